What follows belongs to an exercise in optimizing a design on an open flow for small area; a production flow would make more cautious choices.
At most, simulation tests tie the RTL to the original design; equivalence was not proved.
Runs are listed by start time; runs that overlapped did not see each other's results, and the first one shown may already differ from the original design.
Not every run is shown, and edits may drop behaviour that the tests do not exercise.
Only the layout flow was run in run 2; the RTL was not checked for function there.
No activity file was given, so power comes from the tool's default toggle rates.

===== flow/config.mk =====
export PLATFORM = sky130hd
export DESIGN_NAME = data_mem_sweep
export DESIGN_NICKNAME = data_mem_sweep
export VERILOG_FILES = /design/flow/design.v
export SDC_FILE = /design/flow/constraint.sdc
export NUM_CORES = 4
export LEC_CHECK = 0
export CAP_MARGIN = 20
export CORE_MARGIN = 2
export CORE_UTILIZATION = 55
export SLEW_MARGIN = 20

===== flow/run.sh =====
#!/bin/bash
# synth_recipe.tcl (not shown) runs the flow's synth.tcl, then flattens the netlist and writes it again
# the make line also repeats each setting of config.mk as NAME=value (left out here)
make -C /OpenROAD-flow-scripts/flow DESIGN_CONFIG=/design/flow/config.mk WORK_HOME=/design/flow/orfs CLKGATE_MAP_FILE= SYNTH_SCRIPT=/design/flow/synth_recipe.tcl finish

===== flow/constraint.sdc =====
create_clock -name core_clock -period 10.0 [get_ports {Clk}]
set_input_delay 2.0000 -clock core_clock [delete_from_list [all_inputs] [get_ports {Clk}]]
set_output_delay 2.0000 -clock core_clock [all_outputs]
set_load 0.01 [all_outputs]

===== flow/design.v =====
module data_mem_sweep #(
  parameter int DW    = 8,
  parameter int AW    = 8,
  parameter int DEPTH = 1 << AW,
  parameter int CW    = 16
) (
  input  logic          Clk,
  input  logic          Reset,
  input  logic          WriteEn,
  input  logic          ClearReq,
  input  logic [AW-1:0] DataAddress,
  input  logic [DW-1:0] DataIn,
  output logic [DW-1:0] DataOut,
  output logic          Busy,
  output logic          WrErr,
  output logic [CW-1:0] WrCount
);
  typedef enum logic {
    CLEAR = 1'b0,
    READY = 1'b1
  } state_t;
  localparam logic [AW:0]   DEPTH_W = (AW+1)'(DEPTH);
  localparam logic [AW-1:0] LAST    = AW'(DEPTH - 1);
  localparam logic [CW-1:0] CNT_MAX = '1;
  state_t        state, state_n;
  logic [AW-1:0] ptr, ptr_n;
  logic          busy_n;
  logic [DW-1:0] core [DEPTH];
  logic addr_ok;
  logic wr_ok;
  logic wr_drop;
  assign addr_ok = ({1'b0, DataAddress} < DEPTH_W);
  assign wr_ok   = (state == READY) && WriteEn && !ClearReq && addr_ok;
  assign wr_drop = WriteEn && !wr_ok;
  always_comb begin
    state_n = state;
    ptr_n   = ptr;
    busy_n  = Busy;
    case (state)
      CLEAR: begin
        ptr_n = ptr + AW'(1);
        if (ptr == LAST) begin
          state_n = READY;
          busy_n  = 1'b0;
          ptr_n   = '0;
        end
      end
      READY: begin
        if (ClearReq) begin
          state_n = CLEAR;
          ptr_n   = '0;
          busy_n  = 1'b1;
        end
      end
      default: begin
        state_n = CLEAR;
        ptr_n   = '0;
        busy_n  = 1'b1;
      end
    endcase
  end
  always_ff @(posedge Clk) begin
    if (Reset) begin
      state   <= CLEAR;
      ptr     <= '0;
      Busy    <= 1'b1;
      WrErr   <= 1'b0;
      WrCount <= '0;
    end else begin
      state <= state_n;
      ptr   <= ptr_n;
      Busy  <= busy_n;
      WrErr <= wr_drop;
      if (wr_ok && (WrCount != CNT_MAX)) begin
        WrCount <= WrCount + CW'(1);
      end
    end
  end
  always_ff @(posedge Clk) begin
    if (!Reset) begin
      if (state == CLEAR) begin
        core[ptr] <= '0;
      end else if (wr_ok) begin
        core[DataAddress] <= DataIn;
      end
    end
  end
  always_comb begin
    DataOut = '0;
    if (!Busy && addr_ok) begin
      DataOut = core[DataAddress];
    end
  end
endmodule

==> qor.txt, run 1 <==
CP Class - primary input to output pin
First-pass GRT wire length - 317 mm
DP HPWL - 140 mm
Port Buffers - 45
Reg clk slew, reported paths - 0.06 ns
Worst Setup Slack, final - 0.542 ns
Wire length per cell - 35.1 µm
Tcrit/Tclk final - 0.946
Final setup fails - 0
Clk sink count - 2075
Clock Tree Buf Depth - 3
Cells after Synth - 4168
Worst min path class - register to register
CTS Buf Count - 204
Most common cell after layout, fill and taps aside - edfxtp_1
Final Wtd Congestion - 0.914
Leakage - 28.4 nW
Total power - 17.5 mW
Top cell type's share of synthesized area - 0.757
Mean area per synthesized cell - 19.5 µm²
Most common cell on crit path - clkdlybuf4s50_1
Highest Clock Rate - 0.106 GHz
Largest stage delay on the critical path - 1.27 ns
Arrival @ worst endpoint - 7.46 ns
Vias per std cell - 6.65
Worst slew margin - 0.0747
Initial antenna violation count - 5
Routed Antenna Nets - 0
Main area contributors after synthesis - edfxtp_1 76%, mux4_2 10%, mux2i_1 3.5%, nor2_1 1.6%, o22ai_1 0.71%
Critical Path RT - 8.00 ns
Multi-input logic area - 0.0179 mm²
Mapped Area - 0.0812 mm²
Fraction of layout cells with a size suffix above 1 - 0.184
Yosys warns - 1
Die Span Y - 388 µm
Tot GR Track Use - 0.300
Worst slew pin tran - 1.37 ns
Placed Instances - 6012
Seq/Total Area, Yosys - 0.764
CP cell instances - clkdlybuf4s50_1, nand2b_1, nor2_1, nand2_1, a2111oi_0, nor3_1, o2111ai_1, o22ai_1, clkdlybuf4s50_1
# IOs - 46
Post-synth top area cell - edfxtp_1
Routed WL - 225 mm
Total iterations of the first detailed-routing run - 8
Ys async rst share - 0
Setup TNS - 0 ns
Fin cells - 6401
Top delay family on crit path - simple AND/OR/NAND/NOR gates
Die width - 388 µm
Distinct cells, synth - 65
CP max-delay cell - clkdlybuf4s50_1
Core area - 0.147 mm²
Total number of vias - 42500
Synth Net Count - 4190
Post-route design area - 0.0905 mm²
Period minus WS final - 9.46 ns
FF+latch count, synth - 2075
Setup bufs post-CTS - 0
Fin util - 0.615
Initial Util - 0.552
Peak VDD IR - 0.000165 V
Setup crit start kind - primary input
PwrDens - 194 mW/mm²
Post-route DRC - 0
Highest fanout seen on the critical path - 21
H-tree lvl count - 4
Worst slack, placed - 0.726 ns
Largest net degree at the start of global routing - 215
Vias in the first global route - 41600
Final hold vios - 0
Status - no timing/DRC/antenna violations
WP buf/inv - 2
FILL cells - 10500
Row cnt - 141
Hold-fix buffers, CTS - 0
Final hold slack - 0.512 ns
FF+latch area - 0.0620 mm²
Worst-skew pair later-pin latency - 0.83 ns
RSZ-0062 raised after global routing - false
Area Growth Syn to Fin - 11.3%
Crit path capture type - output pin
Max_cap viols - 0
Max Slew Vio Count - 0
Placed cell areas - 0.0839 mm²
Nets@finish - 4313
Ys flop type - edfxtp_1
Clock skew - 0.0187 ns
Global route overflow - 0
CTS tree - built
Commonest cells after routing, fill and taps aside - 2048 x edfxtp_1, 374 x mux4_2, 348 x nor2_1, 282 x mux2i_1, 208 x clkbuf_16
EDFF count, synth - 2048
# resized after CTS - 0
Initial DRC Count - 5726
Die Area - 0.151 mm²
Root Buffer - clkbuf_16
layout make-up:
type                    count  area share
diodes                      2   0.0000553
clock inverters           127      0.0120
well taps                1930      0.0267
clock buffers             257      0.0597
repair buffers            166      0.0171
multi-input cells        1835       0.198
inverters                   9    0.000387
flip-flops and latches   2075       0.686
cell usage after synthesis, types with 6 or more instances:
cell	number
dfxtp_1	27
buf_6	24
a221oi_1	12
buf_1	13
o311a_1	6
o221ai_1	52
nand4_1	17
nand3_1	58
a21oi_1	58
xnor2_1	7
xor2_1	6
nor3_1	50
a22oi_1	48
nor4_1	16
o21ai_0	47
inv_1	9
nor2_1	356
a211oi_1	23
clkbuf_1	129
o211ai_1	6
nand2_1	109
or3_1	20
mux4_2	374
a32oi_1	8
a31oi_1	7
a2111oi_0	26
o22ai_1	92
o21ai_1	19
and2_1	17
nand2b_1	10
edfxtp_1	2048
buf_4	46
buf_2	36
nor2b_1	10
mux2_2	14
mux2i_1	282
a211o_1	10
o31ai_1	7
nand3b_1	15
o32ai_1	6
o2111ai_1	6
worst reg2reg max path, cell delays in order, from the launching register on:
cell and delay, ns:
dfxtp_1 0.61, nand2b_1 0.18, nor2_2 0.13, buf_4 0.35, nand2_1 0.22, o21ai_1 0.40, nand3_1 1.02, buf_4 0.58
nor2_1 0.70
kinds of logic (layout without fill, tap and decap cells):
kind of cell	count (synthesis)	after routing	synth area share
other	0	2	0
AOI/OAI and AO/OA	450	450	0.0386
muxes	672	672	0.141
xor gates and xnor gates	13	13	0.00140
buffers and inverters	258	559	0.0169
adders and majority gates	2	2	0.000308
and+or+nand+nor	698	698	0.0383
DFF	2075	2075	0.764
sequential cells by signal (all words and copies together), names as in the netlist:
name,cells
state,1
WrErr,1
Busy,1
WrCount,16
ptr,8
core,2048
where the power goes:
part | switching [mW] | leakage, nW | internal, mW
clock | 3.26 | 3.18 | 4.24
sequential | 0.00340 | 18.9 | 9.41
combinational | 0.392 | 6.27 | 0.205
final timing paths:
kind | start | end | slack [ns] | cells after the start
setup / recovery | DataAddress[5] | DataOut[7] | 0.54 | 9
setup reg to reg | state | core[37][5] | 5.44 | 8
hold reg to reg | WrCount[9] | WrCount[9] | 0.51 | 2
hold / removal | WrCount[9] | WrCount[9] | 0.51 | 2
per-layer routing:
layer  GRT usage  wire length [µm]
met5           0                59
met4      0.0965              7950
met3      0.0726             21800
met2       0.451            103000
met1       0.439             92300
==> inputs of run 2 (changes only) <==
==> flow/design.v (replaced) <==
module data_mem_sweep #(
  parameter int DW    = 8,
  parameter int AW    = 8,
  parameter int DEPTH = 1 << AW,
  parameter int CW    = 16
) (
  input  logic          Clk,
  input  logic          Reset,
  input  logic          WriteEn,
  input  logic          ClearReq,
  input  logic [AW-1:0] DataAddress,
  input  logic [DW-1:0] DataIn,
  output logic [DW-1:0] DataOut,
  output logic          Busy,
  output logic          WrErr,
  output logic [CW-1:0] WrCount
);
  logic [7:0] ptr;
  logic wr_ok;
  assign wr_ok = !Busy && WriteEn && !ClearReq;
  logic arr_we;
  assign arr_we = !Reset && (Busy || wr_ok);
  logic [7:0] a;
  assign a = Busy ? ptr : DataAddress;
  logic [DW-1:0] dcol;
  assign dcol = arr_we ? (DataIn & {DW{!Busy}}) : {DW{1'b1}};
  logic [15:0] rhi, rlo;
  always_comb begin
    for (int i = 0; i < 16; i++) begin
      rhi[i] = (a[7:4] == 4'(i));
      rlo[i] = (a[3:0] == 4'(i));
    end
  end
  logic [255:0] sel_n, setw;
  logic [DW*256-1:0] rd_q;
  for (genvar w = 0; w < 256; w++) begin : g_word
    logic [DW-1:0] q;
    assign sel_n[w] = !(rhi[w/16] && rlo[w%16]);
    assign setw[w]  = !sel_n[w] && arr_we;
    data_mem_sweep_word #(.DW(DW)) u_word (
      .Clk(Clk), .set(setw[w]), .sel_n(sel_n[w]), .d(dcol), .q(q)
    );
    assign rd_q[DW*w +: DW] = q;
  end
  logic [DW-1:0] grp [32];
  for (genvar g = 0; g < 32; g++) begin : g_rd
    data_mem_sweep_rd8 #(.DW(DW)) u_rd (
      .q(rd_q[DW*8*g +: DW*8]), .sel_n(sel_n[8*g +: 8]), .y(grp[g])
    );
  end
  always_comb begin
    DataOut = {DW{!Busy}};
    for (int g = 0; g < 32; g++) DataOut = DataOut & grp[g];
  end
  always_ff @(posedge Clk) begin
    if (Reset) begin
      ptr     <= '0;
      Busy    <= 1'b1;
      WrErr   <= 1'b0;
      WrCount <= '0;
    end else begin
      WrErr <= WriteEn && !wr_ok;
      if (Busy) begin
        ptr <= ptr + 8'd1;
        if (ptr == 8'hFF) Busy <= 1'b0;
      end else if (ClearReq) begin
        Busy <= 1'b1;
      end
      if (wr_ok && (WrCount != 16'hFFFF)) WrCount <= WrCount + 16'd1;
    end
  end
endmodule
module data_mem_sweep_word #(
  parameter int DW = 8
) (
  input  logic          Clk,
  input  logic          set,
  input  logic          sel_n,
  input  logic [DW-1:0] d,
  output logic [DW-1:0] q
);
  always_ff @(posedge Clk) begin
    q <= (q | {DW{set}}) & ({DW{sel_n}} | d);
  end
endmodule
module data_mem_sweep_rd8 #(
  parameter int DW = 8
) (
  input  logic [DW*8-1:0] q,
  input  logic [7:0]    sel_n,
  output logic [DW-1:0] y
);
  always_comb begin
    y = '1;
    for (int i = 0; i < 8; i++) y = y & (q[DW*i +: DW] | {DW{sel_n[i]}});
  end
endmodule
--- a/flow/config.mk
+++ b/flow/config.mk
@@ -9,3 +9,4 @@
 export CORE_MARGIN = 2
 export CORE_UTILIZATION = 55
 export SLEW_MARGIN = 20
+export SYNTH_HIERARCHICAL = 1
==> qor.txt, run 2 <==
Reg clk slew, reported paths - 0.06 ns (about the same)
Critical R2R Capture - g_word[98].u_word.q[5]
CP Class - primary input to output pin
Final hold vios - 0 (unchanged)
Crit path capture type - output pin
Most common cell after layout, fill and taps aside - dfxtp_1
Routed WL - 247 mm (+9.6%)
Tcrit/Tclk final - 0.961 (+0.0157)
Core area - 0.143 mm² (-2.5%)
H-tree lvl count - 4 (unchanged)
Reg2reg start - Busy
Row cnt - 139 (-1.4%)
Main area contributors after synthesis - dfxtp_1 52%, o22a_1 23%, o22ai_1 8.1%, buf_6 4.6%, nor4_2 4.0%
Commonest cells after routing, fill and taps aside - 2073 x dfxtp_1, 2051 x o22a_1, 1027 x o22ai_1, 291 x nand2_1, 286 x nor2_1
Wire length per cell - 28.3 µm (-19%)
Clk sink count - 2074 (-0.048%)
Area Growth Syn to Fin - 5.94%
Vias in the first global route - 55500 (+33%)
RSZ-0062 raised after global routing - false
Ys async rst share - 0 (unchanged)
CTS Buf Count - 205 (+0.49%)
Total iterations of the first detailed-routing run - 6 (-2)
Max reg flops - 2048 (unchanged)
Top cell type's share of synthesized area - 0.523 (-0.234)
Port Buffers - 45 (unchanged)
Tot GR Track Use - 0.326 (+0.0255)
Post-route DRC - 0 (unchanged)
Largest regs - g_word.u_word.q x2048, WrCount x16, ptr x8
DP HPWL - 158 mm (+12%)
Nets@finish - 6658 (+54%)
Global route overflow - 0 (unchanged)
Die width - 384 µm (-1.2%)
Cells after Synth - 7116 (+71%)
Highest Clock Rate - 0.104 GHz (-1.6%)
Worst reg-to-reg setup slack - 5.35 ns (-0.09 ns)
CTS tree - built
Clock skew - 0.0300 ns (+0.0113 ns)
Max Slew Vio Count - 0 (unchanged)
Largest net degree at the start of global routing - 167 (-22%)
Post-synth top area cell - dfxtp_1
Final setup fails - 0 (unchanged)
Vias per std cell - 6.87 (+3.3%)
Peak VDD IR - 0.000160 V (-3.2%)
Hold-fix buffers, CTS - 0 (unchanged)
Setup bufs post-CTS - 0 (unchanged)
Worst slew pin tran - 1.18 ns (-0.192 ns)
Synth Net Count - 7138 (+70%)
Leakage - 30.8 nW (+8.5%)
Worst-skew pair later-pin latency - 0.84 ns (about the same)
Ys flop type - dfxtp_1
Initial Util - 0.553 (+0.000809)
Final Wtd Congestion - 0.881 (-3.7%)
Worst slew margin - 0.208 (+0.133)
Mean area per synthesized cell - 11.1 µm² (-43%)
FF+latch count, synth - 2074 (-0.048%)
Seq/Total Area, Yosys - 0.523 (-0.240)
Max_cap viols - 0 (unchanged)
Count leader, synth - dfxtp_1
Worst min path class - register to register
Synth top cells by count - 2074 x dfxtp_1, 2051 x o22a_1, 1027 x o22ai_1, 321 x buf_6, 305 x nor2_1
Status - no timing/DRC/antenna violations
Highest fanout seen on the critical path - 16 (-24%)
First-pass GRT wire length - 365 mm (+15%)
Critical Path RT - 8.00 ns (about the same)
FILL cells - 12200 (+16%)
Period minus WS final - 9.61 ns (+0.157 ns)
Top reg by flops - g_word.u_word.q
Arrival @ worst endpoint - 7.61 ns (+0.15 ns)
Root Buffer - clkbuf_16
Mapped Area - 0.0793 mm² (-2.3%)
Crit path launch - DataAddress[7]
Worst R2R Path Depth - 8 (unchanged)
Distinct cells, synth - 50 (-23%)
# resized after CTS - 0 (unchanged)
EDFF count, synth - 0 (-100%)
Setup crit start kind - primary input
Fraction of layout cells with a size suffix above 1 - 0.110 (-0.0748)
Setup TNS - 0 ns (unchanged)
# IOs - 46 (unchanged)
PwrDens - 205 mW/mm² (+5.8%)
Initial antenna violation count - 13 (+8)
Die Area - 0.147 mm² (-2.3%)
Worst setup endpoint - DataOut[7]
Die Span Y - 384 µm (-1.2%)
Yosys warns - 10 (+9)
Routed Antenna Nets - 0 (unchanged)
Initial DRC Count - 5495 (-4.0%)
Total number of vias - 59800 (+41%)
Clock Tree Buf Depth - 3 (unchanged)
Fin util - 0.586 (-0.0290)
-- run 2: cell types whose count changed in the layout (fill, tap and decap cells not counted), moves of 51 or more --
cell      previous run  this run
clkbuf_8             1        52
clkinv_1            57         0
dfxtp_1             27      2073
edfxtp_1          2048         0
mux2i_1            282         1
mux4_2             374         0
nand2_1            109       291
nand4_1             17        68
nor2_1             348       286
nor4_2               0       256
o221ai_1            52         0
o22a_1               4      2051
o22ai_1             92      1027
-- run 2: worst min-delay path by stage --
stage                                        from                      end  slack (ns)  depth (start not counted)
after detailed placement    g_word[1].u_word.q[6]    g_word[1].u_word.q[6]        0.46                          1
after global routing      g_word[222].u_word.q[2]  g_word[222].u_word.q[2]        0.48                          1
after global placement     g_word[62].u_word.q[1]   g_word[62].u_word.q[1]        0.45                          1
after floorplan           g_word[101].u_word.q[6]  g_word[101].u_word.q[6]        0.45                          1
final                      g_word[27].u_word.q[7]   g_word[27].u_word.q[7]        0.47                          1
after CTS                  g_word[37].u_word.q[3]   g_word[37].u_word.q[3]        0.48                          1
-- run 2: per-stage QoR --
stage / setup WS, ns / hold slack [ns] / cells / power [mW] / area, µm²
finish: 0.386 / 0.470 / 8717 / 17.2 / 84100
global route: 0.276 / 0.480 / 8714 / 17.7 / 84000
CTS: 0.443 / 0.475 / 8711 / 17.3 / 84000
detailed placement: 0.458 / 0.462 / 8332 / 9.55 / 77200
global placement: 0.459 / 0.454 / 8331 / 9.53 / 77100
floorplan: 2.60 / 0.449 / 7116 / 9.32 / 79400
-- run 2: critical path: stages --
cell and delay (ns):
clkdlybuf4s50_1 0.64, a2bb2oi_1 0.43, nor2_1 0.19, buf_4 0.27, nand2_1 0.51, o22ai_1 0.26
nor4_2 0.51, nand4_1 0.60, or4_1 0.78, nor3_1 0.70, clkdlybuf4s50_1 0.68
-- run 2: logic make-up (layout without fill, tap and decap cells) --
| family | after synthesis | after routing | share of synthesized area |
|---|---|---|---|
| xor gates and xnor gates | 6 | 6 | 0.000662 |
| muxes | 1 | 1 | 0.000126 |
| buffers and inverters | 870 | 562 | 0.0807 |
| DFF | 2074 | 2074 | 0.523 |
| adders and majority gates | 2 | 2 | 0.000315 |
| other | 0 | 6 | 0 |
| AOI/OAI and AO/OA | 3147 | 3147 | 0.313 |
| and+or+nand+nor | 1016 | 1016 | 0.0815 |
-- run 2: final cells by class --
type	instances	area, µm²	share of cell area
Antenna cell	6	15.0	0.000179
Clock buffer	331	6340	0.0754
Clock inverter	48	551	0.00655
Inverter	13	48.8	0.000581
Multi-Input combinational cell	4172	31700	0.377
Sequential cell	2074	41500	0.494
Tap cell	1903	2380	0.0283
Timing Repair Buffer	170	1470	0.0175
-- run 2: where the power goes --
part | switching, mW | total [mW] | internal, mW
Sequential | 0.156 | 8.72 | 8.56
Clock | 3.24 | 7.83 | 4.59
Combinational | 0.360 | 0.661 | 0.301
-- run 2: routing by layer --
metal | routed length, µm | vias up | global-route usage | part of all wire
li1 | - | 27100 | - | -
met5 | 72 | - | 0 | 0.00029
met4 | 10400 | 10 | 0.134 | 0.042
met2 | 112000 | 1967 | 0.509 | 0.45
met3 | 15800 | 462 | 0.0511 | 0.064
met1 | 109000 | 30300 | 0.449 | 0.44
==> inputs of run 3 (changes only) <==
--- a/flow/design.v
+++ b/flow/design.v
@@ -42,15 +42,15 @@
     );
     assign rd_q[DW*w +: DW] = q;
   end
-  logic [DW-1:0] grp [32];
-  for (genvar g = 0; g < 32; g++) begin : g_rd
-    data_mem_sweep_rd8 #(.DW(DW)) u_rd (
-      .q(rd_q[DW*8*g +: DW*8]), .sel_n(sel_n[8*g +: 8]), .y(grp[g])
+  logic [DW-1:0] grp_n [16];
+  for (genvar g = 0; g < 16; g++) begin : g_rd
+    data_mem_sweep_rd16 #(.DW(DW)) u_rd (
+      .q(rd_q[DW*16*g +: DW*16]), .sel_n(sel_n[16*g +: 16]), .y_n(grp_n[g])
     );
   end
   always_comb begin
     DataOut = {DW{!Busy}};
-    for (int g = 0; g < 32; g++) DataOut = DataOut & grp[g];
+    for (int g = 0; g < 16; g++) DataOut = DataOut & ~grp_n[g];
   end
   always_ff @(posedge Clk) begin
     if (Reset) begin
@@ -83,15 +83,17 @@
     q <= (q | {DW{set}}) & ({DW{sel_n}} | d);
   end
 endmodule
-module data_mem_sweep_rd8 #(
+module data_mem_sweep_rd16 #(
   parameter int DW = 8
 ) (
-  input  logic [DW*8-1:0] q,
-  input  logic [7:0]    sel_n,
-  output logic [DW-1:0] y
+  input  logic [DW*16-1:0] q,
+  input  logic [15:0]      sel_n,
+  output logic [DW-1:0]    y_n
 );
+  logic [DW-1:0] y;
   always_comb begin
     y = '1;
-    for (int i = 0; i < 8; i++) y = y & (q[DW*i +: DW] | {DW{sel_n[i]}});
+    for (int i = 0; i < 16; i++) y = y & (q[DW*i +: DW] | {DW{sel_n[i]}});
+    y_n = ~y;
   end
 endmodule
--- a/flow/config.mk
+++ b/flow/config.mk
@@ -8,5 +8,7 @@
 export CAP_MARGIN = 20
 export CORE_MARGIN = 2
 export CORE_UTILIZATION = 55
+export CTS_CLUSTER_DIAMETER = 150
+export CTS_CLUSTER_SIZE = 24
 export SLEW_MARGIN = 20
 export SYNTH_HIERARCHICAL = 1
==> qor.txt, run 3 <==
Distinct cells, synth - 60 (+20%)
Global route overflow - 0 (unchanged)
RSZ-0062 raised after global routing - false
Final Wtd Congestion - 0.908 (+3.1%)
Area Growth Syn to Fin - 0.197%
PwrDens - 174 mW/mm² (-15%)
Tcrit/Tclk final - 0.990 (+0.0281)
Nets@finish - 6928 (+4.1%)
Main area contributors after synthesis - dfxtp_1 52%, o22a_1 23%, o22ai_1 8.1%, buf_6 5.5%, nor2_1 3.8%
Top delay family on crit path - simple AND/OR/NAND/NOR gates
Worst slew pin tran - 1.19 ns (+0.00783 ns)
Status - no timing/DRC/antenna violations
Die width - 384 µm (about the same)
Final hold vios - 0 (unchanged)
CP max-delay cell - nor4_1
H-tree lvl count - 3 (-1)
Root Buffer - clkbuf_16
Initial Util - 0.553 (about the same)
Initial antenna violation count - 8 (-5)
Crit path capture type - output pin
Arrival @ worst endpoint - 7.90 ns (+0.29 ns)
Commonest cells after routing, fill and taps aside - 2073 x dfxtp_1, 2051 x o22a_1, 1026 x o22ai_1, 803 x nor2_1, 283 x nand2_1
Seq/Total Area, Yosys - 0.523 (about the same)
Max Slew Vio Count - 0 (unchanged)
Setup TNS - 0 ns (unchanged)
Highest fanout seen on the critical path - 16 (unchanged)
FF+latch count, synth - 2074 (unchanged)
Vias in the first global route - 56000 (+0.98%)
Synth Net Count - 7483 (+4.8%)
Setup crit start kind - primary input
Critical Path RT - 8.00 ns (about the same)
Clock skew - 0.0347 ns (+0.00466 ns)
Routed Antenna Nets - 0 (unchanged)
Total number of vias - 60700 (+1.5%)
Routed WL - 253 mm (+2.6%)
Row cnt - 139 (unchanged)
Largest net degree at the start of global routing - 150 (-10%)
WP buf/inv - 3 (unchanged)
Hold-fix buffers, CTS - 0 (unchanged)
Most common cell after layout, fill and taps aside - dfxtp_1
# IOs - 46 (unchanged)
Total iterations of the first detailed-routing run - 5 (-1)
Leakage - 28.8 nW (-6.6%)
Period minus WS final - 9.90 ns (+0.281 ns)
Initial DRC Count - 6084 (+11%)
Highest Clock Rate - 0.101 GHz (-2.8%)
Post-route DRC - 0 (unchanged)
Ys async rst share - 0 (unchanged)
Vias per std cell - 6.88 (+0.28%)
Die Span Y - 384 µm (about the same)
Setup bufs post-CTS - 0 (unchanged)
FILL cells - 12800 (+4.7%)
Worst min path class - register to register
CP Class - primary input to output pin
Synth top cells by count - 2074 x dfxtp_1, 2051 x o22a_1, 1026 x o22ai_1, 809 x nor2_1, 386 x buf_6
Core area - 0.143 mm² (unchanged)
Largest regs - g_word.u_word.q x2048, WrCount x16, ptr x8
Final setup fails - 0 (unchanged)
Mapped Area - 0.0793 mm² (about the same)
Cells after Synth - 7461 (+4.8%)
Port Buffers - 45 (unchanged)
CTS Buf Count - 96 (-53%)
Top reg by flops - g_word.u_word.q
Largest stage delay on the critical path - 0.93 ns (+0.15 ns)
Max reg flops - 2048 (unchanged)
EDFF count, synth - 0 (unchanged)
CTS tree - built
Top cell type's share of synthesized area - 0.523 (about the same)
DP HPWL - 160 mm (+1.8%)
Max_cap viols - 0 (unchanged)
Peak VDD IR - 0.000152 V (-4.5%)
First-pass GRT wire length - 371 mm (+1.7%)
Ys flop type - dfxtp_1
Placed Instances - 8711 (+4.5%)
Mean area per synthesized cell - 10.6 µm² (-4.6%)
Tot GR Track Use - 0.332 (+0.00658)
# resized after CTS - 0 (unchanged)
Yosys warns - 10 (unchanged)
Fraction of layout cells with a size suffix above 1 - 0.0490 (-0.0605)
Clk sink count - 2074 (unchanged)
Worst slew margin - 0.208 (+0.000467)
CP cell instances - clkdlybuf4s50_1, nor2b_1, a32oi_2, nor2_4, buf_4, nand2_1, o22ai_1, nor2_1, nand4_1, nor4_1, nand4_1, nor4_1, clkdlybuf4s50_1
Worst-skew pair later-pin latency - 0.76 ns (-0.08 ns)
Reg clk slew, reported paths - 0.08 ns (+0.02 ns)
Fin cells - 8821 (+1.2%)
Count leader, synth - dfxtp_1
Wire length per cell - 28.7 µm (+1.4%)
Post-synth top area cell - dfxtp_1
Die Area - 0.147 mm² (about the same)
Clock Tree Buf Depth - 3 (unchanged)
-- run 3: changes by cell type after synthesis, moves of 11 or more --
cell	change
buf_2	+77
buf_4	+19
buf_6	+65
clkbuf_1	-71
clkbuf_2	-95
nand3_1	-11
nand4_1	+77
nor2_1	+504
nor2_2	+20
nor4_1	+29
nor4_2	-255
or4_1	-16
-- run 3: layout make-up --
type	count	area, µm²	area share
Antenna cell	6	15.0	0.000189
Clock buffer	101	2530	0.0318
Clock inverter	3	33.8	0.000425
Inverter	12	45.0	0.000567
Multi-Input combinational cell	4521	31200	0.393
Sequential cell	2074	41500	0.522
Tap cell	1903	2380	0.0300
Timing Repair Buffer	201	1740	0.0219
-- run 3: kinds of logic after synthesis --
group / after synthesis / share of synthesized area
AOI/OAI and AO/OA: 3137 / 0.313
xor gates and xnor gates: 5 / 0.000552
adders and majority gates: 2 / 0.000315
buffers and inverters: 866 / 0.0872
DFF: 2074 / 0.523
muxes: 10 / 0.00139
and+or+nand+nor: 1367 / 0.0739
-- run 3: worst paths after layout --
check | startpoint | endpoint | slack (ns) | depth (start not counted)
worst max-delay path | DataAddress[2] | DataOut[3] | 0.10 | 13
worst max register to register | Busy | g_word[104].u_word.q[2] | 5.37 | 8
worst min-delay path | g_word[121].u_word.q[0] | g_word[121].u_word.q[0] | 0.48 | 1
worst min register to register | g_word[121].u_word.q[0] | g_word[121].u_word.q[0] | 0.48 | 1
-- run 3: routing by layer --
metal	global-route usage	vias up	share of wire
met5	0	-	0.000040
met2	0.527	2213	0.45
li1	-	27400	-
met1	0.463	30700	0.44
met4	0.123	2	0.040
met3	0.0441	412	0.068
-- run 3: power by group --
part / switching [mW] / internal [mW] / total (mW)
Combinational: 0.382 / 0.297 / 0.679
Clock: 2.63 / 1.81 / 4.44
Sequential: 0.158 / 8.55 / 8.71
-- run 3: metrics by stage --
step                      power (mW)  utilization  worst slack (ns)  hold slack [ns]  area, µm²
final                           13.8        0.554             0.105            0.479      79500
after global routing            14.2        0.554            0.0571            0.492      79500
after CTS                       13.9        0.554             0.180            0.483      79500
after detailed placement        9.57        0.536             0.204            0.462      76900
after global placement          9.55        0.535            -0.137            0.454      76800
after floorplan                 9.32            -              2.59            0.449      79400
==> inputs of run 4 (changes only) <==
==> flow/design.v (replaced) <==
module data_mem_sweep #(
  parameter int DW    = 8,
  parameter int AW    = 8,
  parameter int DEPTH = 1 << AW,
  parameter int CW    = 16
) (
  input  logic          Clk,
  input  logic          Reset,
  input  logic          WriteEn,
  input  logic          ClearReq,
  input  logic [AW-1:0] DataAddress,
  input  logic [DW-1:0] DataIn,
  output logic [DW-1:0] DataOut,
  output logic          Busy,
  output logic          WrErr,
  output logic [CW-1:0] WrCount
);
  logic [7:0] ptr;
  logic wr_ok;
  assign wr_ok = !Busy && WriteEn && !ClearReq;
  logic arr_we;
  assign arr_we = !Reset && (Busy || wr_ok);
  logic [7:0] a;
  assign a = Busy ? ptr : DataAddress;
  logic [DW-1:0] dcol;
  assign dcol = (!Reset && wr_ok) ? DataIn : '0;
  logic [15:0] rhi, rlo, rlo_we;
  always_comb begin
    for (int i = 0; i < 16; i++) begin
      rhi[i]    = (a[7:4] == 4'(i));
      rlo[i]    = (a[3:0] == 4'(i));
      rlo_we[i] = rlo[i] && arr_we;
    end
  end
  logic [255:0]      sel;
  logic [DW*256-1:0] rd_q;
  for (genvar w = 0; w < 256; w++) begin : g_word
    logic hold;
    assign sel[w] = rhi[w/16] && rlo[w%16];
    assign hold   = !(rhi[w/16] && rlo_we[w%16]);
    data_mem_sweep_word #(.DW(DW)) u_word (
      .Clk(Clk), .sel(sel[w]), .hold(hold), .d(dcol), .q(rd_q[DW*w +: DW])
    );
  end
  logic [DW-1:0] grp [21];
  logic [DW-1:0] tail_n;
  for (genvar g = 0; g < 21; g++) begin : g_rd
    data_mem_sweep_rd12 #(.DW(DW)) u_rd (
      .q(rd_q[DW*12*g +: DW*12]), .sel(sel[12*g +: 12]), .y(grp[g])
    );
  end
  data_mem_sweep_rd3 #(.DW(DW)) u_rd_tail (
    .q(rd_q[DW*252 +: DW*3]), .sel(sel[252 +: 3]), .y_n(tail_n)
  );
  always_comb begin
    DataOut = ~tail_n | (rd_q[DW*255 +: DW] & {DW{sel[255]}});
    for (int g = 0; g < 21; g++) DataOut = DataOut | grp[g];
    DataOut = DataOut & {DW{!Busy}};
  end
  always_ff @(posedge Clk) begin
    if (Reset) begin
      ptr     <= '0;
      Busy    <= 1'b1;
      WrErr   <= 1'b0;
      WrCount <= '0;
    end else begin
      WrErr <= WriteEn && !wr_ok;
      if (Busy) begin
        ptr <= ptr + 8'd1;
        if (ptr == 8'hFF) Busy <= 1'b0;
      end else if (ClearReq) begin
        Busy <= 1'b1;
      end
      if (wr_ok && (WrCount != 16'hFFFF)) WrCount <= WrCount + 16'd1;
    end
  end
endmodule
module data_mem_sweep_word #(
  parameter int DW = 8
) (
  input  logic          Clk,
  input  logic          sel,
  input  logic          hold,
  input  logic [DW-1:0] d,
  output logic [DW-1:0] q
);
  always_ff @(posedge Clk) begin
    q <= ({DW{sel}} & d) | ({DW{hold}} & q);
  end
endmodule
module data_mem_sweep_rd3 #(
  parameter int DW = 8
) (
  input  logic [DW*3-1:0] q,
  input  logic [2:0]      sel,
  output logic [DW-1:0]   y_n
);
  always_comb begin
    y_n = '0;
    for (int i = 0; i < 3; i++) y_n = y_n | (q[DW*i +: DW] & {DW{sel[i]}});
    y_n = ~y_n;
  end
endmodule
module data_mem_sweep_rd12 #(
  parameter int DW = 8
) (
  input  logic [DW*12-1:0] q,
  input  logic [11:0]      sel,
  output logic [DW-1:0]    y
);
  logic [DW-1:0] t_n [4];
  for (genvar k = 0; k < 4; k++) begin : g_rd3
    data_mem_sweep_rd3 #(.DW(DW)) u_rd3 (
      .q(q[DW*3*k +: DW*3]), .sel(sel[3*k +: 3]), .y_n(t_n[k])
    );
  end
  assign y = ~(t_n[0] & t_n[1] & t_n[2] & t_n[3]);
endmodule
--- a/flow/config.mk
+++ b/flow/config.mk
@@ -7,8 +7,9 @@
 export LEC_CHECK = 0
 export CAP_MARGIN = 20
 export CORE_MARGIN = 2
-export CORE_UTILIZATION = 55
-export CTS_CLUSTER_DIAMETER = 150
-export CTS_CLUSTER_SIZE = 24
+export CORE_UTILIZATION = 58
+export CTS_BUF_LIST = sky130_fd_sc_hd__clkbuf_8
+export CTS_CLUSTER_DIAMETER = 80
+export CTS_CLUSTER_SIZE = 16
 export SLEW_MARGIN = 20
 export SYNTH_HIERARCHICAL = 1
==> qor.txt, run 4 <==
Distinct cells, synth - 58 (-3.3%)
Die Area - 0.135 mm² (-8.2%)
Clock skew - 0.0269 ns (-0.00781 ns)
# IOs - 46 (unchanged)
H-tree lvl count - 4 (+1)
Vias in the first global route - 53400 (-4.7%)
DP HPWL - 152 mm (-5.3%)
Worst slack, placed - -0.0647 ns (-0.268 ns)
Worst slew pin tran - 1.27 ns (+0.0797 ns)
Hold-fix buffers, CTS - 0 (unchanged)
Critical Path RT - 8.00 ns (about the same)
CTS tree - built
Period minus WS final - 10.17 ns (+0.277 ns)
EDFF count, synth - 0 (unchanged)
Largest net degree at the start of global routing - 167 (+11%)
Post-synth top area cell - dfxtp_1
Post-route DRC - 0 (unchanged)
FF+latch area - 0.0415 mm² (unchanged)
RSZ-0062 raised after global routing - false
Max reg flops - 2048 (unchanged)
Worst reg-to-reg setup slack - 5.56 ns (+0.19 ns)
Worst R2R Path Depth - 8 (unchanged)
Die Span Y - 368 µm (-4.2%)
Cells after Synth - 6553 (-12%)
Mapped Area - 0.0767 mm² (-3.3%)
Fail Reasons - setup timing
Status - complete, but fails checks
Highest Clock Rate - 0.0983 GHz (-2.7%)
Total iterations of the first detailed-routing run - 10 (+5)
First-pass GRT wire length - 362 mm (-2.5%)
CTS Buf Count - 147 (+53%)
Area Growth Syn to Fin - 2.26%
Initial antenna violation count - 11 (+3)
Multi-input logic area - 0.0301 mm² (-3.7%)
Highest fanout seen on the critical path - 13 (-3)
Tot GR Track Use - 0.347 (+0.0146)
Worst slew margin - 0.156 (-0.0523)
Clock Tree Buf Depth - 3 (unchanged)
Most common cell after layout, fill and taps aside - dfxtp_1
Final Wtd Congestion - 0.895 (-1.5%)
Hold Crit Depth - 1 (unchanged)
Initial DRC Count - 11500 (+90%)
Reg clk slew, reported paths - 0.09 ns (about the same)
Initial Util - 0.584 (+0.0312)
Max Slew Vio Count - 0 (unchanged)
Worst Setup Slack, final - -0.172 ns (-0.277 ns)
Seq/Total Area, Yosys - 0.541 (+0.0180)
Yosys warns - 12 (+2)
Ys flop type - dfxtp_1
Root Buffer - clkbuf_8
Post-route design area - 0.0784 mm² (-1.3%)
Worst-skew pair later-pin latency - 0.93 ns (+0.17 ns)
FF+latch count, synth - 2074 (unchanged)
Vias per std cell - 7.43 (+7.9%)
Top reg by flops - g_word.u_word.q
Top cell type's share of synthesized area - 0.541 (+0.0180)
Final hold vios - 0 (unchanged)
Main area contributors after synthesis - dfxtp_1 54%, a22o_1 23%, a222oi_1 8.9%, buf_6 3.8%, buf_2 1.9%
Synth top cells by count - 2074 x dfxtp_1, 2049 x a22o_1, 680 x a222oi_1, 288 x buf_2, 285 x nand2_1
Tcrit/Tclk final - 1.02 (+0.0277)
Largest regs - g_word.u_word.q x2048, WrCount x16, ptr x8
Total number of vias - 59300 (-2.4%)
FILL cells - 10900 (-15%)
Fraction of layout cells with a size suffix above 1 - 0.0789 (+0.0299)
Synth Net Count - 6575 (-12%)
Crit path capture type - output pin
Global route overflow - 0 (unchanged)
Core area - 0.131 mm² (-8.5%)
Routed Antenna Nets - 0 (unchanged)
Nets@finish - 6232 (-10%)
Final setup fails - 2 (+2)
Die width - 368 µm (-4.2%)
Ys async rst share - 0 (unchanged)
Placed cell areas - 0.0761 mm² (-1.0%)
Count leader, synth - dfxtp_1
Routed WL - 245 mm (-3.4%)
Wire length per cell - 30.6 µm (+6.8%)
Row cnt - 133 (-4.3%)
# resized after CTS - 0 (unchanged)
Max_cap viols - 0 (unchanged)
Mean area per synthesized cell - 11.7 µm² (+10%)
Port Buffers - 45 (unchanged)
CP Class - primary input to output pin
Worst min path class - register to register
Commonest cells after routing, fill and taps aside - 2073 x dfxtp_1, 2049 x a22o_1, 680 x a222oi_1, 285 x nand2_1, 252 x nor2_1
Setup bufs post-CTS - 5 (+5)
Arrival @ worst endpoint - 8.17 ns (+0.27 ns)
Clk sink count - 2074 (unchanged)
Setup crit start kind - primary input
==> run 4: cell count changes after synthesis, sizes merged, moves of 8 or more <==
| cell | change |
|---|---|
| o22a | -2050 |
| a22o | +2046 |
| o22ai | -1002 |
| a222oi | +680 |
| nor2 | -528 |
| buf | -290 |
| clkbuf | +206 |
| nand4 | +39 |
| nand3 | -14 |
| or4 | +11 |
| and2 | +9 |
| inv | -8 |
| nor2b | -8 |
| nor4b | +8 |
==> run 4: kinds of logic (layout without fill, tap and decap cells) <==
group	Yosys count	count (layout)	synth area share
xor+xnor	7	7	0.000799
mux	3	3	0.000424
simple gates	898	898	0.0564
fa+ha+maj	2	2	0.000326
buf+inv	774	443	0.0708
flops	2074	2074	0.541
compound gates	2795	2795	0.330
other cells	0	3	0
==> run 4: final cells by class <==
type	count	share of cell area
clock inverters	5	0.000399
multi-input cells	3705	0.384
well taps	1755	0.0280
clock buffers	156	0.0274
flip-flops and latches	2074	0.529
inverters	4	0.000191
repair buffers	278	0.0310
diodes	3	0.0000957
==> run 4: per-layer routing <==
metal,global-route usage,share of wire,vias up
met1,0.518,0.44,29600
met3,0.0619,0.099,409
met4,0.120,0.035,8
met2,0.501,0.43,3309
met5,0,0.00022,-
li1,-,-,25900
==> run 4: worst paths after layout <==
check	end	start
worst max-delay path	DataOut[2]	DataAddress[1]
worst min-delay path	g_word[107].u_word.q[3]	g_word[107].u_word.q[3]
worst max register to register	g_word[184].u_word.q[7]	Busy
worst min register to register	g_word[107].u_word.q[3]	g_word[107].u_word.q[3]
==> run 4: critical path, stage by stage <==
cell and delay, ns:
clkdlybuf4s50_1 0.52, and3b_1 0.38, o22ai_4 0.97, nor2_1 0.53
a222oi_1 0.52, nand4_1 0.36, nor4_1 0.93, buf_4 0.27
nand4_1 0.29, nor4_1 0.59, buf_4 0.21, o22ai_1 0.08
clkdlybuf4s50_1 0.51
==> run 4: metrics by stage <==
stage	TNS (ns)	utilization	hold slack [ns]	std cells
after floorplan	0	-	0.439	6553
after detailed placement	-0.0647	0.580	0.452	7809
after global routing	0	0.597	0.489	7980
after CTS	0	0.597	0.481	7975
after global placement	-0.846	0.579	0.451	7803
final	-0.180	0.597	0.477	7980
Power of run 4 is not shown: the default activity estimate is doubtful for this run.
==> inputs of run 5 (changes only) <==
--- a/flow/config.mk
+++ b/flow/config.mk
@@ -6,8 +6,10 @@
 export NUM_CORES = 4
 export LEC_CHECK = 0
 export CAP_MARGIN = 20
+export CELL_PAD_IN_SITES_DETAIL_PLACEMENT = 1
+export CELL_PAD_IN_SITES_GLOBAL_PLACEMENT = 1
 export CORE_MARGIN = 2
-export CORE_UTILIZATION = 58
+export CORE_UTILIZATION = 45
 export CTS_BUF_LIST = sky130_fd_sc_hd__clkbuf_8
 export CTS_CLUSTER_DIAMETER = 80
 export CTS_CLUSTER_SIZE = 16
==> qor.txt, run 5 <==
Status - complete, but fails checks
Fail Reasons - setup timing
Post-route DRC - 0 (unchanged)
Area fraction in compound gates after synthesis - 0.330 (unchanged)
Mapped Area - 0.0767 mm² (unchanged)
Worst slew pin tran - 1.22 ns (-0.0463 ns)
Worst min path class - register to register
Final setup fails - 1 (-1)
Clock Tree Buf Depth - 3 (unchanged)
Placed cell areas - 0.0773 mm² (+1.5%)
Port Buffers - 45 (unchanged)
CP Class - primary input to output pin
Die Span Y - 417 µm (+13%)
FF+latch area - 0.0415 mm² (unchanged)
Clk sink count - 2074 (unchanged)
Highest Clock Rate - 0.0996 GHz (+1.3%)
Tot GR Track Use - 0.310 (-0.0365)
Synth top cells by count - 2074 x dfxtp_1, 2049 x a22o_1, 680 x a222oi_1, 288 x buf_2, 285 x nand2_1
Reg clk slew, reported paths - 0.10 ns (about the same)
Crit path capture type - output pin
Top reg by flops - g_word.u_word.q
Multi-input logic area - 0.0302 mm² (+0.25%)
Cells after Synth - 6553 (unchanged)
FF+latch count, synth - 2074 (unchanged)
Total iterations of the first detailed-routing run - 7 (-3)
Wire length per cell - 32.7 µm (+6.6%)
Setup crit start kind - primary input
Mux contribution to synthesized area - 0.000424 (unchanged)
Count leader, synth - dfxtp_1
Initial DRC Count - 8667 (-25%)
Worst-skew pair later-pin latency - 0.98 ns (+0.05 ns)
RSZ-0062 raised after global routing - false
Seq/Total Area, Yosys - 0.541 (unchanged)
Post-synth top area cell - dfxtp_1
Total number of vias - 59800 (+0.91%)
Final hold vios - 0 (unchanged)
Critical Path RT - 8.00 ns (about the same)
Tcrit/Tclk final - 1.00 (-0.0131)
Ys flop type - dfxtp_1
Initial antenna violation count - 16 (+5)
Top cell type's share of synthesized area - 0.541 (unchanged)
Initial Util - 0.453 (-0.131)
Max Slew Vio Count - 0 (unchanged)
Final Wtd Congestion - 0.831 (-7.1%)
H-tree lvl count - 4 (unchanged)
Largest net degree at the start of global routing - 152 (-9.0%)
Commonest cells after routing, fill and taps aside - 2073 x dfxtp_1, 2049 x a22o_1, 680 x a222oi_1, 291 x buf_4, 285 x nand2_1
# IOs - 46 (unchanged)
Clock skew - 0.0294 ns (+0.00252 ns)
Routed WL - 279 mm (+14%)
Fraction of layout cells with a size suffix above 1 - 0.0945 (+0.0156)
Vias in the first global route - 58000 (+8.6%)
Area Growth Syn to Fin - 3.94%
Core area - 0.169 mm² (+29%)
CTS Buf Count - 148 (+0.68%)
Row cnt - 151 (+14%)
Fin cells - 8533 (+6.9%)
Worst Setup Slack, final - -0.0416 ns (+0.131 ns)
Arrival @ worst endpoint - 8.04 ns (-0.13 ns)
Worst slew margin - 0.180 (+0.0234)
DP HPWL - 175 mm (+15%)
Distinct cells, synth - 58 (unchanged)
Die width - 417 µm (+13%)
FILL cells - 17700 (+63%)
CTS tree - built
Vias per std cell - 7.01 (-5.6%)
Placed Instances - 8345 (+6.9%)
Ys async rst share - 0 (unchanged)
First-pass GRT wire length - 411 mm (+14%)
Die Area - 0.174 mm² (+29%)
Main area contributors after synthesis - dfxtp_1 54%, a22o_1 23%, a222oi_1 8.9%, buf_6 3.8%, buf_2 1.9%
Xor-xnor portion of the synthesized cell area - 0.000799 (unchanged)
Simple-Gate Fraction of Synth Area - 0.0564 (unchanged)
Worst reg-to-reg setup slack - 5.58 ns (+0.02 ns)
Mean area per synthesized cell - 11.7 µm² (unchanged)
EDFF count, synth - 0 (unchanged)
Setup bufs post-CTS - 0 (-5)
Adder-Cell Fraction of Synth Area - 0.000326 (unchanged)
Routed Antenna Nets - 0 (unchanged)
Period minus WS final - 10.04 ns (-0.131 ns)
Largest family of logic cells by synthesized area - compound AO/OA/AOI/OAI gates
Synth Net Count - 6575 (unchanged)
Root Buffer - clkbuf_8
Max reg flops - 2048 (unchanged)
Global route overflow - 0 (unchanged)
Max_cap viols - 0 (unchanged)
Highest fanout seen on the critical path - 12 (-1)
Post-route design area - 0.0797 mm² (+1.6%)
Yosys warns - 12 (unchanged)
Most common cell after layout, fill and taps aside - dfxtp_1
Largest regs - g_word.u_word.q x2048, WrCount x16, ptr x8
Nets@finish - 6307 (+1.2%)
run 5: cell types whose count changed in the layout (fill, tap and decap cells not counted), sizes merged:
cell      delta
buf         +74
diode        +8
inv          +5
clkbuf       +4
clkinvlp     -2
bufinv       +1
run 5: kinds of logic after synthesis:
| kind of cell | count (synthesis) |
|---|---|
| fa+ha+maj | 2 |
| simple gates | 898 |
| xor+xnor | 7 |
| flops | 2074 |
| buf+inv | 774 |
| compound gates | 2795 |
| mux | 3 |
run 5: area by class of cell:
type | count | area share
well taps | 2218 | 0.0348
flip-flops and latches | 2074 | 0.521
inverters | 4 | 0.000188
clock inverters | 9 | 0.000879
repair buffers | 352 | 0.0369
clock buffers | 160 | 0.0276
multi-input cells | 3705 | 0.378
diodes | 11 | 0.000345
run 5: layer usage:
layer,GRT usage,up-vias,share of wire
met3,0.0409,375,0.062
met5,0,-,0.000043
li1,-,26100,-
met2,0.474,2135,0.44
met4,0.0984,2,0.031
met1,0.452,31200,0.46
run 5: per-stage QoR:
stage / utilization / setup TNS, ns / setup WS (ns) / hold slack, ns
floorplan: - / 0 / 2.52 / 0.439
global placement: 0.456 / 0 / 0.0664 / 0.451
detailed placement: 0.457 / 0 / 0.0527 / 0.452
CTS: 0.470 / 0 / 0.0394 / 0.482
global route: 0.471 / 0 / 0.136 / 0.491
finish: 0.471 / -0.0416 / -0.0416 / 0.479
run 5: final timing paths:
kind	from	end	cells past startpoint
worst min register to register	g_word[183].u_word.q[2]	g_word[183].u_word.q[2]	1
worst max register to register	Busy	g_word[115].u_word.q[4]	7
worst min-delay path	g_word[183].u_word.q[2]	g_word[183].u_word.q[2]	1
worst max-delay path	DataAddress[2]	DataOut[2]	16
run 5: worst max-delay path, cell delays in order:
cell	delay, ns
clkdlybuf4s50_1	0.52
and3b_1	0.37
o22ai_4	0.73
buf_4	0.49
nor2_1	0.19
buf_4	0.26
a222oi_1	0.42
nand4_1	0.27
nor4_1	1.04
buf_4	0.25
nand4_1	0.09
buf_4	0.17
nor4_1	0.40
buf_4	0.20
o22ai_1	0.08
clkdlybuf4s50_1	0.51
run 5: repair_timing:
item | CTS | global route
setup endpoints to repair | 0 | 1
hold buffers | 0 | 0
resized for setup | 0 | 1
Power of run 5 is not shown: the default activity estimate is doubtful for this run.
==> inputs of run 6 (changes only) <==
==> flow/flow/run.sh (new file) <==
#!/bin/bash
set -euo pipefail
export BUFFER_PORTS_ARGS="-buffer_cell sky130_fd_sc_hd__buf_1"
export CTS_ARGS="-sink_clustering_enable -repair_clock_nets -sink_clustering_size 16 -sink_clustering_max_diameter 80 -buf_list sky130_fd_sc_hd__clkbuf_8 -dont_use_dummy_load"
bash standard.sh finish > flow_make.log 2>&1
==> flow/standard.sh (new file) <==
#!/bin/bash
# synth_recipe.tcl (not shown) runs the flow's synth.tcl, then flattens the netlist and writes it again
# the make line also repeats each setting of config.mk as NAME=value (left out here)
make -C /OpenROAD-flow-scripts/flow DESIGN_CONFIG=/design/flow/config.mk WORK_HOME=/design/flow/orfs CLKGATE_MAP_FILE= SYNTH_SCRIPT=/design/flow/synth_recipe.tcl "${@:-finish}"
removed: flow/run.sh
==> qor.txt, run 6 <==
CTS Buf Count - 149 (+0.68%)
Mapped Area - 0.0767 mm² (unchanged)
Fraction of layout cells with a size suffix above 1 - 0.0835 (-0.0110)
Final Wtd Congestion - 0.861 (+3.7%)
Die Span Y - 417 µm (unchanged)
Tot GR Track Use - 0.308 (-0.00276)
Final setup fails - 0 (-1)
Status - no timing/DRC/antenna violations
Crit path launch - DataAddress[1]
Initial antenna violation count - 15 (-1)
Nets@finish - 6261 (-0.73%)
DP HPWL - 175 mm (-0.31%)
Setup crit start kind - primary input
Initial DRC Count - 8543 (-1.4%)
Worst R2R Path Depth - 7 (unchanged)
Max Slew Vio Count - 0 (unchanged)
Hold Crit Depth - 1 (unchanged)
Post-synth top area cell - dfxtp_1
Root Buffer - clkbuf_8
Reg2reg start - Busy
Top delay family on crit path - simple AND/OR/NAND/NOR gates
Wire length per cell - 32.6 µm (-0.11%)
Yosys warns - 12 (unchanged)
Distinct cells, synth - 58 (unchanged)
Main area contributors after synthesis - dfxtp_1 54%, a22o_1 23%, a222oi_1 8.9%, buf_6 3.8%, buf_2 1.9%
Routed Antenna Nets - 0 (unchanged)
Largest net degree at the start of global routing - 160 (+5.3%)
Post-route design area - 0.0787 mm² (-1.2%)
Synth Net Count - 6575 (unchanged)
# IOs - 46 (unchanged)
CTS tree - built
Total number of vias - 59400 (-0.60%)
Tcrit/Tclk final - 0.912 (-0.0921)
Count leader, synth - dfxtp_1
Hold_sp - g_word[110].u_word.q[0]
Total iterations of the first detailed-routing run - 10 (+3)
Max reg flops - 2048 (unchanged)
Worst slew pin tran - 1.32 ns (+0.0973 ns)
CP Class - primary input to output pin
Most common cell after layout, fill and taps aside - dfxtp_1
FF+latch count, synth - 2074 (unchanged)
Max_cap viols - 0 (unchanged)
Vias per std cell - 7.02 (+0.19%)
Routed WL - 276 mm (-0.89%)
Largest regs - g_word.u_word.q x2048, WrCount x16, ptr x8
CP Depth - 13 (-3)
Crit path capture type - output pin
Cells after Synth - 6553 (unchanged)
First-pass GRT wire length - 407 mm (-1.0%)
Initial Util - 0.453 (unchanged)
Placed cell areas - 0.0765 mm² (-0.99%)
Die Area - 0.174 mm² (unchanged)
Setup TNS - 0 ns (+0.0416 ns)
RSZ-0062 raised after global routing - false
Clock Tree Buf Depth - 3 (unchanged)
Final hold vios - 0 (unchanged)
Ys flop type - dfxtp_1
Worst slew margin - 0.122 (-0.0574)
# resized after CTS - 0 (unchanged)
Mean area per synthesized cell - 11.7 µm² (unchanged)
Post-route DRC - 0 (unchanged)
Largest stage delay on the critical path - 0.77 ns (-0.27 ns)
CP max-delay cell - o22ai_4
Reg clk slew, reported paths - 0.09 ns (about the same)
CP cell instances - buf_1, nor3_2, o22ai_4, buf_4, nor2_1, a222oi_1, nand4_1, nor4b_1, buf_4, nand4_1, nor4_1, o22ai_1, buf_1
Die width - 417 µm (unchanged)
Global route overflow - 0 (unchanged)
Commonest cells after routing, fill and taps aside - 2073 x dfxtp_1, 2049 x a22o_1, 680 x a222oi_1, 284 x nand2_1, 251 x buf_4
Hold-fix buffers, CTS - 0 (unchanged)
Core area - 0.169 mm² (unchanged)
Critical Path RT - 8.00 ns (about the same)
Highest Clock Rate - 0.110 GHz (+10%)
Area Growth Syn to Fin - 2.64%
WP buf/inv - 4 (-3)
Clock skew - 0.0458 ns (+0.0164 ns)
Arrival @ worst endpoint - 7.12 ns (-0.92 ns)
Top reg by flops - g_word.u_word.q
Worst min path class - register to register
EDFF count, synth - 0 (unchanged)
Synth top cells by count - 2074 x dfxtp_1, 2049 x a22o_1, 680 x a222oi_1, 288 x buf_2, 285 x nand2_1
Setup bufs post-CTS - 0 (unchanged)
Ys async rst share - 0 (unchanged)
Row cnt - 151 (unchanged)
H-tree lvl count - 4 (unchanged)
Period minus WS final - 9.12 ns (-0.921 ns)
Clk sink count - 2074 (unchanged)
Highest fanout seen on the critical path - 16 (+4)
Seq/Total Area, Yosys - 0.541 (unchanged)
Port Buffers - 45 (unchanged)
Worst-skew pair later-pin latency - 0.99 ns (about the same)
Top cell type's share of synthesized area - 0.541 (unchanged)
Vias in the first global route - 57200 (-1.4%)
[run 6: area by class of cell]
type / instances / area, µm²
fill: 17800 / 90600
inverter: 4 / 15.0
tap: 2218 / 2780
timing repair buffer: 305 / 2230
multi-input combinational: 3705 / 30100
sequential: 2074 / 41500
clock buffer: 149 / 2050
antenna: 11 / 27.5
[run 6: path summary, 6_finish.rpt]
check | slack, ns | endpoint
setup / recovery | 0.88 | DataOut[1]
hold / removal | 0.48 | g_word[110].u_word.q[0]
setup reg to reg | 5.87 | g_word[111].u_word.q[6]
hold reg to reg | 0.48 | g_word[110].u_word.q[0]
[run 6: routing by layer]
| layer | vias up | global-route usage | routed length (µm) |
|---|---|---|---|
| li1 | 25900 | - | - |
| met1 | 31100 | 0.451 | 128000 |
| met2 | 2047 | 0.473 | 124000 |
| met3 | 385 | 0.0373 | 16200 |
| met4 | 4 | 0.0896 | 8180 |
| met5 | - | 0 | 25 |
[run 6: kinds of logic (layout without fill, tap and decap cells)]
| kind of cell | count (synthesis) | in the layout | share of synthesized area |
|---|---|---|---|
| xor+xnor | 7 | 7 | 0.000799 |
| simple gates | 898 | 898 | 0.0564 |
| other cells | 0 | 11 | 0 |
| compound gates | 2795 | 2795 | 0.330 |
| flops | 2074 | 2074 | 0.541 |
| buf+inv | 774 | 458 | 0.0708 |
| mux | 3 | 3 | 0.000424 |
| fa+ha+maj | 2 | 2 | 0.000326 |
[run 6: stage by stage]
step | util | setup slack [ns] | hold slack (ns) | cells
global placement | 0.452 | 0.774 | 0.451 | 8293
detailed placement | 0.452 | 0.897 | 0.452 | 8297
global route | 0.465 | 0.946 | 0.492 | 8459
floorplan | - | 2.52 | 0.439 | 6553
CTS | 0.464 | 0.849 | 0.480 | 8446
finish | 0.465 | 0.879 | 0.477 | 8466
Power of run 6 is not shown: the default activity estimate is doubtful for this run.
==> inputs of run 7 (changes only) <==
==> flow/run.sh (new file) <==
#!/bin/bash
# synth_recipe.tcl (not shown) runs the flow's synth.tcl, then flattens the netlist and writes it again
# the make line also repeats each setting of config.mk as NAME=value (left out here)
make -C /OpenROAD-flow-scripts/flow DESIGN_CONFIG=/design/flow/config.mk WORK_HOME=/design/flow/orfs CLKGATE_MAP_FILE= SYNTH_SCRIPT=/design/flow/synth_recipe.tcl finish
==> flow/config.mk (replaced) <==
export PLATFORM = sky130hd
export DESIGN_NAME = data_mem_sweep
export DESIGN_NICKNAME = data_mem_sweep
export VERILOG_FILES = /design/flow/design.v
export SDC_FILE = /design/flow/constraint.sdc
export NUM_CORES = 4
export LEC_CHECK = 0
export CAP_MARGIN = 20
export CORE_MARGIN = 2
export CORE_UTILIZATION = 58
export CTS_BUF_LIST = sky130_fd_sc_hd__clkbuf_8
export CTS_CLUSTER_DIAMETER = 80
export CTS_CLUSTER_SIZE = 16
export SETUP_SLACK_MARGIN = 0.4
export SLEW_MARGIN = 20
export SYNTH_HIERARCHICAL = 1
removed: flow/flow/run.sh
removed: flow/standard.sh
==> qor.txt, run 7 <==
Status - no timing/DRC/antenna violations
Initial Util - 0.584 (+0.131)
Crit path capture type - output pin
Multi-input logic area - 0.0301 mm² (about the same)
RSZ-0062 raised after global routing - false
Tcrit/Tclk final - 0.962 (+0.0495)
H-tree lvl count - 4 (unchanged)
# IOs - 46 (unchanged)
Routed WL - 245 mm (-11%)
Largest regs - g_word.u_word.q x2048, WrCount x16, ptr x8
Clk sink count - 2074 (unchanged)
CTS tree - built
Largest stage delay on the critical path - 0.75 ns (-0.02 ns)
Area Growth Syn to Fin - 2.43%
Routed Antenna Nets - 0 (unchanged)
Period minus WS final - 9.62 ns (+0.495 ns)
Core area - 0.131 mm² (-22%)
Initial antenna violation count - 10 (-5)
Top reg by flops - g_word.u_word.q
Die width - 368 µm (-12%)
Synth Net Count - 6575 (unchanged)
CP cell instances - clkdlybuf4s50_1, nor3b_2, o22ai_4, nor2_1, a222oi_1, nand4_1, nor4_2, buf_4, nand4_1, nor4_1, buf_4, o22ai_1, clkdlybuf4s50_1
DP HPWL - 152 mm (-13%)
FILL cells - 10800 (-39%)
Wire length per cell - 30.6 µm (-6.1%)
Distinct cells, synth - 58 (unchanged)
Tot GR Track Use - 0.348 (+0.0400)
EDFF count, synth - 0 (unchanged)
CP Class - primary input to output pin
Vias in the first global route - 53500 (-6.4%)
Largest net degree at the start of global routing - 167 (+4.4%)
Post-route DRC - 0 (unchanged)
Worst slew pin tran - 1.22 ns (-0.0993 ns)
Setup crit start kind - primary input
Top cell type's share of synthesized area - 0.541 (unchanged)
CTS Buf Count - 147 (-1.3%)
Synth top cells by count - 2074 x dfxtp_1, 2049 x a22o_1, 680 x a222oi_1, 288 x buf_2, 285 x nand2_1
Total iterations of the first detailed-routing run - 13 (+3)
CP max-delay cell - o22ai_4
Post-synth top area cell - dfxtp_1
FF+latch area - 0.0415 mm² (unchanged)
First-pass GRT wire length - 362 mm (-11%)
Final Wtd Congestion - 0.895 (+3.9%)
Arrival @ worst endpoint - 7.62 ns (+0.50 ns)
Vias per std cell - 7.40 (+5.4%)
Cells after Synth - 6553 (unchanged)
Critical Path RT - 8.00 ns (about the same)
Clock Tree Buf Depth - 3 (unchanged)
Main area contributors after synthesis - dfxtp_1 54%, a22o_1 23%, a222oi_1 8.9%, buf_6 3.8%, buf_2 1.9%
Yosys warns - 12 (unchanged)
Root Buffer - clkbuf_8
Max_cap viols - 0 (unchanged)
Mapped Area - 0.0767 mm² (unchanged)
Total number of vias - 59200 (-0.46%)
Fin util - 0.598 (+0.133)
Max reg flops - 2048 (unchanged)
Worst min path class - register to register
Final setup fails - 0 (unchanged)
Nets@finish - 6243 (-0.29%)
Initial DRC Count - 11600 (+36%)
Mean area per synthesized cell - 11.7 µm² (unchanged)
Seq/Total Area, Yosys - 0.541 (unchanged)
Worst-skew pair later-pin latency - 0.93 ns (-0.06 ns)
Max Slew Vio Count - 0 (unchanged)
Most common cell after layout, fill and taps aside - dfxtp_1
Highest Clock Rate - 0.104 GHz (-5.1%)
Final hold vios - 0 (unchanged)
Highest fanout seen on the critical path - 16 (unchanged)
Clock skew - 0.0311 ns (-0.0147 ns)
FF+latch count, synth - 2074 (unchanged)
Row cnt - 133 (-12%)
Reg clk slew, reported paths - 0.09 ns (about the same)
Port Buffers - 45 (unchanged)
Die Span Y - 368 µm (-12%)
Commonest cells after routing, fill and taps aside - 2073 x dfxtp_1, 2049 x a22o_1, 680 x a222oi_1, 284 x nand2_1, 252 x nor2_1
Ys async rst share - 0 (unchanged)
Ys flop type - dfxtp_1
Worst slew margin - 0.187 (+0.0643)
Fraction of layout cells with a size suffix above 1 - 0.0812 (-0.00235)
Die Area - 0.135 mm² (-22%)
Global route overflow - 0 (unchanged)
Count leader, synth - dfxtp_1
-- run 7: changes by cell type in the layout (fill, tap and decap cells not counted), moves of 14 or more --
cell,before,now
clkdlybuf4s50_1,0,45
buf_1,45,0
nor2_1,238,252
buf_4,251,226
nor2_2,49,35
-- run 7: kinds of logic after synthesis --
family / count (synthesis) / share of synthesized area
adders and majority gates: 2 / 0.000326
DFF: 2074 / 0.541
muxes: 3 / 0.000424
and+or+nand+nor: 898 / 0.0564
xor gates and xnor gates: 7 / 0.000799
buffers and inverters: 774 / 0.0708
AOI/OAI and AO/OA: 2795 / 0.330
-- run 7: through the flow --
step	instance area [µm²]	std cells	hold slack [ns]	TNS, ns	setup WS (ns)
floorplan	76700	6553	0.439	0	2.52
global placement	76000	7803	0.451	-0.846	-0.448
detailed placement	76100	7809	0.452	-0.0647	-0.0647
CTS	78500	7986	0.481	0	0.466
global route	78600	7991	0.489	0	0.425
finish	78600	7992	0.477	0	0.384
-- run 7: routing by layer --
| metal | share of wire | GRT usage | up-vias |
|---|---|---|---|
| met1 | 0.44 | 0.518 | 29500 |
| met3 | 0.097 | 0.0623 | 429 |
| li1 | - | - | 25900 |
| met4 | 0.036 | 0.122 | 6 |
| met2 | 0.43 | 0.502 | 3316 |
| met5 | 0.00016 | 0 | - |
-- run 7: path summary, 6_finish.rpt --
| path | start | endpoint | slack (ns) | depth (start not counted) |
|---|---|---|---|---|
| worst max-delay path | DataAddress[0] | DataOut[2] | 0.38 | 13 |
| worst min-delay path | g_word[240].u_word.q[7] | g_word[240].u_word.q[7] | 0.48 | 1 |
| worst max register to register | Busy | g_word[184].u_word.q[7] | 5.55 | 8 |
| worst min register to register | g_word[240].u_word.q[7] | g_word[240].u_word.q[7] | 0.48 | 1 |
-- run 7: cell type report --
type,count,share of cell area
flip-flops and latches,2074,0.528
multi-input cells,3705,0.383
repair buffers,289,0.0323
well taps,1755,0.0279
clock buffers,156,0.0273
clock inverters,5,0.000398
inverters,4,0.000191
diodes,4,0.000127
-- run 7: timing repair --
item / CTS / global route
endpoints found under the setup margin: 5 / 1
pin swaps: 4 / 0
gates resized for setup: 2 / 2
setup buffers: 16 / 0
hold buffers: 0 / 0
-- run 7: critical path: cells and delay by family --
kind | cells | cell delay, ns
AND/OR/NAND/NOR | 6 | 2.75
buffers and inverters | 4 | 1.46
AO/OA/AOI/OAI | 3 | 1.37
Power of run 7 is not shown: the default activity estimate is doubtful for this run.
==> inputs of run 8 (changes only) <==
--- a/flow/design.v
+++ b/flow/design.v
@@ -20,15 +20,13 @@
   assign wr_ok = !Busy && WriteEn && !ClearReq;
   logic arr_we;
   assign arr_we = !Reset && (Busy || wr_ok);
-  logic [7:0] a;
-  assign a = Busy ? ptr : DataAddress;
   logic [DW-1:0] dcol;
   assign dcol = (!Reset && wr_ok) ? DataIn : '0;
   logic [15:0] rhi, rlo, rlo_we;
   always_comb begin
     for (int i = 0; i < 16; i++) begin
-      rhi[i]    = (a[7:4] == 4'(i));
-      rlo[i]    = (a[3:0] == 4'(i));
+      rhi[i]    = (DataAddress[7:4] == 4'(i)) || Busy;
+      rlo[i]    = (DataAddress[3:0] == 4'(i)) || Busy;
       rlo_we[i] = rlo[i] && arr_we;
     end
   end
==> flow/flow/run.sh (new file) <==
#!/bin/bash
set -euo pipefail
export BUFFER_PORTS_ARGS="-buffer_cell sky130_fd_sc_hd__buf_1"
export CTS_ARGS="-sink_clustering_enable -repair_clock_nets -sink_clustering_size 16 -sink_clustering_max_diameter 80 -buf_list sky130_fd_sc_hd__clkbuf_8 -dont_use_dummy_load"
bash standard.sh finish > flow_make.log 2>&1
==> flow/standard.sh (new file) <==
#!/bin/bash
# synth_recipe.tcl (not shown) runs the flow's synth.tcl, then flattens the netlist and writes it again
# the make line also repeats each setting of config.mk as NAME=value (left out here)
make -C /OpenROAD-flow-scripts/flow DESIGN_CONFIG=/design/flow/config.mk WORK_HOME=/design/flow/orfs CLKGATE_MAP_FILE= SYNTH_SCRIPT=/design/flow/synth_recipe.tcl "${@:-finish}"
==> flow/config.mk (replaced) <==
export PLATFORM = sky130hd
export DESIGN_NAME = data_mem_sweep
export DESIGN_NICKNAME = data_mem_sweep
export VERILOG_FILES = /design/flow/design.v
export SDC_FILE = /design/flow/constraint.sdc
export NUM_CORES = 4
export LEC_CHECK = 0
export CAP_MARGIN = 20
export CELL_PAD_IN_SITES_DETAIL_PLACEMENT = 1
export CELL_PAD_IN_SITES_GLOBAL_PLACEMENT = 1
export CORE_MARGIN = 2
export CORE_UTILIZATION = 45
export SLEW_MARGIN = 20
export SYNTH_HIERARCHICAL = 1
removed: flow/run.sh
==> qor.txt, run 8 <==
Status - no timing/DRC/antenna violations
Critical Path RT - 8.00 ns (about the same)
Vias per std cell - 7.01 (-5.3%)
Highest Clock Rate - 0.106 GHz (+1.5%)
Highest fanout seen on the critical path - 10 (-6)
Leakage - 30.3 nW
Count leader, synth - dfxtp_1
PwrDens - 160 mW/mm²
Nets@finish - 6248 (+0.080%)
Top cell type's share of synthesized area - 0.543 (+0.00214)
Peak VDD IR - 0.000154 V
Die Area - 0.173 mm² (+28%)
Largest regs - g_word.u_word.q x2048, WrCount x16, ptr x8
Ys flop type - dfxtp_1
DP HPWL - 172 mm (+13%)
Routed WL - 275 mm (+12%)
Setup crit start kind - primary input
First-pass GRT wire length - 404 mm (+12%)
Final hold vios - 0 (unchanged)
Post-synth top area cell - dfxtp_1
Setup bufs post-CTS - 0 (-16)
Post-route design area - 0.0787 mm² (+0.12%)
Max Slew Vio Count - 0 (unchanged)
EDFF count, synth - 0 (unchanged)
H-tree lvl count - 4 (unchanged)
Setup TNS - 0 ns (unchanged)
Total iterations of the first detailed-routing run - 9 (-4)
Largest stage delay on the critical path - 0.88 ns (+0.13 ns)
Arrival @ worst endpoint - 7.47 ns (-0.15 ns)
Ys async rst share - 0 (unchanged)
Worst-skew pair later-pin latency - 0.97 ns (+0.04 ns)
Initial antenna violation count - 12 (+2)
Final Wtd Congestion - 0.820 (-8.4%)
GR peak layer - met2
Tot GR Track Use - 0.306 (-0.0412)
Root Buffer - clkbuf_8
Reg power frac - 0.657
Synth Net Count - 6548 (-0.41%)
# resized after CTS - 0 (-2)
Simple-Gate Fraction of Synth Area - 0.0521 (-0.00435)
Die width - 416 µm (+13%)
Placed Instances - 8287 (+6.1%)
Tcrit/Tclk final - 0.947 (-0.0143)
CP Class - primary input to output pin
Fraction of layout cells with a size suffix above 1 - 0.0850 (+0.00381)
P_sw - 2.94 mW
Commonest cells after routing, fill and taps aside - 2073 x dfxtp_1, 2048 x a22o_1, 680 x a222oi_1, 270 x nand2_1, 270 x buf_4
RSZ-0062 raised after global routing - false
Clock share of power - 0.321
Internal - 9.62 mW
Post-route DRC - 0 (unchanged)
Most common cell on crit path - buf_4
Area fraction in compound gates after synthesis - 0.332 (+0.00210)
Worst Setup Slack, final - 0.527 ns (+0.143 ns)
Die Span Y - 416 µm (+13%)
CTS tree - built
CP max-delay cell - a21oi_4
Reg clk slew, reported paths - 0.08 ns (about the same)
CP cell instances - buf_1, nor2b_1, a21oi_4, buf_4, nor2_1, a222oi_1, nand4_1, nor4_1, buf_4, nand4_1, nor4_1, buf_4, a21oi_1, buf_1
Worst slack, placed - 0.418 ns (+0.482 ns)
CTS Buf Count - 149 (+1.4%)
Mean area per synthesized cell - 11.7 µm² (about the same)
Worst slew margin - 0.181 (-0.00526)
Max reg flops - 2048 (unchanged)
Wire length per cell - 32.6 µm (+6.2%)
Power share of the combinational group - 0.022
# IOs - 46 (unchanged)
Initial DRC Count - 8692 (-25%)
Placed cell areas - 0.0765 mm² (+0.46%)
Hold-fix buffers, CTS - 0 (unchanged)
Core area - 0.169 mm² (+29%)
Port Buffers - 45 (unchanged)
Mapped Area - 0.0764 mm² (-0.39%)
Worst slew pin tran - 1.23 ns (+0.0108 ns)
Seq/Total Area, Yosys - 0.543 (+0.00214)
Clock Tree Buf Depth - 3 (unchanged)
Main area contributors after synthesis - dfxtp_1 54%, a22o_1 23%, a222oi_1 8.9%, buf_6 3.8%, buf_2 2.0%
Clock skew - 0.0502 ns (+0.0191 ns)
Met1 usage - 0.457 (-0.0609)
Xor-xnor portion of the synthesized cell area - 0.000573 (-0.000226)
Mux contribution to synthesized area - 0.000278 (-0.000146)
Period minus WS final - 9.47 ns (-0.143 ns)
Clk sink count - 2074 (unchanged)
Initial Util - 0.452 (-0.132)
Area Growth Syn to Fin - 2.96%
GR Layer Usage met2 - 0.458 (-0.0441)
Adder-Cell Fraction of Synth Area - 0.000328 (+0.00000129)
FF+latch count, synth - 2074 (unchanged)
Max_cap viols - 0 (unchanged)
Sw Ratio - 0.234
Largest net degree at the start of global routing - 166 (-0.60%)
Worst min path class - register to register
Global route overflow - 0 (unchanged)
Fin cells - 8447 (+5.7%)
Vias in the first global route - 56500 (+5.6%)
GRT met3 Usage - 0.0435 (-0.0187)
Crit path capture type - output pin
Most common cell after layout, fill and taps aside - dfxtp_1
Routed Antenna Nets - 0 (unchanged)
Row cnt - 151 (+14%)
Top reg by flops - g_word.u_word.q
Distinct cells, synth - 48 (-17%)
Yosys warns - 12 (unchanged)
Cells after Synth - 6526 (-0.41%)
Synth top cells by count - 2074 x dfxtp_1, 2048 x a22o_1, 680 x a222oi_1, 299 x buf_2, 279 x nor2_1
Total number of vias - 59200 (+0.071%)
Final setup fails - 0 (unchanged)
Largest family of logic cells by synthesized area - compound AO/OA/AOI/OAI gates
==> run 8: cell count changes in the layout (fill, tap and decap cells not counted), moves of 8 or more <==
| cell | delta |
|---|---|
| buf_4 | +44 |
| nand2b_1 | -13 |
| a21oi_1 | +16 |
| buf_12 | -8 |
| clkdlybuf4s50_1 | -45 |
| nor2_1 | -16 |
| a21oi_4 | +11 |
| nand2_1 | -14 |
| o22ai_4 | -16 |
| o22ai_1 | -9 |
| a21o_1 | +9 |
| buf_1 | +45 |
| a31oi_4 | +8 |
==> run 8: area by class of cell <==
cell class / count / area [µm²]
inverter: 5 / 18.8
tap: 2218 / 2780
antenna: 5 / 12.5
sequential: 2074 / 41500
fill: 17700 / 90400
multi-input combinational: 3673 / 29900
clock buffer: 149 / 2050
timing repair buffer: 323 / 2370
==> run 8: power groups by stage <==
stage	registers, mW	clock network [mW]	logic (mW)
after CTS	8.26	4.15	0.268
after global routing	8.26	4.43	0.283
after detailed placement	8.45	0	0.267
after floorplan	8.45	0	0.169
final	8.26	4.03	0.270
after global placement	8.45	0	0.267
==> run 8: through the flow <==
stage          hold slack, ns  power [mW]   util
2_1_floorplan           0.439        8.62      -
3_3_place_gp            0.451        8.71  0.452
3_5_place_dp            0.452        8.71  0.452
4_1_cts                 0.480        12.7  0.464
5_1_grt                 0.491        13.0  0.465
6_report                0.476        12.6  0.465
==> run 8: kinds of logic (layout without fill, tap and decap cells) <==
family,Yosys count,in the layout
other,0,5
buffers and inverters,779,477
AND/OR/NAND/NOR,845,845
multiplexers,2,2
XOR/XNOR,5,5
adder cells (fa/ha/maj),2,2
flip-flops,2074,2074
AO/OA/AOI/OAI,2819,2819
==> run 8: final timing paths <==
kind                                from                endpoint  slack, ns  depth (start not counted)
setup / recovery          DataAddress[0]              DataOut[2]       0.53                         14
hold reg to reg   g_word[41].u_word.q[3]  g_word[41].u_word.q[3]       0.48                          1
hold / removal    g_word[41].u_word.q[3]  g_word[41].u_word.q[3]       0.48                          1
setup reg to reg                    Busy  g_word[67].u_word.q[0]       5.97                          6
==> run 8: worst max-delay path: cells and delay by family <==
family	cells	cell delay, ns
AOI/OAI and AO/OA	3	1.67
and+or+nand+nor	6	2.15
buffers and inverters	5	1.60
==> run 8: routing by layer <==
| layer | part of all wire | vias to the layer above |
|---|---|---|
| met5 | 0.00019 | - |
| met4 | 0.029 | 8 |
| met3 | 0.067 | 323 |
| met2 | 0.44 | 2141 |
| met1 | 0.47 | 30900 |
| li1 | - | 25800 |
==> inputs of run 9 (changes only) <==
--- a/flow/design.v
+++ b/flow/design.v
@@ -20,13 +20,15 @@
   assign wr_ok = !Busy && WriteEn && !ClearReq;
   logic arr_we;
   assign arr_we = !Reset && (Busy || wr_ok);
+  logic [7:0] a;
+  assign a = Busy ? ptr : DataAddress;
   logic [DW-1:0] dcol;
   assign dcol = (!Reset && wr_ok) ? DataIn : '0;
   logic [15:0] rhi, rlo, rlo_we;
   always_comb begin
     for (int i = 0; i < 16; i++) begin
-      rhi[i]    = (DataAddress[7:4] == 4'(i)) || Busy;
-      rlo[i]    = (DataAddress[3:0] == 4'(i)) || Busy;
+      rhi[i]    = (a[7:4] == 4'(i));
+      rlo[i]    = (a[3:0] == 4'(i));
       rlo_we[i] = rlo[i] && arr_we;
     end
   end
--- a/flow/config.mk
+++ b/flow/config.mk
@@ -5,10 +5,10 @@
 export SDC_FILE = /design/flow/constraint.sdc
 export NUM_CORES = 4
 export LEC_CHECK = 0
-export CAP_MARGIN = 20
+export CAP_MARGIN = 10
 export CELL_PAD_IN_SITES_DETAIL_PLACEMENT = 1
 export CELL_PAD_IN_SITES_GLOBAL_PLACEMENT = 1
 export CORE_MARGIN = 2
 export CORE_UTILIZATION = 45
-export SLEW_MARGIN = 20
+export SLEW_MARGIN = 10
 export SYNTH_HIERARCHICAL = 1
==> qor.txt, run 9 <==
Die width - 417 µm (+0.19%)
Clock skew - 0.0218 ns (-0.0285 ns)
Mux contribution to synthesized area - 0.000424 (+0.000146)
Final hold vios - 0 (unchanged)
Yosys warns - 12 (unchanged)
Root Buffer - clkbuf_8
Setup bufs post-CTS - 0 (unchanged)
Port Buffers - 45 (unchanged)
Worst-skew pair later-pin latency - 0.96 ns (about the same)
Tot GR Track Use - 0.307 (+0.00108)
Xor-xnor portion of the synthesized cell area - 0.000799 (+0.000226)
CTS tree - built
Tcrit/Tclk final - 0.905 (-0.0426)
RSZ-0062 raised after global routing - false
Top cell type's share of synthesized area - 0.541 (-0.00214)
Die Area - 0.174 mm² (+0.39%)
Core area - 0.169 mm² (+0.11%)
Area Growth Syn to Fin - 2.44%
Die Span Y - 417 µm (+0.19%)
Setup crit start kind - primary input
H-tree lvl count - 4 (unchanged)
Nets@finish - 6250 (+0.032%)
Vias per std cell - 7.04 (+0.48%)
Max reg flops - 2048 (unchanged)
Total iterations of the first detailed-routing run - 10 (+1)
Ys flop type - dfxtp_1
Critical Path RT - 8.00 ns (about the same)
Simple-Gate Fraction of Synth Area - 0.0564 (+0.00435)
Initial antenna violation count - 17 (+5)
Arrival @ worst endpoint - 7.05 ns (-0.42 ns)
Fin cells - 8455 (+0.095%)
Post-route DRC - 0 (unchanged)
Placed Instances - 8294 (+0.084%)
Main area contributors after synthesis - dfxtp_1 54%, a22o_1 23%, a222oi_1 8.9%, buf_6 3.8%, buf_2 1.9%
Top reg by flops - g_word.u_word.q
Largest family of logic cells by synthesized area - compound AO/OA/AOI/OAI gates
Clock Tree Buf Depth - 3 (unchanged)
Global route overflow - 0 (unchanged)
FF+latch count, synth - 2074 (unchanged)
Worst slew margin - 0.167 (-0.0147)
Worst Setup Slack, final - 0.953 ns (+0.426 ns)
Total number of vias - 59600 (+0.58%)
Seq/Total Area, Yosys - 0.541 (-0.00214)
# IOs - 46 (unchanged)
Clk sink count - 2074 (unchanged)
Highest Clock Rate - 0.111 GHz (+4.7%)
DP HPWL - 175 mm (+1.3%)
CP Class - primary input to output pin
# resized after CTS - 0 (unchanged)
Mapped Area - 0.0767 mm² (+0.39%)
Distinct cells, synth - 58 (+21%)
Area fraction in compound gates after synthesis - 0.330 (-0.00210)
Row cnt - 151 (unchanged)
Worst slack, placed - 0.868 ns (+0.451 ns)
Initial Util - 0.453 (+0.00128)
Synth Net Count - 6575 (+0.41%)
Fraction of layout cells with a size suffix above 1 - 0.0769 (-0.00806)
Adder-Cell Fraction of Synth Area - 0.000326 (-0.00000129)
Mean area per synthesized cell - 11.7 µm² (about the same)
Commonest cells after routing, fill and taps aside - 2073 x dfxtp_1, 2049 x a22o_1, 680 x a222oi_1, 284 x nand2_1, 269 x nor2_1
Final setup fails - 0 (unchanged)
Status - no timing/DRC/antenna violations
Worst slew pin tran - 1.25 ns (+0.0174 ns)
Initial DRC Count - 8036 (-7.5%)
Routed WL - 277 mm (+0.59%)
Largest net degree at the start of global routing - 160 (-3.6%)
Highest fanout seen on the critical path - 16 (+6)
Period minus WS final - 9.05 ns (-0.426 ns)
Synth top cells by count - 2074 x dfxtp_1, 2049 x a22o_1, 680 x a222oi_1, 288 x buf_2, 285 x nand2_1
Cells after Synth - 6553 (+0.41%)
Count leader, synth - dfxtp_1
CTS Buf Count - 148 (-0.67%)
Crit path capture type - output pin
First-pass GRT wire length - 406 mm (+0.58%)
Post-synth top area cell - dfxtp_1
Most common cell after layout, fill and taps aside - dfxtp_1
Max Slew Vio Count - 0 (unchanged)
Max_cap viols - 0 (unchanged)
Final hold slack - 0.478 ns (+0.00250 ns)
Reg clk slew, reported paths - 0.10 ns (+0.02 ns)
Vias in the first global route - 57100 (+1.0%)
Ys async rst share - 0 (unchanged)
Hold-fix buffers, CTS - 0 (unchanged)
Wire length per cell - 32.7 µm (+0.49%)
Worst min path class - register to register
EDFF count, synth - 0 (unchanged)
Setup TNS - 0 ns (unchanged)
Final Wtd Congestion - 0.861 (+5.1%)
Largest regs - g_word.u_word.q x2048, WrCount x16, ptr x8
Routed Antenna Nets - 0 (unchanged)
run 9: cell count changes in the layout (fill, tap and decap cells not counted), moves of 9 or more:
cell	delta
buf_4	-28
a21o_1	-9
nor2_1	+33
nor2_2	-17
o22ai_1	+9
nand2b_1	+13
nand2_1	+14
a21oi_1	-16
a21oi_4	-11
o22ai_4	+16
run 9: cell families (layout without fill, tap and decap cells):
family                     count (synthesis)  count (layout)
AOI/OAI and AO/OA                       2795            2795
xor gates and xnor gates                   7               7
adders and majority gates                  2               2
buffers and inverters                    774             447
DFF                                     2074            2074
muxes                                      3               3
other                                      0              11
and+or+nand+nor                          898             898
run 9: layer usage:
layer	GRT usage	vias to the layer above	routed length, µm
li1	-	25900	-
met1	0.448	31100	127000
met2	0.469	2188	123000
met3	0.0395	400	17100
met4	0.101	8	9280
met5	0	-	55
run 9: worst paths after layout:
check | from | to | slack [ns] | cells past startpoint
hold / removal | g_word[35].u_word.q[7] | g_word[35].u_word.q[7] | 0.48 | 1
hold reg to reg | g_word[35].u_word.q[7] | g_word[35].u_word.q[7] | 0.48 | 1
setup / recovery | DataAddress[2] | DataOut[4] | 0.95 | 13
setup reg to reg | Busy | g_word[111].u_word.q[0] | 5.84 | 7
run 9: cell type report:
class / count / area [µm²]
clock buffers: 148 / 2040
repair buffers: 295 / 2150
well taps: 2218 / 2780
diodes: 11 / 27.5
flip-flops and latches: 2074 / 41500
inverters: 4 / 15.0
fillers: 17700 / 90700
multi-input cells: 3705 / 30000
run 9: critical path, cell delays in order:
cell,delay (ns)
buf_1,0.29
nor3_2,0.21
o22ai_4,0.48
buf_4,0.49
nor2_1,0.36
a222oi_1,0.68
nand4_1,0.27
nor4b_1,0.84
buf_4,0.25
nand4_1,0.27
nor4_1,0.54
o22ai_1,0.16
buf_1,0.16
run 9: stage by stage:
stage,instance area (µm²),util
2_1_floorplan,76700,-
3_3_place_gp,76400,0.452
3_5_place_dp,76500,0.452
4_1_cts,78500,0.464
5_1_grt,78600,0.464
6_report,78600,0.464
Power of run 9 is not shown: the default activity estimate is doubtful for this run.
==> inputs of run 10 (changes only) <==
--- a/flow/config.mk
+++ b/flow/config.mk
@@ -5,10 +5,11 @@
 export SDC_FILE = /design/flow/constraint.sdc
 export NUM_CORES = 4
 export LEC_CHECK = 0
-export CAP_MARGIN = 10
+export CAP_MARGIN = 20
 export CELL_PAD_IN_SITES_DETAIL_PLACEMENT = 1
 export CELL_PAD_IN_SITES_GLOBAL_PLACEMENT = 1
 export CORE_MARGIN = 2
 export CORE_UTILIZATION = 45
-export SLEW_MARGIN = 10
+export PLACE_DENSITY = 0.8
+export SLEW_MARGIN = 20
 export SYNTH_HIERARCHICAL = 1
==> qor.txt, run 10 <==
Status - no timing/DRC/antenna violations
Initial DRC Count - 9919 (+23%)
Critical Path RT - 8.00 ns (about the same)
Cells after Synth - 6553 (unchanged)
Worst slew margin - 0.151 (-0.0158)
Top reg by flops - g_word.u_word.q
Die width - 417 µm (unchanged)
Nets@finish - 6208 (-0.67%)
Hold-fix buffers, CTS - 0 (unchanged)
Arrival @ worst endpoint - 7.46 ns (+0.41 ns)
Clk sink count - 2074 (unchanged)
Post-route DRC - 0 (unchanged)
WL met3 - 23.1 mm (+35%)
First-pass GRT wire length - 391 mm (-3.9%)
RSZ-0062 raised after global routing - false
Tot GR Track Use - 0.289 (-0.0184)
Vias in the first global route - 59200 (+3.7%)
Routed WL - 261 mm (-5.7%)
Fraction of layout cells with a size suffix above 1 - 0.0765 (-0.000448)
Ys async rst share - 0 (unchanged)
CTS Buf Count - 148 (unchanged)
# IOs - 46 (unchanged)
DP HPWL - 165 mm (-5.4%)
Highest fanout seen on the critical path - 16 (unchanged)
Mapped Area - 0.0767 mm² (unchanged)
Final setup fails - 0 (unchanged)
Root Buffer - clkbuf_8
Hold_sp - g_word[114].u_word.q[7]
Die Area - 0.174 mm² (unchanged)
Total iterations of the first detailed-routing run - 10 (unchanged)
Total number of vias - 60600 (+1.8%)
Mean area per synthesized cell - 11.7 µm² (unchanged)
FF+latch count, synth - 2074 (unchanged)
Synth top cells by count - 2074 x dfxtp_1, 2049 x a22o_1, 680 x a222oi_1, 288 x buf_2, 285 x nand2_1
Row cnt - 151 (unchanged)
EDFF count, synth - 0 (unchanged)
Distinct cells, synth - 58 (unchanged)
DRT met1 WL - 107 mm (-15%)
Count leader, synth - dfxtp_1
Max reg flops - 2048 (unchanged)
Max Slew Vio Count - 0 (unchanged)
Initial antenna violation count - 10 (-7)
Port Buffers - 45 (unchanged)
Highest routed layer - met5
Seq/Total Area, Yosys - 0.541 (unchanged)
Max_cap viols - 0 (unchanged)
Top cell type's share of synthesized area - 0.541 (unchanged)
Most common cell after layout, fill and taps aside - dfxtp_1
Ys flop type - dfxtp_1
Tcrit/Tclk final - 0.946 (+0.0412)
Worst min path class - register to register
Routed Antenna Nets - 0 (unchanged)
Crit path launch - DataAddress[0]
Synth Net Count - 6575 (unchanged)
Initial Util - 0.453 (unchanged)
Wire length per cell - 31.0 µm (-5.1%)
Worst slew pin tran - 1.26 ns (+0.0167 ns)
WL met2 - 117 mm (-5.3%)
Reg2reg start - Busy
Crit path capture type - output pin
H-tree lvl count - 4 (unchanged)
Global route overflow - 0 (unchanged)
Core area - 0.169 mm² (unchanged)
Period minus WS final - 9.46 ns (+0.412 ns)
Post-synth top area cell - dfxtp_1
Area Growth Syn to Fin - 2.22%
Worst-skew pair later-pin latency - 0.93 ns (-0.03 ns)
Main area contributors after synthesis - dfxtp_1 54%, a22o_1 23%, a222oi_1 8.9%, buf_6 3.8%, buf_2 1.9%
Largest net degree at the start of global routing - 178 (+11%)
Highest Clock Rate - 0.106 GHz (-4.4%)
Placed cell areas - 0.0761 mm² (-0.46%)
Commonest cells after routing, fill and taps aside - 2073 x dfxtp_1, 2049 x a22o_1, 680 x a222oi_1, 284 x nand2_1, 234 x nor2_1
# resized after CTS - 0 (unchanged)
Clock Tree Buf Depth - 3 (unchanged)
Vias per std cell - 7.21 (+2.4%)
Yosys warns - 12 (unchanged)
Setup bufs post-CTS - 0 (unchanged)
Fin util - 0.463 (-0.00102)
Final hold vios - 0 (unchanged)
CP Class - primary input to output pin
CTS tree - built
Setup crit start kind - primary input
Reg clk slew, reported paths - 0.04 ns (-0.06 ns)
Clock skew - 0.102 ns (+0.0799 ns)
Post-route design area - 0.0784 mm² (-0.22%)
Largest regs - g_word.u_word.q x2048, WrCount x16, ptr x8
Final Wtd Congestion - 0.908 (+5.4%)
Die Span Y - 417 µm (unchanged)
Setup TNS - 0 ns (unchanged)
run 10: routing by layer:
metal  vias to the layer above  global-route usage
met4                         4               0.148
li1                      25800                   -
met3                       579              0.0542
met1                     31100               0.388
met5                         -                   0
met2                      3072               0.444
run 10: critical path, stage by stage:
cell	delay, ns
buf_1	0.16
and3b_1	0.33
o22ai_4	0.96
nor2_1	0.56
a222oi_1	0.68
nand4_1	0.30
nor4_1	1.11
nand4_1	0.47
nor4_1	0.55
o22ai_1	0.16
buf_1	0.16
run 10: metrics by stage:
stage	hold slack (ns)	worst slack [ns]	std cells
finish	0.473	0.541	8406
global route	0.487	0.702	8405
CTS	0.475	0.965	8389
detailed placement	0.452	0.982	8241
global placement	0.451	0.937	8238
floorplan	0.439	2.52	6553
run 10: worst paths after layout:
check	endpoint	slack, ns	cells past startpoint
worst max register to register	g_word[233].u_word.q[7]	5.79	8
worst max-delay path	DataOut[5]	0.54	11
worst min register to register	g_word[114].u_word.q[7]	0.47	1
worst min-delay path	g_word[114].u_word.q[7]	0.47	1
run 10: cell type report:
| cell class | count | area [µm²] |
|---|---|---|
| fill | 17700 | 90900 |
| sequential | 2074 | 41500 |
| multi-input combinational | 3705 | 30100 |
| tap | 2218 | 2780 |
| clock buffer | 148 | 2040 |
| timing repair buffer | 253 | 1890 |
| inverter | 4 | 15.0 |
| antenna | 4 | 10.0 |
run 10: cell families after synthesis:
logic type / Yosys count / synth area share
AND/OR/NAND/NOR: 898 / 0.0564
multiplexers: 3 / 0.000424
AO/OA/AOI/OAI: 2795 / 0.330
flip-flops: 2074 / 0.541
adder cells (fa/ha/maj): 2 / 0.000326
buffers and inverters: 774 / 0.0708
XOR/XNOR: 7 / 0.000799
Power of run 10 is not shown: the default activity estimate is doubtful for this run.
==> inputs of run 11 (changes only) <==
==> flow/config.mk (replaced) <==
export PLATFORM = sky130hd
export DESIGN_NAME = data_mem_sweep
export DESIGN_NICKNAME = data_mem_sweep
export VERILOG_FILES = /design/flow/design.v
export SDC_FILE = /design/flow/constraint.sdc
export NUM_CORES = 4
export LEC_CHECK = 0
export CAP_MARGIN = 10
export CELL_PAD_IN_SITES_DETAIL_PLACEMENT = 1
export CELL_PAD_IN_SITES_GLOBAL_PLACEMENT = 1
export CORE_MARGIN = 2
export CORE_UTILIZATION = 45
export PLACE_DENSITY = 0.85
export SLEW_MARGIN = 10
export SYNTH_HIERARCHICAL = 1
==> qor.txt, run 11 <==
Status - no timing/DRC/antenna violations
GR peak layer - met2
Crit path capture type - output pin
Max Slew Vio Count - 0 (unchanged)
Initial antenna violation count - 11 (+1)
Nets@finish - 6180 (-0.45%)
CP Class - primary input to output pin
Mapped Area - 0.0767 mm² (unchanged)
Fraction of layout cells with a size suffix above 1 - 0.0668 (-0.00972)
Top reg by flops - g_word.u_word.q
EDFF count, synth - 0 (unchanged)
CP max-delay cell - nor4_1
Setup bufs post-CTS - 0 (unchanged)
H-tree lvl count - 4 (unchanged)
Total iterations of the first detailed-routing run - 14 (+4)
Global route overflow - 0 (unchanged)
GR Layer Usage met2 - 0.441 (-0.00245)
Synth Net Count - 6575 (unchanged)
Seq/Total Area, Yosys - 0.541 (unchanged)
Final setup fails - 0 (unchanged)
Arrival @ worst endpoint - 7.58 ns (+0.12 ns)
Hold-fix buffers, CTS - 0 (unchanged)
Count leader, synth - dfxtp_1
Core area - 0.169 mm² (unchanged)
Clk sink count - 2074 (unchanged)
Worst R2R Path Depth - 7 (-1)
Die Area - 0.174 mm² (unchanged)
Max_cap viols - 0 (unchanged)
Crit path launch - DataAddress[6]
Hold_sp - g_word[203].u_word.q[4]
Tot GR Track Use - 0.291 (+0.00236)
First-pass GRT wire length - 396 mm (+1.4%)
Reg2reg start - Busy
Met1 usage - 0.379 (-0.00940)
Area Growth Syn to Fin - 1.68%
Vias in the first global route - 60300 (+1.8%)
DP HPWL - 168 mm (+1.8%)
Ys flop type - dfxtp_1
Port Buffers - 45 (unchanged)
Commonest cells after routing, fill and taps aside - 2073 x dfxtp_1, 2049 x a22o_1, 680 x a222oi_1, 285 x nand2_1, 266 x nor2_1
Distinct cells, synth - 58 (unchanged)
Vias per std cell - 7.30 (+1.3%)
# resized after CTS - 0 (unchanged)
Worst-skew pair later-pin latency - 0.94 ns (about the same)
Initial Util - 0.453 (unchanged)
Largest stage delay on the critical path - 0.99 ns (-0.12 ns)
Most common cell after layout, fill and taps aside - dfxtp_1
Main area contributors after synthesis - dfxtp_1 54%, a22o_1 23%, a222oi_1 8.9%, buf_6 3.8%, buf_2 1.9%
Highest fanout seen on the critical path - 16 (unchanged)
Largest net degree at the start of global routing - 167 (-6.2%)
FF+latch count, synth - 2074 (unchanged)
Setup crit start kind - primary input
Root Buffer - clkbuf_8
Setup TNS - 0 ns (unchanged)
Yosys warns - 12 (unchanged)
Max reg flops - 2048 (unchanged)
Top cell type's share of synthesized area - 0.541 (unchanged)
Clock Tree Buf Depth - 3 (unchanged)
Final Wtd Congestion - 0.915 (+0.78%)
Clock skew - 0.0802 ns (-0.0214 ns)
GRT met3 Usage - 0.0628 (+0.00859)
Initial DRC Count - 10800 (+8.9%)
Wire length per cell - 31.5 µm (+1.4%)
Worst slew pin tran - 1.43 ns (+0.166 ns)
Worst slew margin - 0.0456 (-0.105)
RSZ-0062 raised after global routing - false
Synth top cells by count - 2074 x dfxtp_1, 2049 x a22o_1, 680 x a222oi_1, 288 x buf_2, 285 x nand2_1
Worst min path class - register to register
CTS Buf Count - 148 (unchanged)
Total number of vias - 61200 (+1.0%)
Ys async rst share - 0 (unchanged)
Die Span Y - 417 µm (unchanged)
Routed WL - 264 mm (+1.1%)
# IOs - 46 (unchanged)
Largest regs - g_word.u_word.q x2048, WrCount x16, ptr x8
Routed Antenna Nets - 0 (unchanged)
Critical Path RT - 8.00 ns (about the same)
Post-synth top area cell - dfxtp_1
Highest Clock Rate - 0.104 GHz (-1.3%)
Cells after Synth - 6553 (unchanged)
Tcrit/Tclk final - 0.958 (+0.0122)
Period minus WS final - 9.58 ns (+0.122 ns)
Row cnt - 151 (unchanged)
Post-route DRC - 0 (unchanged)
Mean area per synthesized cell - 11.7 µm² (unchanged)
Final hold vios - 0 (unchanged)
CP cell instances - buf_1, nor2_1, o2bb2ai_1, nand2_1, nor2_1, buf_4, a222oi_1, nand4_1, nor4_1, nand4_1, buf_4, nor4_1, o22ai_1, buf_1
Hold Crit Depth - 1 (unchanged)
CTS tree - built
Die width - 417 µm (unchanged)
Reg clk slew, reported paths - 0.09 ns (+0.05 ns)
[run 11: worst paths after layout]
| kind | endpoint | slack [ns] |
|---|---|---|
| setup / recovery | DataOut[7] | 0.42 |
| setup reg to reg | g_word[125].u_word.q[5] | 5.43 |
| hold reg to reg | g_word[203].u_word.q[4] | 0.48 |
| hold / removal | g_word[203].u_word.q[4] | 0.48 |
[run 11: final cells by class]
type	count	area (µm²)
repair buffers	225	1570
multi-input cells	3705	30000
flip-flops and latches	2074	41500
clock buffers	148	2040
well taps	2218	2780
diodes	11	27.5
fillers	17700	91300
inverters	4	15.0
[run 11: critical path, delay by kind of cell]
kind,cells,cell delay (ns)
AND/OR/NAND/NOR,7,3.44
buffers and inverters,4,1.15
AO/OA/AOI/OAI,3,0.95
[run 11: metrics by stage]
step	hold slack (ns)	setup WS [ns]	cells	util	instance area (µm²)
after global placement	0.451	0.674	8220	0.448	75800
final	0.478	0.419	8385	0.461	78000
after floorplan	0.439	2.52	6553	-	76700
after detailed placement	0.452	0.736	8222	0.448	75900
after global routing	0.493	0.458	8378	0.461	78000
after CTS	0.481	0.719	8370	0.460	77900
[run 11: layer usage]
metal | vias up | part of all wire
li1 | 25700 | -
met1 | 31200 | 0.39
met2 | 3470 | 0.44
met3 | 805 | 0.098
met4 | 8 | 0.066
met5 | - | 0.00027
[run 11: cells by family after synthesis]
logic type	Yosys count	synth area share
AO/OA/AOI/OAI	2795	0.330
flip-flops	2074	0.541
AND/OR/NAND/NOR	898	0.0564
buffers and inverters	774	0.0708
XOR/XNOR	7	0.000799
multiplexers	3	0.000424
adder cells (fa/ha/maj)	2	0.000326
Power of run 11 is not shown: the default activity estimate is doubtful for this run.
==> inputs of run 12 (changes only) <==
--- a/flow/config.mk
+++ b/flow/config.mk
@@ -10,6 +10,6 @@
 export CELL_PAD_IN_SITES_GLOBAL_PLACEMENT = 1
 export CORE_MARGIN = 2
 export CORE_UTILIZATION = 45
-export PLACE_DENSITY = 0.85
+export PLACE_DENSITY = 0.8
 export SLEW_MARGIN = 10
 export SYNTH_HIERARCHICAL = 1
==> qor.txt, run 12 <==
Highest fanout seen on the critical path - 16 (unchanged)
Worst slack, placed - 0.928 ns (+0.192 ns)
# resized after CTS - 0 (unchanged)
CTS Buf Count - 149 (+0.68%)
Crit path launch - DataAddress[1]
Worst slew pin tran - 1.40 ns (-0.0321 ns)
Clock Tree Buf Depth - 3 (unchanged)
Worst reg-to-reg setup slack - 5.69 ns (+0.26 ns)
Max_cap viols - 0 (unchanged)
Yosys warns - 12 (unchanged)
Total iterations of the first detailed-routing run - 13 (-1)
Cells after Synth - 6553 (unchanged)
Area Growth Syn to Fin - 1.91%
First-pass GRT wire length - 391 mm (-1.3%)
Count leader, synth - dfxtp_1
Routed WL - 261 mm (-1.1%)
Core area - 0.169 mm² (unchanged)
Vias in the first global route - 59200 (-1.7%)
Worst Setup Slack, final - 0.690 ns (+0.271 ns)
Setup TNS - 0 ns (unchanged)
Hold Crit Depth - 1 (unchanged)
Reg clk slew, reported paths - 0.05 ns (-0.04 ns)
Seq/Total Area, Yosys - 0.541 (unchanged)
Hold_sp - g_word[149].u_word.q[4]
Initial Util - 0.453 (unchanged)
Ys async rst share - 0 (unchanged)
GR Layer Usage met2 - 0.443 (+0.00152)
Final hold vios - 0 (unchanged)
Tot GR Track Use - 0.289 (-0.00239)
Worst R2R Path Depth - 7 (unchanged)
GRT met3 Usage - 0.0562 (-0.00655)
Initial DRC Count - 10200 (-5.5%)
Clock skew - 0.119 ns (+0.0392 ns)
Initial antenna violation count - 13 (+2)
Critical Path RT - 8.00 ns (about the same)
Commonest cells after routing, fill and taps aside - 2073 x dfxtp_1, 2049 x a22o_1, 680 x a222oi_1, 285 x nand2_1, 268 x nor2_1
Wire length per cell - 31.1 µm (-1.3%)
Global route overflow - 0 (unchanged)
FILL cells - 17700 (-0.023%)
Most common cell after layout, fill and taps aside - dfxtp_1
Top reg by flops - g_word.u_word.q
Post-synth top area cell - dfxtp_1
Die width - 417 µm (unchanged)
Tcrit/Tclk final - 0.931 (-0.0271)
Critical R2R Capture - g_word[93].u_word.q[4]
Arrival @ worst endpoint - 7.31 ns (-0.27 ns)
Die Span Y - 417 µm (unchanged)
CP Class - primary input to output pin
CTS tree - built
Largest net degree at the start of global routing - 178 (+6.6%)
GR peak layer - met2
Worst-skew pair later-pin latency - 0.95 ns (about the same)
Status - no timing/DRC/antenna violations
Mapped Area - 0.0767 mm² (unchanged)
FF+latch count, synth - 2074 (unchanged)
Distinct cells, synth - 58 (unchanged)
Post-route design area - 0.0782 mm² (+0.23%)
Mean area per synthesized cell - 11.7 µm² (unchanged)
Max reg flops - 2048 (unchanged)
Met1 usage - 0.388 (+0.00935)
Hold-fix buffers, CTS - 0 (unchanged)
Row cnt - 151 (unchanged)
EDFF count, synth - 0 (unchanged)
Main area contributors after synthesis - dfxtp_1 54%, a22o_1 23%, a222oi_1 8.9%, buf_6 3.8%, buf_2 1.9%
Ys flop type - dfxtp_1
Highest Clock Rate - 0.107 GHz (+2.9%)
Synth Net Count - 6575 (unchanged)
Post-route DRC - 0 (unchanged)
Top cell type's share of synthesized area - 0.541 (unchanged)
Max Slew Vio Count - 0 (unchanged)
Synth top cells by count - 2074 x dfxtp_1, 2049 x a22o_1, 680 x a222oi_1, 288 x buf_2, 285 x nand2_1
Setup bufs post-CTS - 0 (unchanged)
Total number of vias - 60500 (-1.3%)
Period minus WS final - 9.31 ns (-0.271 ns)
Placed cell areas - 0.0761 mm² (+0.27%)
# IOs - 46 (unchanged)
Reg2reg start - Busy
Setup crit start kind - primary input
Die Area - 0.174 mm² (unchanged)
Final Wtd Congestion - 0.908 (-0.78%)
Largest regs - g_word.u_word.q x2048, WrCount x16, ptr x8
Worst hold endpoint - g_word[149].u_word.q[4]
DP HPWL - 165 mm (-1.9%)
Clk sink count - 2074 (unchanged)
Final setup fails - 0 (unchanged)
Vias per std cell - 7.20 (-1.4%)
Worst slew margin - 0.0670 (+0.0214)
Worst min path class - register to register
Fraction of layout cells with a size suffix above 1 - 0.0687 (+0.00194)
Port Buffers - 45 (unchanged)
RSZ-0062 raised after global routing - false
Nets@finish - 6195 (+0.24%)
Root Buffer - clkbuf_8
Crit path capture type - output pin
H-tree lvl count - 4 (unchanged)
Routed Antenna Nets - 0 (unchanged)
## run 12: cell counts after synthesis
Identical to the previous run, type by type.
## run 12: kinds of logic after synthesis
family | share of synthesized area
AO/OA/AOI/OAI | 0.330
flip-flops | 0.541
AND/OR/NAND/NOR | 0.0564
buffers and inverters | 0.0708
XOR/XNOR | 0.000799
multiplexers | 0.000424
adder cells (fa/ha/maj) | 0.000326
## run 12: stage by stage
stage               hold slack [ns]  instances   util
floorplan                     0.439       6553      -
global placement              0.451       8238  0.449
detailed placement            0.452       8239  0.449
CTS                           0.475       8388  0.461
global route                  0.486       8394  0.462
finish                        0.472       8395  0.462
## run 12: critical path, stage by stage
cell      delay, ns
buf_1          0.15
and3b_1        0.35
o22ai_4        0.95
nor2_1         0.56
a222oi_1       0.61
nand4_1        0.26
nor4_1         1.03
nand4_1        0.50
nor4_1         0.57
o22ai_1        0.16
buf_1          0.16
## run 12: how the worst max path moves through the flow
stage | endpoint | slack, ns | cells past startpoint
final | DataOut[5] | 0.69 | 11
after global routing | DataOut[5] | 0.78 | 11
after CTS | DataOut[4] | 0.92 | 11
after detailed placement | DataOut[4] | 0.93 | 11
after global placement | DataOut[5] | 0.94 | 11
after floorplan | g_word[0].u_word.q[0] | 2.52 | 5
## run 12: area by class of cell
class	count	area (µm²)	area share
antenna	6	15.0	0.000192
clock buffer	149	2050	0.0262
inverter	4	15.0	0.000192
multi-input combinational	3705	30000	0.384
sequential	2074	41500	0.531
tap	2218	2780	0.0355
timing repair buffer	239	1750	0.0223
## run 12: routing by layer
metal	vias to the layer above	routed length [µm]
met5	-	63
met4	10	14300
met3	596	23400
met2	3043	115000
met1	31000	108000
li1	25800	-
Power of run 12 is not shown: the default activity estimate is doubtful for this run.
==> inputs of run 13 (changes only) <==
--- a/flow/config.mk
+++ b/flow/config.mk
@@ -10,6 +10,6 @@
 export CELL_PAD_IN_SITES_GLOBAL_PLACEMENT = 1
 export CORE_MARGIN = 2
 export CORE_UTILIZATION = 45
-export PLACE_DENSITY = 0.8
+export PLACE_DENSITY = 0.9
 export SLEW_MARGIN = 10
 export SYNTH_HIERARCHICAL = 1
==> qor.txt, run 13 <==
Total number of vias - 61700 (+2.1%)
Worst slew pin tran - 1.34 ns (-0.0566 ns)
GRT met3 Usage - 0.0653 (+0.00903)
Max_cap viols - 0 (unchanged)
Initial Util - 0.453 (unchanged)
Commonest cells after routing, fill and taps aside - 2073 x dfxtp_1, 2049 x a22o_1, 680 x a222oi_1, 285 x nand2_1, 268 x nor2_1
CP Class - primary input to output pin
Seq/Total Area, Yosys - 0.541 (unchanged)
Crit path capture type - output pin
FF+latch count, synth - 2074 (unchanged)
Most common cell after layout, fill and taps aside - dfxtp_1
Root Buffer - clkbuf_8
Worst min path class - register to register
CP cell instances - buf_1, nor3b_2, o22ai_4, nor2_1, a222oi_1, nand4_1, nor4b_1, nand4_1, buf_4, nor4_1, o22ai_1, buf_1
Cells after Synth - 6553 (unchanged)
Initial DRC Count - 11500 (+13%)
Hold-fix buffers, CTS - 0 (unchanged)
# resized after CTS - 0 (unchanged)
Routed WL - 264 mm (+1.1%)
Largest stage delay on the critical path - 1.01 ns (-0.02 ns)
Critical Path RT - 8.00 ns (about the same)
Initial antenna violation count - 18 (+5)
First-pass GRT wire length - 395 mm (+1.2%)
Core area - 0.169 mm² (unchanged)
Mean area per synthesized cell - 11.7 µm² (unchanged)
Total iterations of the first detailed-routing run - 13 (unchanged)
Tcrit/Tclk final - 0.980 (+0.0489)
Reg clk slew, reported paths - 0.03 ns (-0.02 ns)
Met1 usage - 0.371 (-0.0169)
Yosys warns - 12 (unchanged)
Status - no timing/DRC/antenna violations
FILL cells - 17600 (-0.36%)
Routed Antenna Nets - 0 (unchanged)
WP buf/inv - 3 (+1)
Worst-skew pair later-pin latency - 0.96 ns (about the same)
Die Area - 0.174 mm² (unchanged)
Vias per std cell - 7.38 (+2.5%)
Final hold vios - 0 (unchanged)
Post-route DRC - 0 (unchanged)
Wire length per cell - 31.5 µm (+1.5%)
Post-synth top area cell - dfxtp_1
Mapped Area - 0.0767 mm² (unchanged)
RSZ-0062 raised after global routing - false
Max reg flops - 2048 (unchanged)
Worst reg-to-reg setup slack - 5.57 ns (-0.12 ns)
Die Span Y - 417 µm (unchanged)
CTS Buf Count - 149 (unchanged)
Final setup fails - 0 (unchanged)
Largest net degree at the start of global routing - 175 (-1.7%)
Main area contributors after synthesis - dfxtp_1 54%, a22o_1 23%, a222oi_1 8.9%, buf_6 3.8%, buf_2 1.9%
Period minus WS final - 9.80 ns (+0.489 ns)
DP HPWL - 166 mm (+0.90%)
Setup TNS - 0 ns (unchanged)
CTS tree - built
Highest Clock Rate - 0.102 GHz (-5.0%)
# IOs - 46 (unchanged)
Synth top cells by count - 2074 x dfxtp_1, 2049 x a22o_1, 680 x a222oi_1, 288 x buf_2, 285 x nand2_1
H-tree lvl count - 4 (unchanged)
GR peak layer - met2
Multi-input logic area - 0.0301 mm² (about the same)
Nets@finish - 6157 (-0.61%)
Top cell type's share of synthesized area - 0.541 (unchanged)
Clock Tree Buf Depth - 3 (unchanged)
Top delay family on crit path - simple AND/OR/NAND/NOR gates
Fraction of layout cells with a size suffix above 1 - 0.0631 (-0.00561)
Distinct cells, synth - 58 (unchanged)
EDFF count, synth - 0 (unchanged)
Synth Net Count - 6575 (unchanged)
Setup bufs post-CTS - 0 (unchanged)
Port Buffers - 45 (unchanged)
Worst Setup Slack, final - 0.201 ns (-0.489 ns)
Count leader, synth - dfxtp_1
GR Layer Usage met2 - 0.441 (-0.00234)
Highest fanout seen on the critical path - 16 (unchanged)
FF+latch area - 0.0415 mm² (unchanged)
Tot GR Track Use - 0.290 (+0.00120)
Worst slack, placed - 0.649 ns (-0.279 ns)
Die width - 417 µm (unchanged)
Max Slew Vio Count - 0 (unchanged)
Vias in the first global route - 60600 (+2.3%)
Clock skew - 0.117 ns (-0.00280 ns)
Area Growth Syn to Fin - 1.50%
Worst slew margin - 0.107 (+0.0399)
CP max-delay cell - o22ai_4
Arrival @ worst endpoint - 7.80 ns (+0.49 ns)
Ys flop type - dfxtp_1
Final Wtd Congestion - 0.926 (+2.1%)
Row cnt - 151 (unchanged)
Global route overflow - 0 (unchanged)
Top reg by flops - g_word.u_word.q
Largest regs - g_word.u_word.q x2048, WrCount x16, ptr x8
Clk sink count - 2074 (unchanged)
Ys async rst share - 0 (unchanged)
Setup crit start kind - primary input
==> run 13: cell counts after synthesis <==
No cell type changed its count.
==> run 13: worst paths after layout <==
kind | start | end | depth (start not counted)
min reg2reg | g_word[180].u_word.q[7] | g_word[180].u_word.q[7] | 1
max reg2reg | Busy | g_word[148].u_word.q[0] | 9
min | g_word[180].u_word.q[7] | g_word[180].u_word.q[7] | 1
max | DataAddress[2] | DataOut[1] | 12
==> run 13: final cells by class <==
type	count	share of cell area
tap	2218	0.0356
antenna	10	0.000321
clock buffer	149	0.0263
inverter	4	0.000193
multi-input combinational	3705	0.386
sequential	2074	0.533
timing repair buffer	201	0.0182
==> run 13: per-stage QoR <==
step / util / cells / instance area (µm²) / hold slack, ns
after floorplan: - / 6553 / 76700 / 0.439
after CTS: 0.459 / 8346 / 77800 / 0.472
final: 0.460 / 8361 / 77900 / 0.471
after global placement: 0.447 / 8197 / 75700 / 0.451
after detailed placement: 0.447 / 8197 / 75700 / 0.452
after global routing: 0.460 / 8355 / 77800 / 0.485
==> run 13: metal layers <==
layer	part of all wire	vias to the layer above
li1	-	25700
met1	0.39	31400
met2	0.44	3830
met3	0.10	833
met4	0.068	18
met5	0.00056	-
==> run 13: kinds of logic after synthesis <==
group                    share of synthesized area
AO/OA/AOI/OAI                                0.330
flip-flops                                   0.541
AND/OR/NAND/NOR                             0.0564
buffers and inverters                       0.0708
XOR/XNOR                                  0.000799
multiplexers                              0.000424
adder cells (fa/ha/maj)                   0.000326
Power of run 13 is not shown: the default activity estimate is doubtful for this run.

## separate check: timing with driven ports
How much do the figures lean on ideal ports? The routed layouts below were timed once more, with nothing changed but the port constraints.
Step 1: set_driving_cell puts a clkbuf_16 on Clk and a buf_2 on each other input, an assumption about the parent block.
Step 2 moves the port delays by t, midway between the first and last clock arrival at a register: inputs arrive t later, outputs are due t later. That takes back most of the time a late clock gives input paths.
Slacks: no drivers / after step 1 / after step 2; pairs: no drivers / after step 1.
| run | shift t [ns] | setup WS [ns] | hold slack, ns |
|---|---|---|---|
| run 1 | 0.915 | 0.542 / 0.411 / 0.411 | 0.512 / 0.512 / 0.512 |
| run 2 | 0.911 | 0.386 / 0.287 / 0.287 | 0.470 / 0.470 / 0.470 |
| run 3 | 0.823 | 0.105 / 0.050 / 0.050 | 0.479 / 0.479 / 0.479 |
| run 4 | 0.988 | -0.172 / -0.200 / -0.200 | 0.477 / 0.477 / 0.477 |
| run 5 | 1.038 | -0.042 / -0.067 / -0.067 | 0.479 / 0.479 / 0.479 |
| run 6 | 1.038 | 0.879 / 0.853 / 0.853 | 0.477 / 0.477 / 0.477 |
| run 7 | 0.987 | 0.384 / 0.278 / 0.278 | 0.477 / 0.477 / 0.477 |
| run 8 | 1.008 | 0.527 / 0.497 / 0.497 | 0.476 / 0.476 / 0.476 |
| run 9 | 1.044 | 0.953 / 0.928 / 0.928 | 0.478 / 0.478 / 0.478 |
| run 10 | 0.993 | 0.541 / 0.519 / 0.519 | 0.473 / 0.473 / 0.473 |
| run 11 | 0.999 | 0.419 / 0.391 / 0.391 | 0.478 / 0.478 / 0.478 |
| run 12 | 0.978 | 0.690 / 0.665 / 0.665 | 0.472 / 0.472 / 0.472 |
| run 13 | 0.989 | 0.201 / 0.178 / 0.178 | 0.471 / 0.471 / 0.471 |
The setup slack of run 1, which loses most, moves by -0.131 ns with the drivers and by -0.131 ns with both steps.
